From an optimization exercise on the open Yosys and OpenROAD flow, aimed at small area; shortcuts taken in it are not production practice.
RTL that was checked went through simulation tests only; none was proved equivalent to the original.
Runs are listed by start time; runs that overlapped did not see each other's results, and the first one shown may already differ from the original design.
The series may have gaps, and a smaller design here may also do less where the tests do not look.
For runs 4 to 6, only the layout was checked, not whether the RTL still works. The clock port is modelled as an ideal driver; clocking choices that lean on that would not hold on a real chip.

==> design.v <==
package reg_file_pkg;
    localparam int          RF_XLEN  = 32;
    localparam int          RF_AW    = 5;
    localparam int          RF_NREGS = 2 ** RF_AW;
    localparam int unsigned X0_ADDR  = 0;
endpackage
module rf_scoreboard
#(
    parameter int AW = reg_file_pkg::RF_AW
) (
    input  logic          clk,
    input  logic          rst_n,
    input  logic          i_set_en,
    input  logic [AW-1:0] i_set_addr,
    input  logic          i_clr_en,
    input  logic [AW-1:0] i_clr_addr,
    input  logic [AW-1:0] i_rd_addr1,
    input  logic [AW-1:0] i_rd_addr2,
    output logic          o_busy1,
    output logic          o_busy2
);
    localparam int NREGS = 2 ** AW;
    localparam logic [AW-1:0] ZERO_ADDR = AW'(reg_file_pkg::X0_ADDR);
    logic [NREGS-1:0] r_pending;
    logic [NREGS-1:0] w_set_mask;
    logic [NREGS-1:0] w_clr_mask;
    logic [NREGS-1:0] w_pending_nxt;
    always_comb begin
        w_set_mask = '0;
        w_clr_mask = '0;
        if (i_set_en && (i_set_addr != ZERO_ADDR)) begin
            w_set_mask[i_set_addr] = 1'b1;
        end
        if (i_clr_en && (i_clr_addr != ZERO_ADDR)) begin
            w_clr_mask[i_clr_addr] = 1'b1;
        end
        w_pending_nxt    = (r_pending & ~w_clr_mask) | w_set_mask;
        w_pending_nxt[0] = 1'b0;
    end
    always_ff @(posedge clk) begin
        if (!rst_n) begin
            r_pending <= '0;
        end else begin
            r_pending <= w_pending_nxt;
        end
    end
    assign o_busy1 = r_pending[i_rd_addr1];
    assign o_busy2 = r_pending[i_rd_addr2];
endmodule
module reg_file
#(
    parameter int XLEN = reg_file_pkg::RF_XLEN,
    parameter int AW   = reg_file_pkg::RF_AW
) (
    input  logic            clk,
    input  logic            rst_n,
    input  logic [AW-1:0]   a1,
    input  logic [AW-1:0]   a2,
    input  logic [AW-1:0]   a3,
    input  logic [XLEN-1:0] wd3,
    input  logic            we3,
    input  logic            sb_set,
    input  logic [AW-1:0]   sb_addr,
    output logic [XLEN-1:0] rd1,
    output logic [XLEN-1:0] rd2,
    output logic            busy1,
    output logic            busy2
);
    localparam int NREGS = 2 ** AW;
    localparam logic [AW-1:0] ZERO_ADDR = AW'(reg_file_pkg::X0_ADDR);
    logic [XLEN-1:0] r_regs [NREGS];
    logic            w_wr_en;
    logic [XLEN-1:0] w_rd1_stored;
    logic [XLEN-1:0] w_rd2_stored;
    logic            w_pend1;
    logic            w_pend2;
    logic            w_byp1;
    logic            w_byp2;
    assign w_wr_en = we3 && (a3 != ZERO_ADDR);
    always_ff @(posedge clk) begin
        if (!rst_n) begin
            for (int i = 0; i < NREGS; i++) begin
                r_regs[i] <= '0;
            end
        end else if (w_wr_en) begin
            r_regs[a3] <= wd3;
        end
    end
    rf_scoreboard #(
        .AW(AW)
    ) u_scoreboard (
        .clk        (clk),
        .rst_n      (rst_n),
        .i_set_en   (sb_set),
        .i_set_addr (sb_addr),
        .i_clr_en   (we3),
        .i_clr_addr (a3),
        .i_rd_addr1 (a1),
        .i_rd_addr2 (a2),
        .o_busy1    (w_pend1),
        .o_busy2    (w_pend2)
    );
    assign w_rd1_stored = (a1 == ZERO_ADDR) ? '0 : r_regs[a1];
    assign w_rd2_stored = (a2 == ZERO_ADDR) ? '0 : r_regs[a2];
    assign w_byp1 = 1'b0;
    assign w_byp2 = 1'b0;
    assign rd1   = !rst_n ? '0 : (w_byp1 ? wd3 : w_rd1_stored);
    assign rd2   = !rst_n ? '0 : (w_byp2 ? wd3 : w_rd2_stored);
    assign busy1 = rst_n && !w_byp1 && w_pend1;
    assign busy2 = rst_n && !w_byp2 && w_pend2;
endmodule
==> run.sh <==
#!/bin/bash
# synth_recipe.tcl (not shown) runs the flow's synth.tcl, then flattens the netlist and writes it again
# the make line also repeats each setting of config.mk as NAME=value (left out here)
make -C /OpenROAD-flow-scripts/flow DESIGN_CONFIG=/design/flow/config.mk WORK_HOME=/design/flow/orfs CLKGATE_MAP_FILE= SYNTH_SCRIPT=/design/flow/synth_recipe.tcl finish
==> config.mk <==
export PLATFORM = sky130hd
export DESIGN_NAME = reg_file
export DESIGN_NICKNAME = reg_file
export VERILOG_FILES = /design/flow/design.v
export SDC_FILE = /design/flow/constraint.sdc
export NUM_CORES = 4
export LEC_CHECK = 0
export CAP_MARGIN = 20
export CORE_MARGIN = 2
export CORE_UTILIZATION = 40
export SLEW_MARGIN = 20
==> constraint.sdc <==
create_clock -name core_clock -period 6.0 [get_ports {clk}]
set_input_delay 1.2000 -clock core_clock [delete_from_list [all_inputs] [get_ports {clk}]]
set_output_delay 1.2000 -clock core_clock [all_outputs]
set_load 0.01 [all_outputs]
==> impl_results.md, run 1 <==
- Status: timing/DRC/antenna clean
- Setup violators final: 0
- Cts hold-fix bufs: 0
- Worst EP arrival: 4.38 ns
- Post-Syn Area: 56700 µm²
- Routability Congestion: about 0.9
- Sink Count: roughly 1100
- Die Y: 380 µm
- Synth area leaders: edfxtp_1 54%, mux4_2 21%, and2_1 11%, mux2i_1 4.3%, clkbuf_1 1.9%
- Insertion delay to the later sink of the worst-skew pair: just over 0.7 ns
- Wire per inst: ~33 µm
- Unique masters post-synth: 45
- WL final: 189000 µm
- Startpoint Class: primary input
- Drt first pass iters: 5
- WP buf/inv: 4
- Initial antenna violation count: 15
- Largest net degree at the start of global routing: 88
- Clk slew on worst S/H paths: 0.06 ns
- Post-synth top area share: between 50% and 60%
- CTS tree: built
- Iteration-0 DRC Markers: about 4400
- Min Tclk post-route: 5.58 ns
- Critical path class: in2out
- Via count: 34900
- Crit path top cell by count: buf_4
- Full die area: 145000 µm²
- Synth top cells by count: 1026 x and2_1, 1024 x edfxtp_1, 521 x mux4_2
- Vias in the first global route: 35500
- EDFF count, synth: 1024
- GRT overflow: 0
- Row cnt: about 140
- Fin Setup TNS: 0 ns
- Clock Tree Root: clkbuf_16
- Pins Over Slew Limit: 0
- Drc violations: 0
- # H-tree levels: 3
- Crit path required time: roughly 4.8 ns
- Syn Area/Cell: around 15 µm²
- First-pass GRT wire length: around 270000 µm
- Final Cycle Share: 93.0%
- R2r startpoint: u_scoreboard.r_pending[26]
- Max_cap viols: 0
- Register area share after synthesis: a little under three fifths
- Setup bufs post-CTS: 0
- Synth Warn #: 2
- Final Hold Fails: 0
- Top FF cell, synth: edfxtp_1
- Hpwl dp: 116000 µm
- Worst reg2reg path depth: 2
- Post-CTS sizing: 0
- CP peak stage delay: about 0.80 ns
- IO Pins: approximately 120
- Hold Path End: u_scoreboard.r_pending[15]
- Initial Utilization: around two fifths
- Cells after synthesis: 3701
- Post-Syn Nets: 3767
- Share of layout cells above drive strength 1: 26.0%
- Dominant cell type by area after synthesis: edfxtp_1
- Family with the most delay on the worst path: buffers and inverters
- Min-delay src: u_scoreboard.r_pending[15]
- PortBufs: 121
- Setup crit end kind: primary output
- Reg-to-Reg End: u_scoreboard.r_pending[26]
- Die Wd: 380 µm
- Total CTS buffers: 114
- Critical path peak fanout: 17
- Clock skew: 0 ns
- Post-DR vias/cell: 6.09
- RSZ-0062 raised after global routing: false
- Hold Path Stages: 2
- Hold Path Class: reg2reg
- Core Area: ~140000 µm²
- Synth async-reset ratio: 0%
- Critical path cell sequence: buf_2 -> buf_4 -> mux4_2 -> mux2i_1 -> nand2_1 -> o21ai_0 -> buf_4 -> o31ai_1 -> clkdlybuf4s50_1
- Net count, final: 3817
- P&R area growth vs syn: 14.5%
- Total track usage: 25.9%
- Crit path max-delay cell type: o31ai_1
- FF+latch count, synth: 1055
- Top-count cell post-synth: and2_1
- Worst Tran Pin Value: approximately 1.2 ns
- Peak Freq: roughly 180 MHz
- DRT antenna net count: 0
- CTS max path bufs: 3
- R2R Setup Slk: approximately 5.2 ns
- Relative slew slack: 20.4%
-- metal layers --
metal,vias to the layer above,wire (µm),global-route usage (%)
met5,-,27,0
met4,4,8710,10.7
met3,345,16900,5.34
met2,1815,89000,41.4
met1,18400,74100,34.6
li1,14400,-,-
-- placed cells by master, fill, tap and decap left out, types with 7 or more instances in the layout --
master,count
mux2i_1,244
a21boi_0,31
a221o_1,11
dfxtp_1,31
o22a_1,52
clkbuf_16,117
clkinv_1,20
o22ai_1,12
o21ai_4,32
inv_1,7
mux4_2,521
and2_1,1026
nand3_1,34
nor2b_1,7
clkinv_2,28
buf_12,36
edfxtp_1,1024
bufinv_16,13
o221ai_1,51
ha_1,10
nor2_4,32
buf_2,8
buf_4,167
clkinvlp_4,9
clkbuf_1,22
mux2_2,14
nor2_1,13
o21ai_0,34
clkdlybuf4s50_1,106
nand2_1,67
-- kinds of logic after synthesis --
| logic type | count (synthesis) | synth area share (%) |
|---|---|---|
| DFF | 1055 | 55.4 |
| muxes | 779 | 25.3 |
| and+or+nand+nor | 1210 | 12.8 |
| adders and majority gates | 10 | 0.221 |
| AOI/OAI and AO/OA | 239 | 3.13 |
| xor gates and xnor gates | 10 | 0.155 |
| buffers and inverters | 398 | 3.07 |
-- cell type report --
class / count / area (µm²)
diodes: 4 / 10.0
clock buffers: 141 / 3040
clock inverters: 72 / 703
fillers: 12200 / 76200
inverters: 9 / 33.8
multi-input cells: 2248 / 24200
flip-flops and latches: 1055 / 31400
well taps: 1890 / 2360
repair buffers: 323 / 3160
-- how the worst max path moves through the flow --
| stage | start | endpoint | slack, ns | depth (start not counted) |
|---|---|---|---|---|
| floorplan | a3[0] | r_regs[12][0] | 0.71 | 9 |
| global placement | a1[2] | rd1[7] | 0.58 | 9 |
| detailed placement | a1[4] | rd1[27] | 0.60 | 8 |
| CTS | a1[4] | rd1[27] | 0.59 | 8 |
| global route | a1[4] | rd1[27] | 0.48 | 8 |
| finish | a1[2] | rd1[7] | 0.42 | 9 |
-- sequential cells by signal, indices dropped and copies added (netlist names) --
name / count
r_regs: 1024
u_scoreboard.r_pending: 31
-- through the flow --
step | worst slack, ns | cell area (µm²) | cells | hold slack, ns | utilization, %
final | 0.422 | 64900 | 5742 | 0.502 | 46.0
after global routing | 0.485 | 64900 | 5739 | 0.525 | 46.0
after CTS | 0.588 | 64900 | 5738 | 0.493 | 46.0
after detailed placement | 0.600 | 61200 | 5525 | 0.485 | 43.4
after global placement | 0.581 | 61200 | 5525 | 0.475 | 43.4
after floorplan | 0.706 | 56700 | 3701 | 0.464 | -
-- worst min-delay path, stage by stage (launching register included) --
cell	delay (ns)
dfxtp_1	0.32
o21ai_0	0.06
a21boi_0	0.07
Power of run 1 is not shown: the default activity estimate is doubtful for this run.
==> run 2, diff against run 1 <==
==> design.v (replaced) <==
package reg_file_pkg;
    localparam int          RF_XLEN  = 32;
    localparam int          RF_AW    = 5;
    localparam int          RF_NREGS = 2 ** RF_AW;
    localparam int unsigned X0_ADDR  = 0;
endpackage
module rf_scoreboard
#(
    parameter int AW = reg_file_pkg::RF_AW
) (
    input  logic             clk,
    input  logic             rst_n,
    input  logic [2**AW-1:1] i_set,
    input  logic [2**AW-1:1] i_clr,
    input  logic [2**AW-1:1] i_sel1,
    input  logic [2**AW-1:1] i_sel2,
    output logic             o_busy1,
    output logic             o_busy2
);
    localparam int NREGS = 2 ** AW;
    logic [NREGS-1:1] r_pending;
    always_ff @(posedge clk) begin
        if (!rst_n) begin
            r_pending <= '0;
        end else begin
            r_pending <= (r_pending & ~i_clr) | i_set;
        end
    end
    rf_sel31 u_rd1 (.i_sel(i_sel1), .i_dat(r_pending), .o_y(o_busy1));
    rf_sel31 u_rd2 (.i_sel(i_sel2), .i_dat(r_pending), .o_y(o_busy2));
endmodule
module rf_sel31 (
    input  logic [31:1] i_sel,
    input  logic [31:1] i_dat,
    output logic        o_y
);
    logic [10:0] w_n;
    for (genvar g = 0; g < 10; g++) begin : g_aoi
        rf_aoi222 u_aoi (
            .a0(i_sel[3*g+1]), .b0(i_dat[3*g+1]),
            .a1(i_sel[3*g+2]), .b1(i_dat[3*g+2]),
            .a2(i_sel[3*g+3]), .b2(i_dat[3*g+3]),
            .y (w_n[g])
        );
    end
    assign w_n[10] = ~(i_sel[31] & i_dat[31]);
    rf_nand11 u_nand (.a(w_n), .y(o_y));
endmodule
module rf_aoi222 (
    input  logic a0, b0, a1, b1, a2, b2,
    output logic y
);
    assign y = ~((a0 & b0) | (a1 & b1) | (a2 & b2));
endmodule
module rf_nand11 (
    input  logic [10:0] a,
    output logic        y
);
    assign y = ~&a;
endmodule
module reg_file
#(
    parameter int XLEN = reg_file_pkg::RF_XLEN,
    parameter int AW   = reg_file_pkg::RF_AW
) (
    input  logic            clk,
    input  logic            rst_n,
    input  logic [AW-1:0]   a1,
    input  logic [AW-1:0]   a2,
    input  logic [AW-1:0]   a3,
    input  logic [XLEN-1:0] wd3,
    input  logic            we3,
    input  logic            sb_set,
    input  logic [AW-1:0]   sb_addr,
    output logic [XLEN-1:0] rd1,
    output logic [XLEN-1:0] rd2,
    output logic            busy1,
    output logic            busy2
);
    localparam int NREGS = 2 ** AW;
    logic [XLEN-1:0]  r_regs [NREGS-1:1];
    logic [NREGS-1:1] r_valid;
    logic [NREGS-1:1] w_wr;      
    logic [NREGS-1:1] w_set;     
    logic [NREGS-1:1] w_sel1;    
    logic [NREGS-1:1] w_sel2;
    logic [NREGS-1:1] w_dsel1;   
    logic [NREGS-1:1] w_dsel2;
    always_comb begin
        for (int i = 1; i < NREGS; i++) begin
            w_wr[i]   = we3 && (a3 == AW'(i));
            w_set[i]  = sb_set && (sb_addr == AW'(i));
            w_sel1[i] = rst_n && (a1 == AW'(i));
            w_sel2[i] = rst_n && (a2 == AW'(i));
        end
    end
    assign w_dsel1 = w_sel1 & r_valid;
    assign w_dsel2 = w_sel2 & r_valid;
    always_ff @(posedge clk) begin
        if (!rst_n) begin
            r_valid <= '0;
        end else begin
            r_valid <= r_valid | w_wr;
        end
    end
    for (genvar i = 1; i < NREGS; i++) begin : g_reg
        always_ff @(posedge clk) begin
            if (w_wr[i]) begin
                r_regs[i] <= wd3;
            end
        end
    end
    for (genvar b = 0; b < XLEN; b++) begin : g_bit
        logic [NREGS-1:1] w_col;
        for (genvar i = 1; i < NREGS; i++) begin : g_col
            assign w_col[i] = r_regs[i][b];
        end
        rf_sel31 u_rd1 (.i_sel(w_dsel1), .i_dat(w_col), .o_y(rd1[b]));
        rf_sel31 u_rd2 (.i_sel(w_dsel2), .i_dat(w_col), .o_y(rd2[b]));
    end
    rf_scoreboard #(
        .AW(AW)
    ) u_scoreboard (
        .clk     (clk),
        .rst_n   (rst_n),
        .i_set   (w_set),
        .i_clr   (w_wr),
        .i_sel1  (w_sel1),
        .i_sel2  (w_sel2),
        .o_busy1 (busy1),
        .o_busy2 (busy2)
    );
endmodule
--- a/config.mk
+++ b/config.mk
@@ -7,5 +7,7 @@
 export LEC_CHECK = 0
 export CAP_MARGIN = 20
 export CORE_MARGIN = 2
-export CORE_UTILIZATION = 40
+export CORE_UTILIZATION = 60
 export SLEW_MARGIN = 20
+export SYNTH_HIERARCHICAL = 1
+export SYNTH_MINIMUM_KEEP_SIZE = 0
==> run 2 against run 1 <==
  * Now fails the layout checks on setup timing
  * Die area fell by 50%
  * Wire length fell by 16%
  * Design area down 24%
  * Largest cell class unchanged
==> impl_results.md, run 2 <==
- # H-tree levels: 3 (unchanged)
- Unique masters post-synth: 29 (-36%)
- Fin Setup TNS: -0.00519 ns (-0.00519 ns)
- Min Tclk post-route: 6.01 ns (+0.427 ns)
- Startpoint Class: primary input
- Total CTS buffers: 106 (-7.0%)
- GRT overflow: 0 (unchanged)
- Via count: 32300 (-7.6%)
- Sink Count: 1054 (-0.095%)
- Synth area leaders: edfxtp_1 71%, a222oi_1 16%, dfxtp_1 3.0%, nand4_1 2.0%, nor2_1 1.1%
- Crit path required time: 4.80 ns (about the same)
- Routed wl met3: 26100 µm (+55%)
- Cts hold-fix bufs: 0 (unchanged)
- DRT antenna net count: 0 (unchanged)
- Core Area: 68800 µm² (-51%)
- Top-count cell post-synth: edfxtp_1
- Die Wd: 268 µm (-30%)
- Synth top cells by count: 992 x edfxtp_1, 660 x a222oi_1, 136 x nand4_1
- Regs by FF count: r_regs (992), r_valid (31), u_scoreboard.r_pending (31)
- RSZ-0062 raised after global routing: false
- Cells after synthesis: 2461 (-34%)
- Critical path class: in2out
- Hpwl dp: 95100 µm (-18%)
- Pins Over Slew Limit: 0 (unchanged)
- Total track usage: 43.7% (+18 points)
- Clk slew on worst S/H paths: 0.06 ns (about the same)
- Initial antenna violation count: 13 (-2)
- Dominant cell type by area after synthesis: edfxtp_1
- Worst Tran Pin Value: 1.22 ns (+0.0308 ns)
- Row cnt: 96 (-30%)
- Top FF cell, synth: edfxtp_1
- Full die area: 71800 µm² (-50%)
- Vias in the first global route: 30900 (-13%)
- Post-synth top area share: 71.3% (+17 points)
- Net count, final: 2866 (-25%)
- Worst EP arrival: 4.81 ns (+0.43 ns)
- Clock Tree Root: clkbuf_16
- EDFF count, synth: 992 (-3.1%)
- Commonest non-fill, non-tap cell in the layout: edfxtp_1
- Setup WS pre-CTS: 0.0454 ns (-0.554 ns)
- Hold Path Class: reg2reg
- Setup violators final: 1 (+1)
- Iteration-0 DRC Markers: 8688 (+99%)
- Insertion delay to the later sink of the worst-skew pair: 0.66 ns (-0.05 ns)
- CTS max path bufs: 3 (unchanged)
- Met1 WL: 50300 µm (-32%)
- Post-Syn Nets: 2517 (-33%)
- Clock skew: 0 ns (unchanged)
- Most frequent cells in the layout: 992 x edfxtp_1, 660 x a222oi_1, 136 x nand4_1, 108 x clkbuf_16, 105 x buf_4
- Post-Syn Area: 41800 µm² (-26%)
- Status: complete, but fails checks
- Routability Congestion: 0.976 (+10%)
- Worst setup slack after layout: -0.00519 ns (-0.427 ns)
- Register area share after synthesis: 74.3% (+19 points)
- Synth Warn #: 9 (+7)
- Top reg by flops: r_regs
- Largest net degree at the start of global routing: 34 (-61%)
- Routed wl met2: 68400 µm (-23%)
- Setup crit end kind: primary output
- Multi-input logic area: 10900 µm² (-55%)
- Drc violations: 0 (unchanged)
- Synth async-reset ratio: 0% (unchanged)
- PortBufs: 121 (unchanged)
- First-pass GRT wire length: 219000 µm (-18%)
- Peak Freq: 167 MHz (-7.1%)
- Wire per inst: 41.3 µm (+26%)
- Share of layout cells above drive strength 1: 13.6% (-12 points)
- IO Pins: 122 (unchanged)
- Drt first pass iters: 17 (+12)
- Critical path peak fanout: 21 (+4)
- Post-CTS sizing: 0 (unchanged)
- WL final: 158000 µm (-16%)
- DR top layer: met5
- Syn Area/Cell: 17.0 µm² (+11%)
- CTS tree: built
- Fill cells: 4390 (-64%)
- Final Cycle Share: 100% (+7.1 points)
- Failed Checks: setup timing
- Sequential Area: 31000 µm² (-1.1%)
- Relative slew slack: 18.4% (-2.0 points)
- FF+latch count, synth: 1054 (-0.095%)
- Post-DR vias/cell: 8.41 (+38%)
- Final Hold Fails: 0 (unchanged)
- Max_cap viols: 0 (unchanged)
- P&R area growth vs syn: 18.6%
- Max reg flops: 992 (-3.1%)
- Setup bufs post-CTS: 0 (unchanged)
- Initial Utilization: 60.7% (+21 points)
- Die Y: 268 µm (-30%)
## run 2: cell count changes after synthesis, sizes merged, moves of 135 or more
cell    delta
a222oi   +660
and2    -1024
clkbuf   -257
mux2i    -244
mux4     -521
nand4    +135
## run 2: per-layer routing
| metal | global-route usage [%] | vias up |
|---|---|---|
| li1 | - | 12500 |
| met1 | 56.1 | 15500 |
| met2 | 64.4 | 3576 |
| met3 | 12.8 | 727 |
| met4 | 30.4 | 16 |
| met5 | 0 | - |
## run 2: path summary, 6_finish.rpt
| path | from | end | slack, ns | cells after the start |
|---|---|---|---|---|
| max | a1[4] | rd1[23] | -0.005 | 8 |
| min | r_valid[13] | r_valid[13] | 0.47 | 2 |
| max reg2reg | u_scoreboard.r_pending[14] | u_scoreboard.r_pending[14] | 5.16 | 2 |
| min reg2reg | r_valid[13] | r_valid[13] | 0.47 | 2 |
## run 2: layout make-up
type	count	area share [%]
Antenna cell	7	0.0353
Clock buffer	127	5.64
Clock inverter	72	1.73
Multi-Input combinational cell	1376	22.0
Sequential cell	1054	62.6
Tap cell	931	2.35
Timing Repair Buffer	272	5.68
## run 2: modules after synthesis, one instance, submodules excluded, excerpt
| module | cells | flip-flops and latches | times used |
|---|---|---|---|
| rf_nand11 | 4 | 0 | 66 |
| rf_aoi222 | 1 | 0 | 660 |
| reg_file | 1375 | 1023 | 1 |
| rf_sel31 | 1 | 0 | 66 |
## run 2: logic make-up after synthesis
group           Yosys count  synth area share [%]
flops                  1054                  74.3
compound gates          722                  16.7
simple gates            654                  8.67
buf+inv                  31                 0.341
## run 2: worst max-delay path: stages
cell and delay [ns]:
clkdlybuf4s50_1 0.71, and4bb_1 0.33, and3_2 0.48, buf_12 0.27, a222oi_1 0.35, nand4_1 0.44, or3_1 0.48, clkdlybuf4s50_1 0.49
## run 2: through the flow
step	util, %	instances	hold WS [ns]	cell area, µm²
after floorplan	-	2461	0.440	41800
after global placement	66.7	3629	0.454	45900
after detailed placement	66.7	3630	0.460	45900
after CTS	72.0	3829	0.469	49600
after global routing	72.0	3835	0.496	49600
final	72.0	3839	0.473	49600
Power of run 2 is not shown: the default activity estimate is doubtful for this run.
==> run 3, diff against run 2 <==
--- a/design.v
+++ b/design.v
@@ -58,6 +58,15 @@
 );
     assign y = ~&a;
 endmodule
+module rf_wdata #(
+    parameter int XLEN = reg_file_pkg::RF_XLEN
+) (
+    input  logic            rst_n,
+    input  logic [XLEN-1:0] i_wd,
+    output logic [XLEN-1:0] o_wd
+);
+    assign o_wd = i_wd & {XLEN{rst_n}};
+endmodule
 module reg_file
 #(
     parameter int XLEN = reg_file_pkg::RF_XLEN,
@@ -79,34 +88,26 @@
 );
     localparam int NREGS = 2 ** AW;
     logic [XLEN-1:0]  r_regs [NREGS-1:1];
-    logic [NREGS-1:1] r_valid;
+    logic [XLEN-1:0]  w_wd;      
     logic [NREGS-1:1] w_wr;      
+    logic [NREGS-1:1] w_ld;      
     logic [NREGS-1:1] w_set;     
     logic [NREGS-1:1] w_sel1;    
     logic [NREGS-1:1] w_sel2;
-    logic [NREGS-1:1] w_dsel1;   
-    logic [NREGS-1:1] w_dsel2;
     always_comb begin
         for (int i = 1; i < NREGS; i++) begin
             w_wr[i]   = we3 && (a3 == AW'(i));
+            w_ld[i]   = w_wr[i] || !rst_n;
             w_set[i]  = sb_set && (sb_addr == AW'(i));
             w_sel1[i] = rst_n && (a1 == AW'(i));
             w_sel2[i] = rst_n && (a2 == AW'(i));
         end
     end
-    assign w_dsel1 = w_sel1 & r_valid;
-    assign w_dsel2 = w_sel2 & r_valid;
-    always_ff @(posedge clk) begin
-        if (!rst_n) begin
-            r_valid <= '0;
-        end else begin
-            r_valid <= r_valid | w_wr;
-        end
-    end
+    rf_wdata #(.XLEN(XLEN)) u_wdata (.rst_n(rst_n), .i_wd(wd3), .o_wd(w_wd));
     for (genvar i = 1; i < NREGS; i++) begin : g_reg
         always_ff @(posedge clk) begin
-            if (w_wr[i]) begin
-                r_regs[i] <= wd3;
+            if (w_ld[i]) begin
+                r_regs[i] <= w_wd;
             end
         end
     end
@@ -115,8 +116,8 @@
         for (genvar i = 1; i < NREGS; i++) begin : g_col
             assign w_col[i] = r_regs[i][b];
         end
-        rf_sel31 u_rd1 (.i_sel(w_dsel1), .i_dat(w_col), .o_y(rd1[b]));
-        rf_sel31 u_rd2 (.i_sel(w_dsel2), .i_dat(w_col), .o_y(rd2[b]));
+        rf_sel31 u_rd1 (.i_sel(w_sel1), .i_dat(w_col), .o_y(rd1[b]));
+        rf_sel31 u_rd2 (.i_sel(w_sel2), .i_dat(w_col), .o_y(rd2[b]));
     end
     rf_scoreboard #(
         .AW(AW)
==> flow/run.sh (new file) <==
#!/bin/bash
# Standard ORFS layout with smaller port buffers and a leaner clock tree.
cp standard.sh standard_sh_copy.log
export BUFFER_PORTS_ARGS="-buffer_cell sky130_fd_sc_hd__buf_2"
export CTS_ARGS="-sink_clustering_enable -repair_clock_nets -dont_use_dummy_load -sink_clustering_size 30 -sink_clustering_max_diameter 150"
bash standard.sh > standard.log 2>&1
==> standard.sh (new file) <==
#!/bin/bash
# synth_recipe.tcl (not shown) runs the flow's synth.tcl, then flattens the netlist and writes it again
# the make line also repeats each setting of config.mk as NAME=value (left out here)
make -C /OpenROAD-flow-scripts/flow DESIGN_CONFIG=/design/flow/config.mk WORK_HOME=/design/flow/orfs CLKGATE_MAP_FILE= SYNTH_SCRIPT=/design/flow/synth_recipe.tcl "${@:-finish}"
removed: run.sh
==> run 3 against run 2 <==
  * Sequential share of layout area is 4.9 points higher
  * Sequential cell count is 31 lower
  * Critical endpoint is now rd2[1]
  * Now clean on timing, DRC and antenna
  * Clock-buffer cell count is 87 lower
==> impl_results.md, run 3 <==
- Critical path peak fanout: 49 (+130%)
- Post-DR vias/cell: 8.60 (+2.3%)
- Dominant cell type by area after synthesis: edfxtp_1
- WL final: 143000 µm (-9.8%)
- Clock skew: 0 ns (unchanged)
- Post-Syn Area: 40600 µm² (-2.7%)
- Initial antenna violation count: 1 (-12)
- R2R Setup Slk: 5.24 ns (+0.08 ns)
- Top-count cell post-synth: edfxtp_1
- IO Pins: 122 (unchanged)
- Setup bufs post-CTS: 0 (unchanged)
- Die Wd: 264 µm (-1.4%)
- # H-tree levels: 2 (-1)
- Max reg flops: 992 (unchanged)
- PortBufs: 121 (unchanged)
- Cells after synthesis: 2337 (-5.0%)
- First-pass GRT wire length: 199000 µm (-9.3%)
- Share of layout cells above drive strength 1: 15.9% (+2.3 points)
- Peak Freq: 182 MHz (+9.5%)
- EDFF count, synth: 992 (unchanged)
- Syn Area/Cell: 17.4 µm² (+2.4%)
- Top FF cell, synth: edfxtp_1
- Post-synth top area share: 73.3% (+2.0 points)
- Clk slew on worst S/H paths: 0.11 ns (+0.05 ns)
- Post-Syn Nets: 2393 (-4.9%)
- Design area: 45000 µm² (-9.2%)
- Hpwl dp: 83800 µm (-12%)
- Setup violators final: 0 (-1)
- Worst Tran Pin Value: 1.25 ns (+0.0253 ns)
- Most frequent cells in the layout: 992 x edfxtp_1, 660 x a222oi_1, 136 x nand4_1, 120 x buf_2, 115 x buf_4
- Hold Path End: u_scoreboard.r_pending[13]
- P&R area growth vs syn: 10.8%
- Startpoint Class: primary input
- Row cnt: 95 (-1.0%)
- Final Cycle Share: 91.4% (-8.7 points)
- Unique masters post-synth: 23 (-21%)
- Final hold slack: 0.628 ns (+0.155 ns)
- R2r startpoint: u_scoreboard.r_pending[31]
- Hold Path Class: reg2reg
- Iteration-0 DRC Markers: 7597 (-13%)
- RSZ-0062 raised after global routing: false
- Max_cap viols: 0 (unchanged)
- Vias in the first global route: 28100 (-9.0%)
- Synth area leaders: edfxtp_1 73%, a222oi_1 16%, nand4_1 2.1%, dfxtp_1 1.5%, nor2_1 1.1%
- Total CTS buffers: 40 (-62%)
- Relative slew slack: 16.7% (-1.7 points)
- Insertion delay to the later sink of the worst-skew pair: 0.61 ns (-0.05 ns)
- Cts hold-fix bufs: 0 (unchanged)
- CTS max path bufs: 3 (unchanged)
- Final Hold Fails: 0 (unchanged)
- GRT overflow: 0 (unchanged)
- Via count: 29800 (-7.6%)
- Worst EP arrival: 4.28 ns (-0.53 ns)
- Worst reg2reg path depth: 2 (unchanged)
- Sink Count: 1023 (-2.9%)
- Core Area: 67200 µm² (-2.4%)
- Synth top cells by count: 992 x edfxtp_1, 660 x a222oi_1, 136 x nand4_1
- Top reg by flops: r_regs
- Net count, final: 2651 (-7.5%)
- Commonest non-fill, non-tap cell in the layout: edfxtp_1
- Reg-to-Reg End: u_scoreboard.r_pending[31]
- Initial Utilization: 60.5% (-0.19 points)
- Fin Setup TNS: 0 ns (+0.00519 ns)
- Min-delay src: u_scoreboard.r_pending[13]
- Die Y: 264 µm (-1.4%)
- DRT antenna net count: 0 (unchanged)
- Cell Area, Placed: 44000 µm² (-4.1%)
- Wire per inst: 41.2 µm (-0.11%)
- Routability Congestion: 0.985 (+0.85%)
- Hold Path Stages: 2 (unchanged)
- Register area share after synthesis: 74.8% (+0.56 points)
- Clock Tree Root: clkbuf_16
- Setup crit end kind: primary output
- Synth Warn #: 9 (unchanged)
- Regs by FF count: r_regs (992), u_scoreboard.r_pending (31)
- Drc violations: 0 (unchanged)
- Post-CTS sizing: 0 (unchanged)
- Critical path class: in2out
- CTS tree: built
- Crit path required time: 4.80 ns (about the same)
- Largest net degree at the start of global routing: 50 (+47%)
- Total track usage: 39.9% (-3.8 points)
- Drt first pass iters: 13 (-4)
- Min Tclk post-route: 5.48 ns (-0.522 ns)
- Pins Over Slew Limit: 0 (unchanged)
- Full die area: 69800 µm² (-2.7%)
- Synth async-reset ratio: 0% (unchanged)
- Core Util, Final: 67.0% (-5.0 points)
- Status: timing/DRC/antenna clean
- FF+latch count, synth: 1023 (-2.9%)
==> run 3: worst max path at each step <==
stage,slack [ns],to,cells past startpoint,startpoint
2_1_floorplan,1.38,busy1,6,rst_n
3_3_place_gp,0.62,rd2[1],7,rst_n
3_5_place_dp,0.64,rd2[1],7,rst_n
4_1_cts,0.60,rd2[23],7,rst_n
5_1_grt,0.51,rd2[2],7,rst_n
6_report,0.52,rd2[1],7,rst_n
==> run 3: routing by layer <==
layer,global-route usage [%],wire length [µm]
met5,0.0693,7
met4,21.3,9490
met3,8.35,20800
met2,61.2,64500
met1,54.3,48100
==> run 3: area by class of cell <==
type                            count  area, µm²
Multi-Input combinational cell   1287      10900
Antenna cell                        1       2.50
Sequential cell                  1023      30400
Fill cell                        4501      22100
Clock buffer                       40       1000
Timing Repair Buffer              243       1620
Tap cell                          873       1090
==> run 3: modules after synthesis, one instance, submodules excluded, excerpt <==
module	area [µm²]	flops+latches	cells	times used
reg_file	30900	992	1216	1
rf_nand11	23.8	0	4	66
rf_aoi222	10.0	0	1	660
rf_sel31	3.75	0	1	66
==> run 3: worst max-delay path, cell delays in order <==
cell,delay (ns)
buf_6,0.44
or4b_1,0.66
nor2_4,0.88
a222oi_1,0.27
nand4_1,0.29
or3_1,0.28
buf_2,0.18
==> run 3: logic make-up (layout without fill, tap and decap cells) <==
kind of cell	after synthesis	in the layout	share of synthesized area [%]
other	0	1	0
buffers and inverters	27	283	0.320
AOI/OAI and AO/OA	722	722	17.2
and+or+nand+nor	565	565	7.66
DFF	1023	1023	74.8
==> run 3: per-stage QoR <==
| step | setup WS [ns] | cells |
|---|---|---|
| after floorplan | 1.38 | 2337 |
| after global placement | 0.620 | 3426 |
| after detailed placement | 0.637 | 3426 |
| after CTS | 0.602 | 3466 |
| after global routing | 0.509 | 3466 |
| final | 0.517 | 3467 |
Power of run 3 is not shown: the default activity estimate is doubtful for this run.
==> run 4, diff against run 3 <==
--- a/design.v
+++ b/design.v
@@ -9,9 +9,8 @@
     parameter int AW = reg_file_pkg::RF_AW
 ) (
     input  logic             clk,
-    input  logic             rst_n,
-    input  logic [2**AW-1:1] i_set,
-    input  logic [2**AW-1:1] i_clr,
+    input  logic [2**AW-1:1] i_set,        
+    input  logic [2**AW-1:1] i_ld,         
     input  logic [2**AW-1:1] i_sel1,
     input  logic [2**AW-1:1] i_sel2,
     output logic             o_busy1,
@@ -20,11 +19,7 @@
     localparam int NREGS = 2 ** AW;
     logic [NREGS-1:1] r_pending;
     always_ff @(posedge clk) begin
-        if (!rst_n) begin
-            r_pending <= '0;
-        end else begin
-            r_pending <= (r_pending & ~i_clr) | i_set;
-        end
+        r_pending <= (r_pending & ~i_ld) | i_set;
     end
     rf_sel31 u_rd1 (.i_sel(i_sel1), .i_dat(r_pending), .o_y(o_busy1));
     rf_sel31 u_rd2 (.i_sel(i_sel2), .i_dat(r_pending), .o_y(o_busy2));
@@ -58,6 +53,13 @@
 );
     assign y = ~&a;
 endmodule
+module rf_nor2 (
+    input  logic a_n,
+    input  logic b_n,
+    output logic y
+);
+    assign y = ~(a_n | b_n);
+endmodule
 module rf_wdata #(
     parameter int XLEN = reg_file_pkg::RF_XLEN
 ) (
@@ -87,27 +89,45 @@
     output logic            busy2
 );
     localparam int NREGS = 2 ** AW;
+    localparam int HALF  = XLEN / 2;
     logic [XLEN-1:0]  r_regs [NREGS-1:1];
-    logic [XLEN-1:0]  w_wd;      
-    logic [NREGS-1:1] w_wr;      
-    logic [NREGS-1:1] w_ld;      
-    logic [NREGS-1:1] w_set;     
-    logic [NREGS-1:1] w_sel1;    
-    logic [NREGS-1:1] w_sel2;
+    logic [XLEN-1:0]  w_wd;           
+    logic [3:0] w_ld_lo_n, w_set_lo_n, w_rd1_lo_n, w_rd2_lo_n;
+    logic [7:0] w_ld_hi_n, w_set_hi_n, w_rd1_hi_n, w_rd2_hi_n;
     always_comb begin
-        for (int i = 1; i < NREGS; i++) begin
-            w_wr[i]   = we3 && (a3 == AW'(i));
-            w_ld[i]   = w_wr[i] || !rst_n;
-            w_set[i]  = sb_set && (sb_addr == AW'(i));
-            w_sel1[i] = rst_n && (a1 == AW'(i));
-            w_sel2[i] = rst_n && (a2 == AW'(i));
+        for (int j = 0; j < 4; j++) begin
+            w_ld_lo_n[j]  = !((we3 && (a3[1:0] == 2'(j))) || !rst_n);
+            w_set_lo_n[j] = !(sb_set && rst_n && (sb_addr[1:0] == 2'(j)));
+            w_rd1_lo_n[j] = !(rst_n && (a1[1:0] == 2'(j)));
+            w_rd2_lo_n[j] = !(rst_n && (a2[1:0] == 2'(j)));
         end
+        for (int k = 0; k < 8; k++) begin
+            w_ld_hi_n[k]  = !((a3[4:2] == 3'(k)) || !rst_n);
+            w_set_hi_n[k] = !(sb_addr[4:2] == 3'(k));
+            w_rd1_hi_n[k] = !(a1[4:2] == 3'(k));
+            w_rd2_hi_n[k] = !(a2[4:2] == 3'(k));
+        end
+    end
+    logic [NREGS-1:1] w_ld  [2];      
+    logic [NREGS-1:1] w_sel1[2];      
+    logic [NREGS-1:1] w_sel2[2];
+    logic [NREGS-1:1] w_set;          
+    for (genvar i = 1; i < NREGS; i++) begin : g_dec
+        for (genvar h = 0; h < 2; h++) begin : g_half
+            rf_nor2 u_ld   (.a_n(w_ld_lo_n[i%4]),  .b_n(w_ld_hi_n[i/4]),  .y(w_ld[h][i]));
+            rf_nor2 u_sel1 (.a_n(w_rd1_lo_n[i%4]), .b_n(w_rd1_hi_n[i/4]), .y(w_sel1[h][i]));
+            rf_nor2 u_sel2 (.a_n(w_rd2_lo_n[i%4]), .b_n(w_rd2_hi_n[i/4]), .y(w_sel2[h][i]));
+        end
+        rf_nor2 u_set (.a_n(w_set_lo_n[i%4]), .b_n(w_set_hi_n[i/4]), .y(w_set[i]));
     end
     rf_wdata #(.XLEN(XLEN)) u_wdata (.rst_n(rst_n), .i_wd(wd3), .o_wd(w_wd));
     for (genvar i = 1; i < NREGS; i++) begin : g_reg
         always_ff @(posedge clk) begin
-            if (w_ld[i]) begin
-                r_regs[i] <= w_wd;
+            if (w_ld[0][i]) begin
+                r_regs[i][HALF-1:0] <= w_wd[HALF-1:0];
+            end
+            if (w_ld[1][i]) begin
+                r_regs[i][XLEN-1:HALF] <= w_wd[XLEN-1:HALF];
             end
         end
     end
@@ -116,19 +136,18 @@
         for (genvar i = 1; i < NREGS; i++) begin : g_col
             assign w_col[i] = r_regs[i][b];
         end
-        rf_sel31 u_rd1 (.i_sel(w_sel1), .i_dat(w_col), .o_y(rd1[b]));
-        rf_sel31 u_rd2 (.i_sel(w_sel2), .i_dat(w_col), .o_y(rd2[b]));
+        rf_sel31 u_rd1 (.i_sel(w_sel1[b / HALF]), .i_dat(w_col), .o_y(rd1[b]));
+        rf_sel31 u_rd2 (.i_sel(w_sel2[b / HALF]), .i_dat(w_col), .o_y(rd2[b]));
     end
     rf_scoreboard #(
         .AW(AW)
     ) u_scoreboard (
-        .clk     (clk),
-        .rst_n   (rst_n),
-        .i_set   (w_set),
-        .i_clr   (w_wr),
-        .i_sel1  (w_sel1),
-        .i_sel2  (w_sel2),
-        .o_busy1 (busy1),
-        .o_busy2 (busy2)
+        .clk        (clk),
+        .i_set      (w_set),
+        .i_ld       (w_ld[0]),
+        .i_sel1     (w_sel1[1]),
+        .i_sel2     (w_sel2[1]),
+        .o_busy1    (busy1),
+        .o_busy2    (busy2)
     );
 endmodule
==> run 4 against run 3 <==
  * Clock skew unchanged
  * Worst setup slack gained 0.063 ns
  * Sequential share of layout area increased by 0.29 points
  * Global-route usage increased by 0.21 points
  * Clock-buffer cell count stayed put
  * Area after synthesis about the same
  * Critical endpoint is now rd1[14]
==> impl_results.md, run 4 <==
- Status: timing/DRC/antenna clean
- Hpwl dp: 86200 µm (+2.8%)
- Post-DR vias/cell: 8.37 (-2.7%)
- CTS tree: built
- Wire per inst: 39.6 µm (-3.9%)
- Max reg flops: 992 (unchanged)
- P&R area growth vs syn: 10.3%
- Sink Count: 1023 (unchanged)
- RSZ-0062 raised after global routing: false
- Post-Syn Nets: 2444 (+2.1%)
- Largest net degree at the start of global routing: 37 (-26%)
- Cells after synthesis: 2388 (+2.2%)
- Post-CTS sizing: 0 (unchanged)
- Drt first pass iters: 9 (-4)
- Cts hold-fix bufs: 0 (unchanged)
- Insertion delay to the later sink of the worst-skew pair: 0.63 ns (+0.02 ns)
- Hold Path Class: reg2reg
- Final Non-Filler Cells: 3617 (+4.3%)
- IO Pins: 122 (unchanged)
- Met1 WL: 46600 µm (-3.1%)
- Fin Setup TNS: 0 ns (unchanged)
- GRT overflow: 0 (unchanged)
- Drc violations: 0 (unchanged)
- Net count, final: 2795 (+5.4%)
- Worst EP arrival: 4.22 ns (-0.06 ns)
- # H-tree levels: 2 (unchanged)
- Initial antenna violation count: 20 (+19)
- Row cnt: 95 (unchanged)
- Share of layout cells above drive strength 1: 14.6% (-1.3 points)
- Routed wl met2: 63800 µm (-1.1%)
- PortBufs: 121 (unchanged)
- Setup violators final: 0 (unchanged)
- Full die area: 69800 µm² (about the same)
- Multi-input logic area: 10100 µm² (-7.4%)
- Synth Warn #: 13 (+4)
- Die Y: 264 µm (about the same)
- Startpoint Class: primary input
- Regs by FF count: r_regs (992), u_scoreboard.r_pending (31)
- Total track usage: 40.1% (+0.21 points)
- Peak Freq: 185 MHz (+1.2%)
- Min Tclk post-route: 5.42 ns (-0.0629 ns)
- Unique masters post-synth: 23 (unchanged)
- Synth async-reset ratio: 0% (unchanged)
- Top-count cell post-synth: edfxtp_1
- CP peak stage delay: 0.57 ns (-0.31 ns)
- Relative slew slack: 23.7% (+7.0 points)
- Top FF cell, synth: edfxtp_1
- DR top layer: met5
- Crit path max-delay cell type: or3_1
- Routed wl met3: 22600 µm (+8.7%)
- Top reg by flops: r_regs
- Critical path class: in2out
- Critical path peak fanout: 14 (-71%)
- Final Hold Fails: 0 (unchanged)
- CTS max path bufs: 3 (unchanged)
- WL final: 143000 µm (+0.26%)
- Die Wd: 264 µm (about the same)
- Dominant cell type by area after synthesis: edfxtp_1
- Final Cycle Share: 90.3% (-1.0 points)
- Fill cells: 4617 (+2.6%)
- Core Area: 67200 µm² (unchanged)
- Clock Tree Root: clkbuf_16
- Worst Tran Pin Value: 1.14 ns (-0.103 ns)
- EDFF count, synth: 992 (unchanged)
- Iteration-0 DRC Markers: 7754 (+2.1%)
- Synth area leaders: edfxtp_1 73%, a222oi_1 16%, nand4_1 2.0%, nor2_1 2.0%, dfxtp_1 1.5%
- Synth top cells by count: 992 x edfxtp_1, 660 x a222oi_1, 221 x nor2_1
- Setup bufs post-CTS: 0 (unchanged)
- Placed cells: 3570 (+4.2%)
- Post-synth top area share: 73.3% (about the same)
- Routability Congestion: 0.946 (-4.0%)
- DRT antenna net count: 0 (unchanged)
- Sequential Area: 30400 µm² (unchanged)
- Most frequent cells in the layout: 992 x edfxtp_1, 660 x a222oi_1, 213 x nor2_1, 191 x buf_4, 133 x nand4_1
- Clock skew: 0 ns (unchanged)
- Syn Area/Cell: 17.0 µm² (-2.1%)
- Max_cap viols: 0 (unchanged)
- Initial Utilization: 60.5% (about the same)
- First-pass GRT wire length: 200000 µm (+0.60%)
- Total CTS buffers: 40 (unchanged)
- Setup crit end kind: primary output
- Crit path required time: 4.80 ns (about the same)
- Via count: 30300 (+1.5%)
- Commonest non-fill, non-tap cell in the layout: edfxtp_1
- Clk slew on worst S/H paths: 0.12 ns (about the same)
- FF+latch count, synth: 1023 (unchanged)
- Post-Syn Area: 40600 µm² (about the same)
- Vias in the first global route: 28400 (+0.74%)
- Register area share after synthesis: 74.8% (about the same)
- Pins Over Slew Limit: 0 (unchanged)
- Critical path cell sequence: buf_2 -> inv_4 -> or3_1 -> nor2_1 -> buf_4 -> a222oi_1 -> nand4_1 -> or3_1 -> buf_2
## run 4: through the flow
stage | hold slack (ns) | area, µm² | util [%] | setup slack (ns)
4_1_cts | 0.499 | 44800 | 66.7 | 0.884
3_5_place_dp | 0.466 | 43800 | 65.2 | 0.889
5_1_grt | 0.521 | 44800 | 66.7 | 0.559
2_1_floorplan | 0.446 | 40600 | - | 1.81
3_3_place_gp | 0.462 | 43800 | 65.2 | 0.362
6_report | 0.502 | 44800 | 66.8 | 0.580
## run 4: worst max-delay path, delay by kind of cell
kind	cells	cell delay, ns
AND/OR/NAND/NOR	4	1.88
buffers and inverters	4	0.78
AO/OA/AOI/OAI	1	0.34
## run 4: per-module statistics from Yosys, one instance, submodules excluded, excerpt
module | area (µm²) | copies in the design
rf_sel31 | 3.75 | 66
rf_aoi222 | 10.0 | 660
rf_nor2 | 3.75 | 217
reg_file | 30200 | 1
rf_nand11 | 23.8 | 66
## run 4: final timing paths
kind / start / to / slack, ns / cells after the start
setup reg to reg: u_scoreboard.r_pending[25] / u_scoreboard.r_pending[25] / 5.38 / 1
setup / recovery: rst_n / rd1[14] / 0.58 / 9
hold reg to reg: u_scoreboard.r_pending[10] / u_scoreboard.r_pending[10] / 0.50 / 1
hold / removal: u_scoreboard.r_pending[10] / u_scoreboard.r_pending[10] / 0.50 / 1
## run 4: area by class of cell
cell class                      instances  area share [%]
Antenna cell                            7          0.0391
Clock buffer                           40            2.23
Inverter                               36           0.307
Multi-Input combinational cell       1323            22.5
Sequential cell                      1023            67.8
Tap cell                              873            2.44
Timing Repair Buffer                  315            4.62
## run 4: routing by layer
metal | up-vias | GRT usage [%]
met5 | - | 0
met4 | 22 | 23.2
met3 | 517 | 10.2
met2 | 3048 | 61.3
met1 | 14700 | 52.7
li1 | 12000 | -
## run 4: cell families (layout without fill, tap and decap cells)
family,after synthesis,after routing,synth area share [%]
flip-flops,1023,1023,74.8
AO/OA/AOI/OAI,702,702,17.0
AND/OR/NAND/NOR,621,621,7.73
buffers and inverters,42,391,0.425
other,0,7,0
Power of run 4 is not shown: the default activity estimate is doubtful for this run.
==> run 5, diff against run 4 <==
==> flow/run.sh (replaced) <==
#!/bin/bash
# Standard ORFS layout with smaller port buffers and a leaner clock tree.
export BUFFER_PORTS_ARGS="-buffer_cell sky130_fd_sc_hd__buf_2"
export CTS_ARGS="-sink_clustering_enable -repair_clock_nets -dont_use_dummy_load -sink_clustering_size 30 -sink_clustering_max_diameter 150"
bash standard.sh > standard.log 2>&1
--- a/config.mk
+++ b/config.mk
@@ -7,7 +7,8 @@
 export LEC_CHECK = 0
 export CAP_MARGIN = 20
 export CORE_MARGIN = 2
-export CORE_UTILIZATION = 60
+export CORE_UTILIZATION = 68
+export PLACE_DENSITY = 0.74
 export SLEW_MARGIN = 20
 export SYNTH_HIERARCHICAL = 1
 export SYNTH_MINIMUM_KEEP_SIZE = 0
==> run 5 against run 4 <==
  * Non-clock buffer count decreased by 5
  * Global-route usage increased by 3.7 points
  * Wire length decreased by 3.4%
==> impl_results.md, run 5 <==
- Family with the most delay on the worst path: simple AND/OR/NAND/NOR gates
- Critical path cell sequence: buf_2 -> inv_4 -> or3_1 -> nor2_1 -> buf_4 -> a222oi_1 -> nand4_1 -> or3_1 -> buf_2
- Wire per inst: 39.3 µm (-0.68%)
- CTS max path bufs: 3 (unchanged)
- Net count, final: 2790 (-0.18%)
- Regs by FF count: r_regs (992), u_scoreboard.r_pending (31)
- Worst EP arrival: 4.48 ns (+0.26 ns)
- CP peak stage delay: 0.63 ns (+0.06 ns)
- Setup crit end kind: primary output
- Full die area: 61700 µm² (-12%)
- Die Y: 248 µm (-6.0%)
- Post-CTS sizing: 0 (unchanged)
- Iteration-0 DRC Markers: 9066 (+17%)
- WL final: 138000 µm (-3.4%)
- Grt met3 use: 11.0% (+0.78 points)
- Fill cells: 3413 (-26%)
- Clock Tree Root: clkbuf_16
- Cells after synthesis: 2388 (unchanged)
- DRT antenna net count: 0 (unchanged)
- Hpwl dp: 83300 µm (-3.3%)
- PortBufs: 121 (unchanged)
- Pins Over Slew Limit: 0 (unchanged)
- R2r startpoint: u_scoreboard.r_pending[28]
- Met2 Use GR: 66.0% (+4.7 points)
- Drc violations: 0 (unchanged)
- Die Wd: 248 µm (-6.0%)
- Share of layout cells above drive strength 1: 14.6% (-0.046 points)
- Fin Setup TNS: 0 ns (unchanged)
- Peak Freq: 176 MHz (-4.6%)
- Core Util, Final: 75.7% (+9.0 points)
- Hold Path Stages: 1 (unchanged)
- Dominant cell type by area after synthesis: edfxtp_1
- Hold Path End: u_scoreboard.r_pending[10]
- Synth top cells by count: 992 x edfxtp_1, 660 x a222oi_1, 221 x nor2_1
- Relative slew slack: 25.5% (+1.8 points)
- EDFF count, synth: 992 (unchanged)
- Most Crowded Layer GR: met2
- P&R area growth vs syn: 9.99%
- Crit path max-delay cell type: nand4_1
- Core Area: 59000 µm² (-12%)
- Sink Count: 1023 (unchanged)
- Top-count cell post-synth: edfxtp_1
- Critical path peak fanout: 27 (+13)
- Clock skew: 0 ns (unchanged)
- Post-synth top area share: 73.3% (unchanged)
- Min Tclk post-route: 5.68 ns (+0.260 ns)
- Vias in the first global route: 29400 (+3.8%)
- # H-tree levels: 2 (unchanged)
- Min-delay src: u_scoreboard.r_pending[10]
- Reg-to-Reg End: u_scoreboard.r_pending[28]
- Final Cycle Share: 94.7% (+4.3 points)
- Initial antenna violation count: 23 (+15%)
- Total CTS buffers: 40 (unchanged)
- WP buf/inv: 4 (unchanged)
- Synth Warn #: 13 (unchanged)
- Via count: 30700 (+1.4%)
- Initial Utilization: 68.9% (+8.3 points)
- Total track usage: 43.8% (+3.7 points)
- RSZ-0062 raised after global routing: false
- Setup violators final: 0 (unchanged)
- Worst Tran Pin Value: 1.12 ns (-0.0276 ns)
- Max_cap viols: 0 (unchanged)
- IO Pins: 122 (unchanged)
- CTS tree: built
- GRT overflow: 0 (unchanged)
- Unique masters post-synth: 23 (unchanged)
- Routability Congestion: 1.01 (+6.8%)
- Clk slew on worst S/H paths: 0.12 ns (about the same)
- Cts hold-fix bufs: 0 (unchanged)
- Most frequent cells in the layout: 992 x edfxtp_1, 660 x a222oi_1, 210 x nor2_1, 188 x buf_4, 133 x nand4_1
- Insertion delay to the later sink of the worst-skew pair: 0.62 ns (about the same)
- Syn Area/Cell: 17.0 µm² (unchanged)
- Top FF cell, synth: edfxtp_1
- Commonest non-fill, non-tap cell in the layout: edfxtp_1
- Startpoint Class: primary input
- Final Hold Fails: 0 (unchanged)
- Top reg by flops: r_regs
- Max reg flops: 992 (unchanged)
- Hold Path Class: reg2reg
- First-pass GRT wire length: 197000 µm (-1.7%)
- Post-Syn Nets: 2444 (unchanged)
- Synth async-reset ratio: 0% (unchanged)
- Setup bufs post-CTS: 0 (unchanged)
- Row cnt: 89 (-6.3%)
- FF+latch count, synth: 1023 (unchanged)
- Register area share after synthesis: 74.8% (unchanged)
- Synth area leaders: edfxtp_1 73%, a222oi_1 16%, nand4_1 2.0%, nor2_1 2.0%, dfxtp_1 1.5%
- R2R Setup Slk: 5.37 ns (about the same)
- Crit path required time: 4.80 ns (about the same)
- Post-DR vias/cell: 8.73 (+4.3%)
- Drt first pass iters: 14 (+5)
- Largest net degree at the start of global routing: 32 (-14%)
- CP Launch Point: rst_n
- GR Util met1: 57.0% (+4.3 points)
- Status: timing/DRC/antenna clean
- Post-Syn Area: 40600 µm² (unchanged)
- Worst reg2reg path depth: 1 (unchanged)
- Critical path class: in2out
run 5: cell count changes in the layout (fill, tap and decap cells not counted), sizes merged:
cell / delta
buf: -5
diode: +5
run 5: kinds of logic after synthesis:
family	synth area share (%)
simple gates	7.73
flops	74.8
buf+inv	0.425
compound gates	17.0
run 5: layout make-up:
type,count,area [µm²],area share (%)
repair buffers,310,2030,4.54
diodes,12,30.0,0.0672
flip-flops and latches,1023,30400,68.0
inverters,36,138,0.308
multi-input cells,1323,10100,22.7
clock buffers,40,1000,2.24
well taps,773,967,2.16
run 5: routing by layer:
metal | wire length [µm] | part of all wire [%] | up-vias
met5 | 108 | 0.078 | -
met4 | 12700 | 9.2 | 18
met1 | 41300 | 30 | 14500
li1 | - | - | 12000
met2 | 60400 | 44 | 3443
met3 | 23800 | 17 | 756
run 5: how the worst max path moves through the flow:
stage / to / slack (ns) / cells after the start
after floorplan: busy1 / 1.81 / 7
after global placement: rd2[17] / 0.88 / 9
after detailed placement: rd2[10] / 0.76 / 9
after CTS: rd2[10] / 0.75 / 9
after global routing: rd2[17] / 0.40 / 9
final: rd2[10] / 0.32 / 9
run 5: through the flow:
step	std cells	setup slack, ns	cell area (µm²)	hold slack, ns
global placement	3464	0.879	43600	0.465
finish	3517	0.320	44700	0.508
CTS	3504	0.752	44700	0.500
floorplan	2388	1.81	40600	0.446
global route	3506	0.405	44700	0.517
detailed placement	3464	0.756	43700	0.471
run 5: per-module statistics from Yosys (local to each module, per instance), a selection:
module / area, µm² / flip-flops and latches / cells / times used
rf_nor2: 3.75 / 0 / 1 / 217
reg_file: 30200 / 992 / 1053 / 1
rf_aoi222: 10.0 / 0 / 1 / 660
rf_nand11: 23.8 / 0 / 4 / 66
rf_sel31: 3.75 / 0 / 1 / 66
Power of run 5 is not shown: the default activity estimate is doubtful for this run.
==> run 6, diff against run 5 <==
==> flow/run.sh (replaced) <==
#!/bin/bash
# Standard ORFS layout with the smallest port buffers and a leaner clock tree
# (no dummy loads, larger sink clusters).
export BUFFER_PORTS_ARGS="-buffer_cell sky130_fd_sc_hd__buf_1"
export CTS_ARGS="-sink_clustering_enable -repair_clock_nets -dont_use_dummy_load -sink_clustering_size 30 -sink_clustering_max_diameter 100"
bash standard.sh > standard.log 2>&1
--- a/config.mk
+++ b/config.mk
@@ -7,8 +7,7 @@
 export LEC_CHECK = 0
 export CAP_MARGIN = 20
 export CORE_MARGIN = 2
-export CORE_UTILIZATION = 68
-export PLACE_DENSITY = 0.74
+export CORE_UTILIZATION = 60
 export SLEW_MARGIN = 20
 export SYNTH_HIERARCHICAL = 1
 export SYNTH_MINIMUM_KEEP_SIZE = 0
==> run 6 against run 5 <==
  * Sequential cell count stayed put
  * Wire length is 3.1% higher
  * Worst setup slack better by 0.26 ns
  * Clock-buffer cell count stayed put
  * Final cell count is 2.7% higher
  * Global-route usage is 3.8 points lower
  * Synthesized cell count stayed put
  * Register-to-register slack hardly changed
  * Clock skew stayed put
  * Critical path type unchanged
==> impl_results.md, run 6 <==
- Hold Path Class: reg2reg
- Max reg flops: 992 (unchanged)
- Via count: 30200 (-1.5%)
- Cells after synthesis: 2388 (unchanged)
- Worst EP arrival: 4.22 ns (-0.26 ns)
- Die Y: 264 µm (+6.4%)
- Synth top cells by count: 992 x edfxtp_1, 660 x a222oi_1, 221 x nor2_1
- Row cnt: 95 (+6.7%)
- Worst reg2reg path depth: 1 (unchanged)
- PortBufs: 121 (unchanged)
- Placed cells: 3567 (+3.0%)
- Setup WS pre-CTS: 0.705 ns (-0.0512 ns)
- DRT antenna net count: 0 (unchanged)
- Initial antenna violation count: 19 (-17%)
- Sink Count: 1023 (unchanged)
- Post-synth top area share: 73.3% (unchanged)
- Peak Freq: 185 MHz (+4.8%)
- Core Area: 67200 µm² (+14%)
- Hold Path End: u_scoreboard.r_pending[15]
- Met1 WL: 46700 µm (+13%)
- DR top layer: met5
- Unique masters post-synth: 23 (unchanged)
- Die Wd: 264 µm (+6.4%)
- Iteration-0 DRC Markers: 8023 (-12%)
- Routed wl met3: 22700 µm (-4.9%)
- CP peak stage delay: 0.60 ns (-0.03 ns)
- Register area share after synthesis: 74.8% (unchanged)
- R2R Setup Slk: 5.38 ns (about the same)
- Post-CTS sizing: 0 (unchanged)
- Routability Congestion: 0.982 (-2.8%)
- Cell Area, Placed: 43700 µm² (about the same)
- # H-tree levels: 2 (unchanged)
- Max_cap viols: 0 (unchanged)
- Clock Tree Root: clkbuf_16
- Cts hold-fix bufs: 0 (unchanged)
- Critical path peak fanout: 16 (-41%)
- IO Pins: 122 (unchanged)
- Dominant cell type by area after synthesis: edfxtp_1
- Sequential Area: 30400 µm² (unchanged)
- Net count, final: 2792 (+0.072%)
- FF+latch count, synth: 1023 (unchanged)
- Routed wl met2: 64100 µm (+6.1%)
- Fin Setup TNS: 0 ns (unchanged)
- Post-Syn Nets: 2444 (unchanged)
- Worst setup slack after layout: 0.580 ns (+0.261 ns)
- Post-DR vias/cell: 8.37 (-4.1%)
- Reg-to-Reg End: u_scoreboard.r_pending[19]
- Startpoint Class: primary input
- Largest net degree at the start of global routing: 37 (+16%)
- Clk slew on worst S/H paths: 0.11 ns (about the same)
- Setup crit end kind: primary output
- Total track usage: 40.0% (-3.8 points)
- Crit path max-delay cell type: or3_1
- Synth async-reset ratio: 0% (unchanged)
- CTS max path bufs: 3 (unchanged)
- Top FF cell, synth: edfxtp_1
- Post-Syn Area: 40600 µm² (unchanged)
- GRT overflow: 0 (unchanged)
- Commonest non-fill, non-tap cell in the layout: edfxtp_1
- Relative slew slack: 22.0% (-3.5 points)
- Final Non-Filler Cells: 3612 (+2.7%)
- First-pass GRT wire length: 200000 µm (+1.5%)
- Top reg by flops: r_regs
- Drt first pass iters: 14 (unchanged)
- Design area: 44700 µm² (about the same)
- Share of layout cells above drive strength 1: 10.2% (-4.4 points)
- Syn Area/Cell: 17.0 µm² (unchanged)
- WL final: 143000 µm (+3.1%)
- Critical path cell sequence: clkbuf_2 -> inv_4 -> or3_1 -> nor2_1 -> buf_4 -> a222oi_1 -> nand4_1 -> or3_1 -> buf_1
- Min-delay src: u_scoreboard.r_pending[15]
- RSZ-0062 raised after global routing: false
- Setup bufs post-CTS: 0 (unchanged)
- Hpwl dp: 86300 µm (+3.5%)
- R2r startpoint: u_scoreboard.r_pending[19]
- Clock skew: 0 ns (unchanged)
- Pins Over Slew Limit: 0 (unchanged)
- Final Cycle Share: 90.3% (-4.3 points)
- Fill cells: 4701 (+38%)
- Hold Path Stages: 1 (unchanged)
- Min Tclk post-route: 5.42 ns (-0.261 ns)
- Critical path class: in2out
- Setup violators final: 0 (unchanged)
- Multi-input logic area: 10100 µm² (-0.30%)
- Vias in the first global route: 28200 (-4.1%)
- P&R area growth vs syn: 9.91% (about the same)
- Initial Utilization: 60.5% (-8.3 points)
- Full die area: 69800 µm² (+13%)
- Most frequent cells in the layout: 992 x edfxtp_1, 660 x a222oi_1, 212 x nor2_1, 187 x buf_4, 133 x nand4_1
- Drc violations: 0 (unchanged)
- Final Hold Fails: 0 (unchanged)
- Synth area leaders: edfxtp_1 73%, a222oi_1 16%, nand4_1 2.0%, nor2_1 2.0%, dfxtp_1 1.5%
- Crit path top cell by count: or3_1
- Top-count cell post-synth: edfxtp_1
- Status: timing/DRC/antenna clean
- CTS tree: built
- Total CTS buffers: 40 (unchanged)
- Crit path required time: 4.80 ns (about the same)
- Synth Warn #: 13 (unchanged)
- EDFF count, synth: 992 (unchanged)
- Regs by FF count: r_regs (992), u_scoreboard.r_pending (31)
- Worst Tran Pin Value: 1.17 ns (+0.0521 ns)
- Insertion delay to the later sink of the worst-skew pair: 0.65 ns (+0.03 ns)
- Wire per inst: 39.5 µm (+0.43%)
-- run 6: cell types whose count changed in the layout (fill, tap and decap cells not counted), sizes merged --
cell,delta
buf,+1
clkbuf,+1
diode,-7
-- run 6: how the worst max path moves through the flow --
| stage | start | end | slack [ns] |
|---|---|---|---|
| 2_1_floorplan | rst_n | busy1 | 1.81 |
| 3_3_place_gp | rst_n | rd1[14] | 0.42 |
| 3_5_place_dp | rst_n | rd1[31] | 0.70 |
| 4_1_cts | rst_n | rd1[31] | 0.69 |
| 5_1_grt | rst_n | rd1[1] | 0.53 |
| 6_report | rst_n | rd1[2] | 0.58 |
-- run 6: worst max-delay path, delay by kind of cell --
kind,cells,cell delay [ns]
and+or+nand+nor,4,1.72
buffers and inverters,4,0.81
AOI/OAI and AO/OA,1,0.46
-- run 6: Yosys stat by module (local to each module, per instance), a selection --
module | cell area [µm²] | flip-flops and latches | copies in the design
reg_file | 30200 | 992 | 1
rf_aoi222 | 10.0 | 0 | 660
rf_nand11 | 23.8 | 0 | 66
rf_nor2 | 3.75 | 0 | 217
rf_sel31 | 3.75 | 0 | 66
-- run 6: kinds of logic (layout without fill, tap and decap cells) --
logic type / Yosys count / after routing / synth area share [%]
other: 0 / 5 / 0
AO/OA/AOI/OAI: 702 / 702 / 17.0
flip-flops: 1023 / 1023 / 74.8
AND/OR/NAND/NOR: 621 / 621 / 7.73
buffers and inverters: 42 / 388 / 0.425
-- run 6: cell type report --
class	instances	share of cell area, %
Clock buffer	40	2.24
Timing Repair Buffer	312	4.29
Sequential cell	1023	68.1
Multi-Input combinational cell	1323	22.6
Inverter	36	0.308
Antenna cell	5	0.0280
Tap cell	873	2.45
-- run 6: stage by stage --
stage                     hold slack [ns]  util, %
after floorplan                     0.446        -
after global placement              0.460     64.9
after detailed placement            0.472     65.0
after CTS                           0.507     66.5
after global routing                0.524     66.5
final                               0.511     66.5
-- run 6: layer usage --
layer	vias up	GRT usage, %
li1	12000	-
met1	14700	53.1
met2	2993	61.8
met3	474	9.90
met4	28	20.9
met5	-	0
Power of run 6 is not shown: the default activity estimate is doubtful for this run.
==> run 7, diff against run 6 <==
--- a/design.v
+++ b/design.v
@@ -53,12 +53,12 @@
 );
     assign y = ~&a;
 endmodule
-module rf_nor2 (
-    input  logic a_n,
-    input  logic b_n,
+module rf_and2 (
+    input  logic a,
+    input  logic b,
     output logic y
 );
-    assign y = ~(a_n | b_n);
+    assign y = a & b;
 endmodule
 module rf_wdata #(
     parameter int XLEN = reg_file_pkg::RF_XLEN
@@ -89,45 +89,49 @@
     output logic            busy2
 );
     localparam int NREGS = 2 ** AW;
-    localparam int HALF  = XLEN / 2;
+    localparam int NSL   = 2;             
+    localparam int NSR   = 2;             
+    localparam int SWL   = XLEN / NSL;
+    localparam int SWR   = XLEN / NSR;
     logic [XLEN-1:0]  r_regs [NREGS-1:1];
     logic [XLEN-1:0]  w_wd;           
-    logic [3:0] w_ld_lo_n, w_set_lo_n, w_rd1_lo_n, w_rd2_lo_n;
-    logic [7:0] w_ld_hi_n, w_set_hi_n, w_rd1_hi_n, w_rd2_hi_n;
+    logic [3:0] w_ld_lo, w_set_lo, w_rd1_lo, w_rd2_lo;
+    logic [7:0] w_ld_hi, w_set_hi, w_rd1_hi, w_rd2_hi;
     always_comb begin
         for (int j = 0; j < 4; j++) begin
-            w_ld_lo_n[j]  = !((we3 && (a3[1:0] == 2'(j))) || !rst_n);
-            w_set_lo_n[j] = !(sb_set && rst_n && (sb_addr[1:0] == 2'(j)));
-            w_rd1_lo_n[j] = !(rst_n && (a1[1:0] == 2'(j)));
-            w_rd2_lo_n[j] = !(rst_n && (a2[1:0] == 2'(j)));
+            w_ld_lo[j]  = (we3 && (a3[1:0] == 2'(j))) || !rst_n;
+            w_set_lo[j] = sb_set && rst_n && (sb_addr[1:0] == 2'(j));
+            w_rd1_lo[j] = rst_n && (a1[1:0] == 2'(j));
+            w_rd2_lo[j] = rst_n && (a2[1:0] == 2'(j));
         end
         for (int k = 0; k < 8; k++) begin
-            w_ld_hi_n[k]  = !((a3[4:2] == 3'(k)) || !rst_n);
-            w_set_hi_n[k] = !(sb_addr[4:2] == 3'(k));
-            w_rd1_hi_n[k] = !(a1[4:2] == 3'(k));
-            w_rd2_hi_n[k] = !(a2[4:2] == 3'(k));
+            w_ld_hi[k]  = (a3[4:2] == 3'(k)) || !rst_n;
+            w_set_hi[k] = sb_addr[4:2] == 3'(k);
+            w_rd1_hi[k] = a1[4:2] == 3'(k);
+            w_rd2_hi[k] = a2[4:2] == 3'(k);
         end
     end
-    logic [NREGS-1:1] w_ld  [2];      
-    logic [NREGS-1:1] w_sel1[2];      
-    logic [NREGS-1:1] w_sel2[2];
+    logic [NREGS-1:1] w_ld  [NSL];    
+    logic [NREGS-1:1] w_sel1[NSR];    
+    logic [NREGS-1:1] w_sel2[NSR];
     logic [NREGS-1:1] w_set;          
     for (genvar i = 1; i < NREGS; i++) begin : g_dec
-        for (genvar h = 0; h < 2; h++) begin : g_half
-            rf_nor2 u_ld   (.a_n(w_ld_lo_n[i%4]),  .b_n(w_ld_hi_n[i/4]),  .y(w_ld[h][i]));
-            rf_nor2 u_sel1 (.a_n(w_rd1_lo_n[i%4]), .b_n(w_rd1_hi_n[i/4]), .y(w_sel1[h][i]));
-            rf_nor2 u_sel2 (.a_n(w_rd2_lo_n[i%4]), .b_n(w_rd2_hi_n[i/4]), .y(w_sel2[h][i]));
+        for (genvar h = 0; h < NSL; h++) begin : g_lds
+            rf_and2 u_ld (.a(w_ld_lo[i%4]), .b(w_ld_hi[i/4]), .y(w_ld[h][i]));
         end
-        rf_nor2 u_set (.a_n(w_set_lo_n[i%4]), .b_n(w_set_hi_n[i/4]), .y(w_set[i]));
+        for (genvar h = 0; h < NSR; h++) begin : g_rds
+            rf_and2 u_sel1 (.a(w_rd1_lo[i%4]), .b(w_rd1_hi[i/4]), .y(w_sel1[h][i]));
+            rf_and2 u_sel2 (.a(w_rd2_lo[i%4]), .b(w_rd2_hi[i/4]), .y(w_sel2[h][i]));
+        end
+        rf_and2 u_set (.a(w_set_lo[i%4]), .b(w_set_hi[i/4]), .y(w_set[i]));
     end
     rf_wdata #(.XLEN(XLEN)) u_wdata (.rst_n(rst_n), .i_wd(wd3), .o_wd(w_wd));
     for (genvar i = 1; i < NREGS; i++) begin : g_reg
-        always_ff @(posedge clk) begin
-            if (w_ld[0][i]) begin
-                r_regs[i][HALF-1:0] <= w_wd[HALF-1:0];
-            end
-            if (w_ld[1][i]) begin
-                r_regs[i][XLEN-1:HALF] <= w_wd[XLEN-1:HALF];
+        for (genvar h = 0; h < NSL; h++) begin : g_slice
+            always_ff @(posedge clk) begin
+                if (w_ld[h][i]) begin
+                    r_regs[i][h*SWL +: SWL] <= w_wd[h*SWL +: SWL];
+                end
             end
         end
     end
@@ -136,18 +140,18 @@
         for (genvar i = 1; i < NREGS; i++) begin : g_col
             assign w_col[i] = r_regs[i][b];
         end
-        rf_sel31 u_rd1 (.i_sel(w_sel1[b / HALF]), .i_dat(w_col), .o_y(rd1[b]));
-        rf_sel31 u_rd2 (.i_sel(w_sel2[b / HALF]), .i_dat(w_col), .o_y(rd2[b]));
+        rf_sel31 u_rd1 (.i_sel(w_sel1[b / SWR]), .i_dat(w_col), .o_y(rd1[b]));
+        rf_sel31 u_rd2 (.i_sel(w_sel2[b / SWR]), .i_dat(w_col), .o_y(rd2[b]));
     end
     rf_scoreboard #(
         .AW(AW)
     ) u_scoreboard (
-        .clk        (clk),
-        .i_set      (w_set),
-        .i_ld       (w_ld[0]),
-        .i_sel1     (w_sel1[1]),
-        .i_sel2     (w_sel2[1]),
-        .o_busy1    (busy1),
-        .o_busy2    (busy2)
+        .clk     (clk),
+        .i_set   (w_set),
+        .i_ld    (w_ld[NSL-1]),
+        .i_sel1  (w_sel1[NSR-1]),
+        .i_sel2  (w_sel2[NSR-1]),
+        .o_busy1 (busy1),
+        .o_busy2 (busy2)
     );
 endmodule
==> run 7 against run 6 <==
  * Via count down 1.5%
  * Sequential cell count unchanged
  * Sequential share of layout area up 1.0 points
  * Critical path depth down 2
==> impl_results.md, run 7 <==
- Status: timing/DRC/antenna clean
- Setup crit end kind: primary output
- Core Area: 68300 µm² (+1.8%)
- Vias in the first global route: 27800 (-1.6%)
- Share of layout cells above drive strength 1: 4.97% (-5.2 points)
- Crit path max-delay cell type: and2_1
- Row cnt: 96 (+1.1%)
- Full die area: 70800 µm² (+1.4%)
- Commonest non-fill, non-tap cell in the layout: edfxtp_1
- PortBufs: 121 (unchanged)
- Setup violators final: 0 (unchanged)
- Iteration-0 DRC Markers: 7856 (-2.1%)
- First-pass GRT wire length: 197000 µm (-1.5%)
- RSZ-0062 raised after global routing: false
- Drc violations: 0 (unchanged)
- Most frequent cells in the layout: 992 x edfxtp_1, 660 x a222oi_1, 197 x and2_1, 132 x nand4_1, 120 x buf_1
- Final hold slack: 0.497 ns (-0.0141 ns)
- WL final: 142000 µm (-0.32%)
- DRT antenna net count: 0 (unchanged)
- Drt first pass iters: 14 (unchanged)
- EDFF count, synth: 992 (unchanged)
- Critical path peak fanout: 17 (+1)
- Worst EP arrival: 4.51 ns (+0.29 ns)
- Via count: 29800 (-1.5%)
- # H-tree levels: 2 (unchanged)
- CTS tree: built
- Cts hold-fix bufs: 0 (unchanged)
- Clock Tree Root: clkbuf_16
- P&R area growth vs syn: 6.78%
- Setup bufs post-CTS: 0 (unchanged)
- Final Cycle Share: 95.2% (+4.8 points)
- R2R Setup Slk: 5.36 ns (-0.02 ns)
- CTS max path bufs: 3 (unchanged)
- CP peak stage delay: 1.02 ns (+0.42 ns)
- Reg-to-Reg End: u_scoreboard.r_pending[7]
- Initial Utilization: 60.3% (-0.22 points)
- Net count, final: 2631 (-5.8%)
- Post-DR vias/cell: 8.60 (+2.7%)
- Hold Path Class: reg2reg
- Critical path class: in2out
- Min-delay src: u_scoreboard.r_pending[11]
- Post-Syn Nets: 2448 (+0.16%)
- Die Wd: 266 µm (+0.68%)
- Clock skew: 0 ns (unchanged)
- Relative slew slack: 16.5% (-5.5 points)
- IO Pins: 122 (unchanged)
- GRT overflow: 0 (unchanged)
- Pins Over Slew Limit: 0 (unchanged)
- Synth async-reset ratio: 0% (unchanged)
- Critical path cell sequence: clkbuf_2 -> nor3b_2 -> and2_1 -> a222oi_1 -> nand4_1 -> or3_1 -> buf_1
- Syn Area/Cell: 17.2 µm² (+1.2%)
- Startpoint Class: primary input
- Unique masters post-synth: 26 (+13%)
- Crit path required time: 4.80 ns (about the same)
- Insertion delay to the later sink of the worst-skew pair: 0.63 ns (-0.02 ns)
- Peak Freq: 175 MHz (-5.1%)
- Dominant cell type by area after synthesis: edfxtp_1
- Sink Count: 1023 (unchanged)
- R2r startpoint: u_scoreboard.r_pending[7]
- Clk slew on worst S/H paths: 0.10 ns (about the same)
- Top FF cell, synth: edfxtp_1
- Hpwl dp: 84000 µm (-2.6%)
- Register area share after synthesis: 73.8% (-1.0 points)
- Worst reg2reg path depth: 1 (unchanged)
- Synth area leaders: edfxtp_1 72%, a222oi_1 16%, and2_1 3.3%, nand4_1 2.0%, dfxtp_1 1.5%
- Max reg flops: 992 (unchanged)
- Total track usage: 39.2% (-0.82 points)
- Worst Tran Pin Value: 1.25 ns (+0.0843 ns)
- Routability Congestion: 0.880 (-10%)
- Die Y: 266 µm (+0.68%)
- Synth top cells by count: 992 x edfxtp_1, 660 x a222oi_1, 217 x and2_1
- Synth Warn #: 13 (unchanged)
- Top reg by flops: r_regs
- Post-CTS sizing: 0 (unchanged)
- Final Hold Fails: 0 (unchanged)
- Hold Path Stages: 1 (unchanged)
- Max_cap viols: 0 (unchanged)
- Min Tclk post-route: 5.71 ns (+0.290 ns)
- FF+latch count, synth: 1023 (unchanged)
- Wire per inst: 41.1 µm (+4.0%)
- Post-synth top area share: 72.3% (-1.0 points)
- Cells after synthesis: 2392 (+0.17%)
- Fin Setup TNS: 0 ns (unchanged)
- Total CTS buffers: 40 (unchanged)
- Top-count cell post-synth: edfxtp_1
- Regs by FF count: r_regs (992), u_scoreboard.r_pending (31)
- Hold Path End: u_scoreboard.r_pending[11]
- Largest net degree at the start of global routing: 32 (-14%)
- Post-Syn Area: 41200 µm² (+1.4%)
- Initial antenna violation count: 8 (-11)
[run 7: cell count changes in the layout (fill, tap and decap cells not counted), moves of 7 or more]
cell      change
and2_1      +197
and2_2       +20
and3b_1       +9
buf_4       -164
nand3b_1     -13
nor2_1      -207
nor2_2        -7
nor3b_1       +7
[run 7: layer usage]
metal	up-vias	wire length (µm)	GRT usage (%)
li1	11700	-	-
met3	471	19600	7.82
met5	-	57	0
met2	2854	63900	60.5
met1	14800	48500	52.5
met4	10	10100	22.4
[run 7: critical path, delay by kind of cell]
family          cells  cell delay [ns]
simple gates        4             2.64
buf+inv             2             0.33
compound gates      1             0.32
[run 7: worst max path at each step]
stage	startpoint	slack (ns)	cells past startpoint	end
2_1_floorplan	rst_n	2.09	6	busy1
3_3_place_gp	a2[2]	0.54	7	rd2[19]
3_5_place_dp	a1[2]	0.53	7	rd1[18]
4_1_cts	a1[2]	0.51	7	rd1[14]
5_1_grt	a2[1]	0.33	9	rd2[18]
6_report	rst_n	0.29	7	rd1[18]
[run 7: stage by stage]
step	worst slack [ns]	util, %	cells	instance area (µm²)
5_1_grt	0.331	64.4	3455	44000
3_3_place_gp	0.542	62.8	3413	42900
3_5_place_dp	0.529	62.8	3413	42900
4_1_cts	0.509	64.3	3453	43900
6_report	0.291	64.4	3462	44000
2_1_floorplan	2.09	-	2392	41200
[run 7: layout make-up]
| type | count | area (µm²) |
|---|---|---|
| well taps | 882 | 1100 |
| fillers | 4823 | 24300 |
| flip-flops and latches | 1023 | 30400 |
| multi-input cells | 1329 | 10700 |
| clock buffers | 40 | 1000 |
| inverters | 35 | 131 |
| diodes | 7 | 17.5 |
| repair buffers | 146 | 658 |
[run 7: kinds of logic after synthesis]
family	count (synthesis)	share of synthesized area [%]
AO/OA/AOI/OAI	703	16.8
buffers and inverters	40	0.395
flip-flops	1023	73.8
AND/OR/NAND/NOR	626	9.06
[run 7: per-module statistics from Yosys, one instance, submodules excluded, excerpt]
module	area, µm²	flops+latches	cells	times used
rf_aoi222	10.0	0	1	660
rf_nand11	23.8	0	4	66
rf_sel31	3.75	0	1	66
reg_file	30200	992	1057	1
rf_and2	6.26	0	1	217
Power of run 7 is not shown: the default activity estimate is doubtful for this run.
==> run 8, diff against run 7 <==
==> flow/run.sh (replaced) <==
#!/bin/bash
# Standard ORFS layout with the smallest port buffers and a leaner clock tree
# (no dummy loads, larger sink clusters).
export BUFFER_PORTS_ARGS="-buffer_cell sky130_fd_sc_hd__buf_1"
export CTS_ARGS="-sink_clustering_enable -repair_clock_nets -dont_use_dummy_load -sink_clustering_size 25 -sink_clustering_max_diameter 100"
bash standard.sh > standard.log 2>&1
==> run 8 against run 7 <==
  * Still clean
  * First-iteration DRC count is 0.45% higher
  * Clock skew stayed put
  * Die area stayed put
  * Design area is 0.28% higher
  * Via count is 0.31% lower
==> impl_results.md, run 8 <==
- Post-CTS sizing: 0 (unchanged)
- Critical path class: in2out
- Clock Tree Root: clkbuf_16
- Max reg flops: 992 (unchanged)
- Via count: 29700 (-0.31%)
- Largest family of logic cells by synthesized area: compound AO/OA/AOI/OAI gates
- Die Y: 266 µm (unchanged)
- Hpwl dp: 84000 µm (unchanged)
- Fill cells: 4818 (-0.10%)
- PortBufs: 121 (unchanged)
- Clock skew: 0 ns (unchanged)
- Multi-input logic area: 10700 µm² (about the same)
- Simple-gate share of the synthesized area: 9.06% (unchanged)
- Commonest non-fill, non-tap cell in the layout: edfxtp_1
- Min Tclk post-route: 5.62 ns (-0.0848 ns)
- Most frequent cells in the layout: 992 x edfxtp_1, 660 x a222oi_1, 197 x and2_1, 132 x nand4_1, 120 x buf_1
- Total CTS buffers: 46 (+15%)
- Die Wd: 266 µm (unchanged)
- Wire per inst: 41.1 µm (about the same)
- Crit path required time: 4.80 ns (about the same)
- CTS tree: built
- Xor-xnor portion of the synthesized cell area: 0% (unchanged)
- Hold Path Stages: 1 (unchanged)
- Reg-to-Reg End: u_scoreboard.r_pending[7]
- Register area share after synthesis: 73.8% (unchanged)
- Vias in the first global route: 27800 (+0.26%)
- Row cnt: 96 (unchanged)
- Routed wl met3: 20100 µm (+2.1%)
- CTS max path bufs: 3 (unchanged)
- Peak Freq: 178 MHz (+1.5%)
- WL final: 142000 µm (about the same)
- Worst reg2reg path depth: 1 (unchanged)
- Unique masters post-synth: 26 (unchanged)
- Clk slew on worst S/H paths: 0.11 ns (about the same)
- Full die area: 70800 µm² (unchanged)
- Synth Warn #: 13 (unchanged)
- Cells after synthesis: 2392 (unchanged)
- Post-DR vias/cell: 8.56 (-0.43%)
- Regs by FF count: r_regs (992), u_scoreboard.r_pending (31)
- Critical path peak fanout: 25 (+8)
- Hold Path Class: reg2reg
- Met1 WL: 48300 µm (-0.39%)
- Setup bufs post-CTS: 0 (unchanged)
- Top-count cell post-synth: edfxtp_1
- Post-synth top area share: 72.3% (unchanged)
- Synth top cells by count: 992 x edfxtp_1, 660 x a222oi_1, 217 x and2_1
- Startpoint Class: primary input
- Worst Tran Pin Value: 1.24 ns (-0.0137 ns)
- R2R Setup Slk: 5.37 ns (about the same)
- Fin Setup TNS: 0 ns (unchanged)
- Worst EP arrival: 4.42 ns (-0.09 ns)
- Routability Congestion: 0.880 (unchanged)
- R2r startpoint: u_scoreboard.r_pending[7]
- DR top layer: met5
- First-pass GRT wire length: 197000 µm (+0.17%)
- Synth async-reset ratio: 0% (unchanged)
- Relative slew slack: 17.4% (+0.92 points)
- Synth area leaders: edfxtp_1 72%, a222oi_1 16%, and2_1 3.3%, nand4_1 2.0%, dfxtp_1 1.5%
- Post-synthesis compound-gate area fraction: 16.8% (unchanged)
- Largest net degree at the start of global routing: 32 (unchanged)
- Core Area: 68300 µm² (unchanged)
- GRT overflow: 0 (unchanged)
- Post-Syn Area: 41200 µm² (unchanged)
- Iteration-0 DRC Markers: 7891 (+0.45%)
- Final Cycle Share: 93.7% (-1.4 points)
- Min-delay src: u_scoreboard.r_pending[11]
- Top reg by flops: r_regs
- IO Pins: 122 (unchanged)
- Sink Count: 1023 (unchanged)
- FF+latch count, synth: 1023 (unchanged)
- Dominant cell type by area after synthesis: edfxtp_1
- Setup violators final: 0 (unchanged)
- Share of layout cells above drive strength 1: 5.16% (+0.18 points)
- Top FF cell, synth: edfxtp_1
- # H-tree levels: 2 (unchanged)
- Syn Area/Cell: 17.2 µm² (unchanged)
- Drt first pass iters: 13 (-1)
- Total track usage: 39.1% (about the same)
- Mux contribution to synthesized area: 0% (unchanged)
- Cts hold-fix bufs: 0 (unchanged)
- Final Hold Fails: 0 (unchanged)
- Initial Utilization: 60.3% (unchanged)
- DRT antenna net count: 0 (unchanged)
- P&R area growth vs syn: 7.07%
- Max_cap viols: 0 (unchanged)
- Status: timing/DRC/antenna clean
- Insertion delay to the later sink of the worst-skew pair: 0.64 ns (about the same)
- Drc violations: 0 (unchanged)
- Initial antenna violation count: 7 (-1)
- Net count, final: 2636 (+0.19%)
- RSZ-0062 raised after global routing: false
- Routed wl met2: 64600 µm (+1.0%)
- Adder-cell share of the synthesized area: 0% (unchanged)
- Hold Path End: u_scoreboard.r_pending[11]
- Pins Over Slew Limit: 0 (unchanged)
- Post-Syn Nets: 2448 (unchanged)
- Sequential Area: 30400 µm² (unchanged)
- Setup crit end kind: primary output
- EDFF count, synth: 992 (unchanged)
[run 8: worst max-delay path, stage by stage]
cell and delay (ns):
clkbuf_2 0.15, buf_4 0.28, and3_1 0.71, and2_1 0.97, a222oi_1 0.31, nand4_1 0.30
or3_1 0.29, buf_1 0.20
[run 8: modules after synthesis (local to each module, per instance), a selection]
| module | area [µm²] | copies in the design | flops+latches | cells |
|---|---|---|---|---|
| reg_file | 30200 | 1 | 992 | 1057 |
| rf_nand11 | 23.8 | 66 | 0 | 4 |
| rf_aoi222 | 10.0 | 660 | 0 | 1 |
| rf_and2 | 6.26 | 217 | 0 | 1 |
| rf_sel31 | 3.75 | 66 | 0 | 1 |
[run 8: layer usage]
metal  vias to the layer above  GRT usage [%]
met3                       444           7.93
met4                        10           21.6
met5                         -              0
met2                      2870           61.0
met1                     14700           52.2
li1                      11700              -
[run 8: worst max path at each step]
stage / start / end
after floorplan: rst_n / busy1
after detailed placement: a1[2] / rd1[18]
after CTS: a1[2] / rd1[18]
after global placement: a2[2] / rd2[19]
final: rst_n / rd2[18]
after global routing: a2[1] / rd2[19]
[run 8: stage by stage]
stage	hold slack (ns)	cell area [µm²]	cells	utilization (%)	setup slack [ns]
6_report	0.497	44100	3466	64.6	0.375
3_3_place_gp	0.455	42900	3413	62.8	0.542
4_1_cts	0.494	44100	3459	64.5	0.508
2_1_floorplan	0.446	41200	2392	-	2.09
5_1_grt	0.508	44100	3460	64.5	0.395
3_5_place_dp	0.470	42900	3413	62.8	0.529
[run 8: cell type report]
type	instances	share of cell area [%]
Sequential cell	1023	68.9
Timing Repair Buffer	145	1.45
Clock buffer	46	2.61
Antenna cell	6	0.0340
Tap cell	882	2.50
Inverter	35	0.298
Multi-Input combinational cell	1329	24.2
[run 8: logic make-up after synthesis]
kind of cell | Yosys count
simple gates | 626
buf+inv | 40
flops | 1023
compound gates | 703
Power of run 8 is not shown: the default activity estimate is doubtful for this run.
==> run 9, diff against run 8 <==
--- a/design.v
+++ b/design.v
@@ -9,8 +9,10 @@
     parameter int AW = reg_file_pkg::RF_AW
 ) (
     input  logic             clk,
-    input  logic [2**AW-1:1] i_set,        
-    input  logic [2**AW-1:1] i_ld,         
+    input  logic [3:0]       i_set_lo,     
+    input  logic [7:0]       i_set_hi,     
+    input  logic [3:0]       i_ld_lo,      
+    input  logic [7:0]       i_ld_hi,      
     input  logic [2**AW-1:1] i_sel1,
     input  logic [2**AW-1:1] i_sel2,
     output logic             o_busy1,
@@ -19,7 +21,10 @@
     localparam int NREGS = 2 ** AW;
     logic [NREGS-1:1] r_pending;
     always_ff @(posedge clk) begin
-        r_pending <= (r_pending & ~i_ld) | i_set;
+        for (int i = 1; i < NREGS; i++) begin
+            r_pending[i] <= (r_pending[i] && !(i_ld_lo[i%4] && i_ld_hi[i/4]))
+                         || (i_set_lo[i%4] && i_set_hi[i/4]);
+        end
     end
     rf_sel31 u_rd1 (.i_sel(i_sel1), .i_dat(r_pending), .o_y(o_busy1));
     rf_sel31 u_rd2 (.i_sel(i_sel2), .i_dat(r_pending), .o_y(o_busy2));
@@ -114,7 +119,6 @@
     logic [NREGS-1:1] w_ld  [NSL];    
     logic [NREGS-1:1] w_sel1[NSR];    
     logic [NREGS-1:1] w_sel2[NSR];
-    logic [NREGS-1:1] w_set;          
     for (genvar i = 1; i < NREGS; i++) begin : g_dec
         for (genvar h = 0; h < NSL; h++) begin : g_lds
             rf_and2 u_ld (.a(w_ld_lo[i%4]), .b(w_ld_hi[i/4]), .y(w_ld[h][i]));
@@ -123,7 +127,6 @@
             rf_and2 u_sel1 (.a(w_rd1_lo[i%4]), .b(w_rd1_hi[i/4]), .y(w_sel1[h][i]));
             rf_and2 u_sel2 (.a(w_rd2_lo[i%4]), .b(w_rd2_hi[i/4]), .y(w_sel2[h][i]));
         end
-        rf_and2 u_set (.a(w_set_lo[i%4]), .b(w_set_hi[i/4]), .y(w_set[i]));
     end
     rf_wdata #(.XLEN(XLEN)) u_wdata (.rst_n(rst_n), .i_wd(wd3), .o_wd(w_wd));
     for (genvar i = 1; i < NREGS; i++) begin : g_reg
@@ -147,8 +150,10 @@
         .AW(AW)
     ) u_scoreboard (
         .clk     (clk),
-        .i_set   (w_set),
-        .i_ld    (w_ld[NSL-1]),
+        .i_set_lo(w_set_lo),
+        .i_set_hi(w_set_hi),
+        .i_ld_lo (w_ld_lo),
+        .i_ld_hi (w_ld_hi),
         .i_sel1  (w_sel1[NSR-1]),
         .i_sel2  (w_sel2[NSR-1]),
         .o_busy1 (busy1),
==> flow/run.sh (replaced) <==
#!/bin/bash
# Standard ORFS layout with the smallest port buffers and a leaner clock tree
# (no dummy loads, larger sink clusters).
export BUFFER_PORTS_ARGS="-buffer_cell sky130_fd_sc_hd__buf_1"
export CTS_ARGS="-sink_clustering_enable -repair_clock_nets -dont_use_dummy_load -sink_clustering_size 30 -sink_clustering_max_diameter 100"
bash standard.sh > standard.log 2>&1
--- a/config.mk
+++ b/config.mk
@@ -8,6 +8,7 @@
 export CAP_MARGIN = 20
 export CORE_MARGIN = 2
 export CORE_UTILIZATION = 60
+export SETUP_SLACK_MARGIN = 0.3
 export SLEW_MARGIN = 20
 export SYNTH_HIERARCHICAL = 1
 export SYNTH_MINIMUM_KEEP_SIZE = 0
==> run 9 against run 8 <==
  * Still clean
  * Sequential share of layout area rose by 0.32 points
  * First-iteration DRC count decreased by 0.75%
  * Wire length shrank 2.1%
  * Worst hold slack gained 0.023 ns
  * Area after synthesis is 0.29% lower
  * Clock skew unchanged
  * Synthesized cell count shrank 1.0%
  * Critical path depth is 1 lower
  * Non-clock buffer count up 10
  * Sequential cell count unchanged
  * Worst setup slack worse by 0.025 ns
  * Highest routed layer unchanged
==> impl_results.md, run 9 <==
- Status: timing/DRC/antenna clean
- Initial antenna violation count: 17 (+10)
- Critical path peak fanout: 16 (-36%)
- Total CTS buffers: 40 (-13%)
- Syn Area/Cell: 17.4 µm² (+0.77%)
- Hold Path End: u_scoreboard.r_pending[31]
- Worst reg2reg path depth: 1 (unchanged)
- Sink Count: 1023 (unchanged)
- Synth area leaders: edfxtp_1 72%, a222oi_1 16%, and2_1 2.8%, nand4_1 2.0%, dfxtp_1 1.5%
- Clock skew: 0 ns (unchanged)
- Fin Setup TNS: 0 ns (unchanged)
- Core Area: 67500 µm² (-1.2%)
- Core Util, Final: 65.1% (+0.50 points)
- Post-synth top area share: 72.5% (+0.21 points)
- Reg-to-Reg End: u_scoreboard.r_pending[5]
- Hold Path Stages: 1 (unchanged)
- Min Tclk post-route: 5.65 ns (+0.0252 ns)
- R2R Setup Slk: 5.33 ns (-0.04 ns)
- Final Cycle Share: 94.2% (+0.42 points)
- Post-Syn Area: 41100 µm² (-0.29%)
- Synth top cells by count: 992 x edfxtp_1, 660 x a222oi_1, 186 x and2_1
- Design area: 43900 µm² (-0.46%)
- Net count, final: 2609 (-1.0%)
- Most frequent cells in the layout: 992 x edfxtp_1, 660 x a222oi_1, 180 x and2_1, 132 x nand4_1, 120 x buf_1
- Max reg flops: 992 (unchanged)
- Clock Tree Root: clkbuf_16
- Relative slew slack: 18.7% (+1.3 points)
- Final Non-Filler Cells: 3433 (-0.95%)
- IO Pins: 122 (unchanged)
- Total track usage: 38.7% (-0.44 points)
- Placed cells: 3383 (-0.88%)
- Top reg by flops: r_regs
- Worst EP arrival: 4.45 ns (+0.03 ns)
- FF+latch count, synth: 1023 (unchanged)
- Synth Warn #: 13 (unchanged)
- Post-DR vias/cell: 8.59 (+0.30%)
- CTS max path bufs: 3 (unchanged)
- P&R area growth vs syn: 6.89%
- Final Hold Fails: 0 (unchanged)
- Wire per inst: 40.6 µm (-1.1%)
- Drc violations: 0 (unchanged)
- Cell Area, Placed: 42800 µm² (-0.19%)
- Die Y: 266 µm (-0.14%)
- Hold Path Class: reg2reg
- CTS tree: built
- PortBufs: 121 (unchanged)
- Post-Syn Nets: 2423 (-1.0%)
- # H-tree levels: 2 (unchanged)
- Row cnt: 95 (-1.0%)
- Drt first pass iters: 14 (+1)
- EDFF count, synth: 992 (unchanged)
- Post-CTS sizing: 0 (unchanged)
- Min-delay src: u_scoreboard.r_pending[31]
- Register area share after synthesis: 74.0% (+0.21 points)
- Multi-input logic area: 10700 µm² (-0.21%)
- WL final: 139000 µm (-2.1%)
- Iteration-0 DRC Markers: 7832 (-0.75%)
- RSZ-0062 raised after global routing: false
- Top FF cell, synth: edfxtp_1
- First-pass GRT wire length: 195000 µm (-0.95%)
- DRT antenna net count: 0 (unchanged)
- Regs by FF count: r_regs (992), u_scoreboard.r_pending (31)
- Share of layout cells above drive strength 1: 4.90% (-0.26 points)
- Top-count cell post-synth: edfxtp_1
- Dominant cell type by area after synthesis: edfxtp_1
- Critical path class: in2out
- Fill cells: 4750 (-1.4%)
- Unique masters post-synth: 28 (+7.7%)
- Synth async-reset ratio: 0% (unchanged)
- Commonest non-fill, non-tap cell in the layout: edfxtp_1
- GRT overflow: 0 (unchanged)
- Hpwl dp: 83700 µm (-0.40%)
- Setup bufs post-CTS: 0 (unchanged)
- Full die area: 70600 µm² (-0.28%)
- Crit path required time: 4.80 ns (about the same)
- Setup crit end kind: primary output
- Routability Congestion: 0.953 (+8.3%)
- Largest net degree at the start of global routing: 32 (unchanged)
- Die Wd: 266 µm (-0.14%)
- Worst Tran Pin Value: 1.22 ns (-0.0198 ns)
- Pins Over Slew Limit: 0 (unchanged)
- Vias in the first global route: 27900 (+0.12%)
- Insertion delay to the later sink of the worst-skew pair: 0.61 ns (-0.03 ns)
- R2r startpoint: u_scoreboard.r_pending[5]
- Startpoint Class: primary input
- Cts hold-fix bufs: 0 (unchanged)
- Clk slew on worst S/H paths: 0.10 ns (about the same)
- Cells after synthesis: 2367 (-1.0%)
- Via count: 29500 (-0.65%)
- Setup violators final: 0 (unchanged)
- Sequential Area: 30400 µm² (unchanged)
- Max_cap viols: 0 (unchanged)
- Peak Freq: 177 MHz (-0.44%)
- Initial Utilization: 60.9% (+0.57 points)
## run 9: changes by cell type after synthesis, sizes merged
cell,previous run,this run
a21o,31,0
a22o,0,31
and2,249,218
inv,35,4
nand2,73,104
buf,1,7
## run 9: metal layers
metal | global-route usage, % | vias up | part of all wire (%)
li1 | - | 11700 | -
met1 | 50.6 | 14400 | 33
met2 | 60.1 | 2903 | 45
met3 | 9.21 | 469 | 15
met4 | 22.0 | 22 | 7.1
met5 | 0 | - | 0.11
## run 9: final cells by class
class	instances	area share [%]
well taps	873	2.49
clock buffers	40	2.28
multi-input cells	1329	24.3
flip-flops and latches	1023	69.2
repair buffers	155	1.66
inverters	4	0.0342
diodes	9	0.0513
## run 9: modules after synthesis, one instance, submodules excluded, a selection
module,copies in the design,flops+latches,cells inside
rf_and2,186,0,1
rf_nand11,66,0,4
reg_file,1,992,1057
rf_aoi222,660,0,1
rf_sel31,66,0,1
## run 9: cells by family (layout without fill, tap and decap cells)
logic type	after synthesis	after routing	synth area share [%]
compound gates	703	703	16.9
buf+inv	15	199	0.204
flops	1023	1023	74.0
other cells	0	9	0
simple gates	626	626	8.89
## run 9: worst max path at each step
stage / startpoint / endpoint / depth (start not counted)
floorplan: rst_n / busy1 / 6
global placement: rst_n / rd2[19] / 8
detailed placement: rst_n / rd2[16] / 8
CTS: rst_n / rd2[16] / 8
global route: rst_n / rd2[16] / 8
finish: a2[1] / rd2[14] / 7
## run 9: through the flow
stage               hold slack, ns  setup WS, ns
global placement             0.485         0.542
finish                       0.519         0.350
CTS                          0.518         0.426
floorplan                    0.460          2.09
detailed placement           0.489         0.431
global route                 0.536         0.343
## run 9: critical path: stages
cell      delay (ns)
buf_1           0.32
and3b_1         0.51
and2_1          0.61
a222oi_1        0.57
nand4_1         0.54
or3_1           0.54
buf_1           0.14
Power of run 9 is not shown: the default activity estimate is doubtful for this run.

-- re-timing with driven ports --
Ports are ideal in the flow. The routed layouts listed here were re-timed in OpenROAD.
Step 1 sets driving cells, clkbuf_16 on the clock port and buf_2 on the other inputs (assumed; they add their load-dependent delay and slew).
Step 2, shift: input delay + t, output delay - t, t = (earliest + latest rising clock arrival at the registers) / 2. This alone moves slack from input paths to output paths.
Three values: no drivers, after step 1, after step 2; two values: the first two.
run | t (ns) | setup slack, ns | worst setup path after step 2 | worst register clock-pin slew, ns | cell pins on the clock port's net
run 1 | 0.798 | 0.422 / 0.396 / 0.396 | input to output | 0.07 / 0.07 | 1
run 2 | 0.744 | -0.005 / -0.030 / -0.030 | input to output | 0.07 / 0.07 | 1
run 3 | 0.662 | 0.517 / 0.470 / 0.470 | input to output | 0.12 / 0.12 | 1
run 4 | 0.666 | 0.580 / 0.491 / 0.491 | input to output | 0.12 / 0.12 | 1
run 5 | 0.651 | 0.320 / 0.297 / 0.297 | input to output | 0.12 / 0.12 | 1
run 6 | 0.698 | 0.580 / 0.479 / 0.479 | input to output | 0.12 / 0.12 | 1
run 7 | 0.693 | 0.291 / 0.183 / 0.183 | input to output | 0.12 / 0.12 | 1
run 8 | 0.684 | 0.375 / 0.262 / 0.262 | input to output | 0.11 / 0.11 | 1
run 9 | 0.677 | 0.350 / 0.223 / 0.223 | input to output | 0.12 / 0.12 | 1
The setup slack of run 9, which loses most, moves by -0.127 ns with the drivers and by -0.127 ns with both steps.
